Source: an optimization exercise on an open RTL-to-GDS flow (aim: small area). Production flows keep margins and buffers that such runs may drop.
Function was checked by simulation only, so behaviour that the tests miss may differ from the original.
Runs are listed by start time; runs that overlapped did not see each other's results, and the first one shown may already differ from the original design.
Not every run is shown, and edits may drop behaviour that the tests do not exercise.

### design.v
package intra16_pkg;
	typedef enum logic [1:0] {
		mode_vertical,
		mode_horizontal,
		mode_dc,
		mode_plane
	} pred_mode_e;
	typedef enum logic [2:0] {
		op_none,
		op_top,       
		op_left0,
		op_left1,
		op_left2,
		op_left3,
		op_corner
	} edge_op_e;
	typedef struct packed {
		logic [16-1:0][8-1:0] top;
		logic [16-1:0][8-1:0] left;
		logic [8-1:0] corner;    
	} edge_set_t;
	typedef struct packed {
		logic [16-1:0] a;
		logic [16-1:0] b;
		logic [16-1:0] c;
	} plane_param_t;
	typedef struct packed {
		logic [16-1:0][8-1:0] px;    
	} pred_block_t;
endpackage
`timescale 1ns/100ps
module intra16_pred (
	input  logic                     clk,
	input  logic                     reset_n,
	input  logic [2:0]               edge_op,
	input  logic [32-1:0]       edge_word,
	input  logic                     top_avail,
	input  logic                     left_avail,
	input  logic                     param_strobe,
	input  logic                     plane_strobe,
	input  logic                     out_strobe,
	input  logic [3:0]               block_idx,
	input  logic [1:0]               mode,
	output logic [127:0]             pred
);
	logic [31:0] top_w [4];     
	logic [31:0] left_w [4];
	logic [7:0]  corner;
	logic [3:0]  top_v;
	logic [3:0]  left_v;
	logic        corner_v;
	logic [1:0]  tw;
	logic        op_top;
	logic        op_corner;
	logic [3:0]  wr_top;
	logic [3:0]  wr_left;
	assign op_top = (edge_op == 3'd1);
	assign op_corner = (edge_op == 3'd6);
	always_comb begin
		for (int w = 0; w < 4; w++) begin
			wr_top[w] = op_top && (tw == 2'(w));
			wr_left[w] = (edge_op == 3'(w + 2));
		end
	end
	always_ff @(posedge clk) begin
		for (int w = 0; w < 4; w++) begin
			if (wr_top[w]) top_w[w] <= edge_word;
			if (wr_left[w]) left_w[w] <= edge_word;
		end
		if (op_corner) corner <= edge_word[7:0];
	end
	always_ff @(posedge clk or negedge reset_n) begin
		if (!reset_n) begin
			top_v <= '0;
			left_v <= '0;
			corner_v <= 1'b0;
			tw <= '0;
		end else begin
			top_v <= top_v | wr_top;
			left_v <= left_v | wr_left;
			corner_v <= corner_v | op_corner;
			tw <= op_top ? tw + 2'd1 : 2'd0;
		end
	end
	logic [11:0] sum_t;
	logic [11:0] sum_l;
	logic signed [14:0] grad_h;
	logic signed [14:0] grad_v;
	logic [31:0] old_w;
	logic [31:0] new_w;
	logic [1:0]  idx;
	logic signed [8:0]  d [4];
	logic signed [10:0] d_sum;
	logic signed [14:0] g;
	logic signed [14:0] d_x;
	always_comb begin
		old_w = '0;
		for (int w = 0; w < 4; w++) begin
			if (wr_top[w] && top_v[w]) old_w = old_w | top_w[w];
			if (wr_left[w] && left_v[w]) old_w = old_w | left_w[w];
		end
		if (op_corner && corner_v) old_w[7:0] = old_w[7:0] | corner;
		new_w = op_corner ? {24'd0, edge_word[7:0]} : edge_word;
		idx = op_top ? tw : 2'(edge_op - 3'd2);
		for (int k = 0; k < 4; k++) begin
			d[k] = $signed({1'b0, new_w[8*k +: 8]}) - $signed({1'b0, old_w[8*k +: 8]});
		end
		d_sum = 11'(d[0]) + 11'(d[1]) + 11'(d[2]) + 11'(d[3]);
		d_x = op_corner ? -(15'(d_sum) <<< 3) :
			(idx == 2'd0) ? 15'(d_sum) - (15'(d_sum) <<< 3) :
			(idx == 2'd1) ? 15'(d_sum) - (15'(d_sum) <<< 2) :
			(idx == 2'd2) ? 15'(d_sum) :
			15'(d_sum) + (15'(d_sum) <<< 2);
		g = d_x + 15'(d[1]) + (15'(d[2]) <<< 1) + 15'(d[3]) + (15'(d[3]) <<< 1);
	end
	always_ff @(posedge clk or negedge reset_n) begin
		if (!reset_n) begin
			sum_t <= '0;
			sum_l <= '0;
			grad_h <= '0;
			grad_v <= '0;
		end else begin
			if (op_top) sum_t <= sum_t + 12'(d_sum);
			if (|wr_left) sum_l <= sum_l + 12'(d_sum);
			if (op_top || op_corner) grad_h <= grad_h + g;
			if ((|wr_left) || op_corner) grad_v <= grad_v + g;
		end
	end
	logic [8:0]  pa;
	logic signed [10:0] pb;
	logic signed [10:0] pc;
	function automatic logic signed [10:0] slope(input logic signed [14:0] gr);
		logic signed [16:0] t;
		t = 17'(gr) + (17'(gr) <<< 2) + 17'sd32;
		slope = 11'(t >>> 6);
	endfunction
	always_ff @(posedge clk or negedge reset_n) begin
		if (!reset_n) begin
			pa <= 9'd1;
			pb <= '0;
			pc <= '0;
		end else if (param_strobe) begin
			pa <= 9'(top_v[3] ? top_w[3][31:24] : 8'd0) + 9'(left_v[3] ? left_w[3][31:24] : 8'd0) + 9'd1;
			pb <= slope(grad_h);
			pc <= slope(grad_v);
		end
	end
	logic signed [15:0] pl_base;
	logic signed [10:0] pl_b;
	logic signed [10:0] pl_c;
	logic               pl_v;
	function automatic logic signed [15:0] times_off(input logic signed [10:0] v, input logic [1:0] i);
		logic signed [15:0] e;
		e = 16'(v);
		case (i)
			2'd0: times_off = e - (e <<< 3);
			2'd1: times_off = e - (e <<< 2);
			2'd2: times_off = e;
			default: times_off = e + (e <<< 2);
		endcase
	endfunction
	always_ff @(posedge clk) begin
		if (plane_strobe) begin
			pl_base <= $signed({3'b000, pa, 4'b0000}) + times_off(pb, block_idx[1:0])
				+ times_off(pc, block_idx[3:2]);
			pl_b <= pb;
			pl_c <= pc;
		end
	end
	always_ff @(posedge clk or negedge reset_n) begin
		if (!reset_n) begin
			pl_v <= 1'b0;
		end else if (plane_strobe) begin
			pl_v <= 1'b1;
		end
	end
	logic [1:0]  kind;
	logic [37:0] od;
	logic [13:0] sum_all;
	logic [7:0]  dc_val;
	logic [31:0] sel_top;
	logic [31:0] sel_left;
	logic [37:0] od_next;
	assign sum_all = 14'(sum_t) + 14'(sum_l) + 14'd16;
	always_comb begin
		case ({top_avail, left_avail})
			2'b11: dc_val = sum_all[12:5];
			2'b10: dc_val = 8'((13'(sum_t) + 13'd8) >> 4);
			2'b01: dc_val = 8'((13'(sum_l) + 13'd8) >> 4);
			default: dc_val = 8'd128;
		endcase
		sel_top = '0;
		sel_left = '0;
		for (int w = 0; w < 4; w++) begin
			if (block_idx[1:0] == 2'(w) && top_v[w]) sel_top = sel_top | top_w[w];
			if (block_idx[3:2] == 2'(w) && left_v[w]) sel_left = sel_left | left_w[w];
		end
		case (mode)
			2'd0: od_next = {6'd0, sel_top};
			2'd1: od_next = {6'd0, sel_left};
			2'd2: od_next = {6'd0, {4{dc_val}}};
			default: od_next = pl_v ? {pl_base, pl_b, pl_c} : 38'd0;
		endcase
	end
	always_ff @(posedge clk) begin
		if (out_strobe) od <= od_next;
	end
	always_ff @(posedge clk or negedge reset_n) begin
		if (!reset_n) begin
			kind <= 2'd0;
		end else if (out_strobe) begin
			case (mode)
				2'd1: kind <= 2'd2;
				2'd3: kind <= 2'd3;
				default: kind <= 2'd1;
			endcase
		end
	end
	logic signed [15:0] o_base;
	logic signed [15:0] o_b;
	logic signed [15:0] o_c;
	logic signed [15:0] row [4];
	logic signed [15:0] colv [4];
	logic signed [15:0] v;
	logic [7:0] pix;
	assign o_base = od[37:22];
	assign o_b = 16'($signed(od[21:11]));
	assign o_c = 16'($signed(od[10:0]));
	always_comb begin
		row[0] = o_base;
		row[1] = o_base + o_c;
		row[2] = o_base + (o_c <<< 1);
		row[3] = row[1] + (o_c <<< 1);
		colv[0] = '0;
		colv[1] = o_b;
		colv[2] = o_b <<< 1;
		colv[3] = o_b + (o_b <<< 1);
		for (int y = 0; y < 4; y++) begin
			for (int x = 0; x < 4; x++) begin
				v = row[y] + colv[x];
				if (v[15]) pix = 8'd0;
				else if (v[14:13] != 2'b00) pix = 8'd255;
				else pix = v[12:5];
				case (kind)
					2'd1: pred[8*(4*y + x) +: 8] = od[8*x +: 8];
					2'd2: pred[8*(4*y + x) +: 8] = od[8*y +: 8];
					2'd3: pred[8*(4*y + x) +: 8] = pix;
					default: pred[8*(4*y + x) +: 8] = 8'd0;
				endcase
			end
		end
	end
endmodule
### run.sh
#!/bin/bash
# synth_recipe.tcl (not shown) runs the flow's synth.tcl, then flattens the netlist and writes it again
# the make line also repeats each setting of config.mk as NAME=value (left out here)
make -C /OpenROAD-flow-scripts/flow DESIGN_CONFIG=/design/flow/config.mk WORK_HOME=/design/flow/orfs CLKGATE_MAP_FILE= SYNTH_SCRIPT=/design/flow/synth_recipe.tcl finish
### config.mk
export PLATFORM = sky130hd
export DESIGN_NAME = intra16_pred
export DESIGN_NICKNAME = intra16_pred
export VERILOG_FILES = /design/flow/design.v
export SDC_FILE = /design/flow/constraint.sdc
export NUM_CORES = 4
export LEC_CHECK = 0
export CAP_MARGIN = 20
export CORE_MARGIN = 2
export CORE_UTILIZATION = 40
export SLEW_MARGIN = 20
### constraint.sdc
create_clock -name core_clock -period 12.0 [get_ports {clk}]
set_input_delay 2.4000 -clock core_clock [delete_from_list [all_inputs] [get_ports {clk}]]
set_output_delay 2.4000 -clock core_clock [all_outputs]
set_load 0.01 [all_outputs]
==> results.json, run 1 <==
{
  "crit_path_end_kind": "flop",
  "rsz0062_at_grt": "yes",
  "final.min_clock_period_ns": 12.45,
  "postSynthNetCount": 4859,
  "worstPathRequired_ns": 12.51,
  "dp_hpwl_um": 109000,
  "ctsHoldBuffers": 0,
  "async_flop_share": 0.226,
  "status": "failed layout checks",
  "ctsLongestPathBuffers": 3,
  "syn_inst": 4235,
  "reg2reg_depth": 51,
  "path_max_fanout": 6,
  "regToRegEndpoint": "grad_h[14]",
  "synth-edff-count": 340,
  "grtUsageMet2": 0.436,
  "synth_seq_cells": 439,
  "final_hold_viol_count": 0,
  "cp_slowest_cell": "fa_1",
  "dieWidth_um": 321,
  "hold_ws_ns": 0.506,
  "clock_sinks": 439,
  "initial_core_util": 0.403,
  "drive_gt1_frac": 0.173,
  "routed_wl_um": 146000,
  "cts_buffers": 50,
  "synthToLayoutAreaGrowth_pct": 23.3,
  "slew_headroom": 0.224,
  "portBuffers": 175,
  "hold_class": "reg2reg",
  "vias": 36400,
  "tightest_slew_ns": 1.16,
  "top_usage_layer": "met2",
  "layout_common_cells": "ha_1, buf_4, edfxtp_1, inv_1, nand2_1",
  "syn_avg_cell_area_um2": 9.51,
  "path_clk_slew_ns": 0.06,
  "period_share": 1.04,
  "rr_startpoint": "left_v[3]",
  "r2r_setup_slack_ns": 1.02,
  "gp_congestion": 0.974,
  "grt_pass1_wl_um": 215000,
  "vias_per_cell": 5.96,
  "rows": 116,
  "path_common_cell": "fa_1",
  "max_cap_violations": 0,
  "ys_seq_area_frac": 0.315,
  "startpoint_type": "input pin",
  "cts_tree": "built",
  "ys_types": 93,
  "first_pass_iters": 8,
  "netlist_area_um2": 40300,
  "layout.cells.most_common": "ha_1",
  "drt-initial-drc-count": 3451,
  "grt_pass1_vias": 34600,
  "critical_path_class": "in2reg",
  "slowest_delay_ns": 0.54,
  "synth_top_cell_area_share": 0.254,
  "slew_viol_final": 0,
  "endpoint": "grad_h[14]",
  "worst_slack_ns": -0.451,
  "fin_skew_ns": 0.0556,
  "met1_usage": 0.371,
  "htreeDepth": 2,
  "yosys-top-cells-area": "edfxtp_1, ha_1, dfrtp_1",
  "clock-root-buffer": "clkbuf_16",
  "insertion_delay_ns": 0.65,
  "setup_viol": 2,
  "antenna_found_initial": 5,
  "yosys_warnings": 6,
  "die_area_um2": 103000,
  "fmax_mhz": 80.3,
  "met3_usage": 0.0438,
  "grtUsageTotal": 0.273,
  "place_ws_ns": -1.69,
  "synth_top_area_cell": "edfxtp_1",
  "ios": 176,
  "drc": 0,
  "layout.nets": 5383,
  "die_y_um": 321,
  "worstSetupStartpoint": "edge_op[0]",
  "grt_overflow_total": 0,
  "postRouteAntennaNets": 0,
  "core_area_um2": 100000,
  "critPathArrivalTime_ns": 12.96,
  "ys.flop_type": "edfxtp_1",
  "wire_per_inst_um": 24.0,
  "so_faults": "setup timing",
  "grt_max_degree": 97
}
[flip-flops by register name, summed over array words and instances (netlist names)]
register,count
top_v,4
corner,8
pl_v,1
sum_l,12
tw,2
left_v,4
pb,11
left_w,128
pl_b,11
grad_v,15
od,38
pl_c,11
pc,11
sum_t,12
grad_h,15
top_w,128
pa,9
kind,2
corner_v,1
pl_base,16
[synth_stat cells (all sizes together) (15+ instances only)]
master  count
ha        491
edfxtp    340
inv       282
nand2     266
a21oi     258
nor2      256
o21ai     256
xnor2     219
clkbuf    153
a22o      106
xor2      106
dfrtp      98
a221oi     93
a21o       92
nor3       89
and2       88
a31oi      87
fa         85
nor2b      69
nand3      66
and3       62
a22oi      61
o21bai     54
o211ai     46
o21a       43
nand2b     38
a221o      34
a211oi     31
o31ai      26
a211o      25
mux2i      24
a222oi     23
o22ai      23
or2        21
or3        21
a31o       20
a21boi     17
buf        17
o41ai      17
nor4       15
[cells by family after synthesis]
kind of cell,Yosys count,synth area share
DFF,439,0.315
adders and majority gates,577,0.195
and+or+nand+nor,1020,0.123
muxes,45,0.0144
xor gates and xnor gates,328,0.0728
AOI/OAI and AO/OA,1372,0.237
buffers and inverters,454,0.0427
[metrics by stage]
stage	utilization	instance area, µm²	std cells	TNS (ns)
finish	0.497	49700	6098	-0.891
global route	0.496	49700	6097	-2.98
CTS	0.489	48900	6073	-0.798
floorplan	-	40700	4235	-5.90
global placement	0.466	46600	5954	-14.40
detailed placement	0.466	46600	5954	-15.28
[metal layers]
metal | wire [µm] | part of all wire
met3 | 12100 | 0.083
met1 | 62200 | 0.43
met4 | 6110 | 0.042
met5 | 37 | 0.00025
met2 | 65800 | 0.45
[timing repair]
| item | CTS | global route |
|---|---|---|
| endpoints found under the setup margin | 13 | 11 |
| hold endpoints to repair | 0 | 0 |
| pin swaps | 90 | 110 |
| resized for setup | 114 | 96 |
| setup buffers | 29 | 24 |
| cloned | 0 | 1 |
[worst min path at each step]
stage / cells past startpoint / to / startpoint
after floorplan: 1 / corner_v / corner_v
after global placement: 2 / pa[0] / pa[0]
after detailed placement: 2 / pa[0] / pa[0]
after CTS: 2 / pa[0] / pa[0]
after global routing: 2 / pa[0] / pa[0]
final: 2 / pa[0] / pa[0]
[cell type report]
cell class	count	area (µm²)
Timing Repair Buffer	642	5490
Inverter	284	1070
Antenna cell	1	2.50
Sequential cell	439	12700
Multi-Input combinational cell	3342	27100
Fill cell	9238	50300
Clock inverter	21	241
Tap cell	1298	1620
Clock buffer	71	1410
[critical path, delay by kind of cell]
family,cells,cell delay (ns)
multiplexers,1,0.47
buffers and inverters,13,1.20
XOR/XNOR,4,0.75
AND/OR/NAND/NOR,13,2.16
AO/OA/AOI/OAI,13,2.11
adder cells (fa/ha/maj),11,3.85
Power of run 1 is left out: the tool's default activity adds up to more than one toggle a clock period on the data nets, which glitch-free logic cannot reach.
==> run 2, diff against run 1 <==
==> design.v (replaced) <==
package intra16_pkg;
	typedef enum logic [1:0] {
		mode_vertical,
		mode_horizontal,
		mode_dc,
		mode_plane
	} pred_mode_e;
	typedef enum logic [2:0] {
		op_none,
		op_top,       
		op_left0,
		op_left1,
		op_left2,
		op_left3,
		op_corner
	} edge_op_e;
	typedef struct packed {
		logic [16-1:0][8-1:0] top;
		logic [16-1:0][8-1:0] left;
		logic [8-1:0] corner;    
	} edge_set_t;
	typedef struct packed {
		logic [16-1:0] a;
		logic [16-1:0] b;
		logic [16-1:0] c;
	} plane_param_t;
	typedef struct packed {
		logic [16-1:0][8-1:0] px;    
	} pred_block_t;
endpackage
`timescale 1ns/100ps
module intra16_pred (
	input  logic                     clk,
	input  logic                     reset_n,
	input  logic [2:0]               edge_op,
	input  logic [32-1:0]       edge_word,
	input  logic                     top_avail,
	input  logic                     left_avail,
	input  logic                     param_strobe,
	input  logic                     plane_strobe,
	input  logic                     out_strobe,
	input  logic [3:0]               block_idx,
	input  logic [1:0]               mode,
	output logic [127:0]             pred
);
	typedef logic [16:0] w17_t;
	function automatic w17_t rca(input w17_t a, input w17_t b, input logic ci);
		logic c;
		w17_t s;
		c = ci;
		for (int i = 0; i < 17; i++) begin
			s[i] = a[i] ^ b[i] ^ c;
			c = (a[i] & b[i]) | (a[i] & c) | (b[i] & c);
		end
		rca = s;
	endfunction
	function automatic w17_t csa_s(input w17_t a, input w17_t b, input w17_t c);
		csa_s = a ^ b ^ c;
	endfunction
	function automatic w17_t csa_c(input w17_t a, input w17_t b, input w17_t c);
		csa_c = ((a & b) | (a & c) | (b & c)) << 1;
	endfunction
	logic [31:0] top_w [4];     
	logic [31:0] left_w [4];
	logic [7:0]  corner;
	logic [3:0]  top_v;
	logic [3:0]  left_v;
	logic        corner_v;
	logic [1:0]  tw;
	logic        op_top;
	logic        op_left;
	logic        op_corner;
	logic [3:0]  wr_top;
	logic [3:0]  wr_left;
	assign op_top = (edge_op == 3'd1);
	assign op_corner = (edge_op == 3'd6);
	assign op_left = |wr_left;
	always_comb begin
		for (int w = 0; w < 4; w++) begin
			wr_top[w] = op_top && (tw == 2'(w));
			wr_left[w] = (edge_op == 3'(w + 2));
		end
	end
	always_ff @(posedge clk) begin
		for (int w = 0; w < 4; w++) begin
			if (wr_top[w]) top_w[w] <= edge_word;
			if (wr_left[w]) left_w[w] <= edge_word;
		end
		if (op_corner) corner <= edge_word[7:0];
	end
	always_ff @(posedge clk or negedge reset_n) begin
		if (!reset_n) begin
			top_v <= '0;
			left_v <= '0;
			corner_v <= 1'b0;
			tw <= '0;
		end else begin
			top_v <= top_v | wr_top;
			left_v <= left_v | wr_left;
			corner_v <= corner_v | op_corner;
			tw <= op_top ? tw + 2'd1 : 2'd0;
		end
	end
	logic [11:0] sum_t;
	logic [11:0] sum_l;
	logic [16:0] grad_h;
	logic [16:0] grad_v;
	logic [31:0] old_w;
	logic [31:0] new_w;
	logic [1:0]  idx;
	w17_t        d [4];       
	w17_t        u;           
	w17_t        d_sum;       
	w17_t        e_sum;       
	logic [10:0] pend_d;
	logic [11:0] pend_e;
	logic [1:0]  pend_idx;
	logic        pend_top;
	logic        pend_left;
	logic        pend_corner;
	always_comb begin
		old_w = '0;
		for (int w = 0; w < 4; w++) begin
			if (wr_top[w] && top_v[w]) old_w = old_w | top_w[w];
			if (wr_left[w] && left_v[w]) old_w = old_w | left_w[w];
		end
		if (op_corner && corner_v) old_w[7:0] = old_w[7:0] | corner;
		new_w = op_corner ? {24'd0, edge_word[7:0]} : edge_word;
		idx = op_top ? tw : (op_left ? 2'(edge_op - 3'd2) : 2'd0);
		for (int k = 0; k < 4; k++) begin
			w17_t diff;
			diff = rca({9'd0, new_w[8*k +: 8]}, ~{9'd0, old_w[8*k +: 8]}, 1'b1);
			d[k] = {{8{diff[8]}}, diff[8:0]};
		end
		u = rca(d[2], d[3], 1'b0);
		u = {{7{u[9]}}, u[9:0]};
		d_sum = rca(csa_s(d[0], d[1], u), csa_c(d[0], d[1], u), 1'b0);
		e_sum = rca(csa_s(d[1], u << 1, d[3]), csa_c(d[1], u << 1, d[3]), 1'b0);
	end
	always_ff @(posedge clk) begin
		pend_d <= d_sum[10:0];
		pend_e <= e_sum[11:0];
		pend_idx <= idx;
	end
	always_ff @(posedge clk or negedge reset_n) begin
		if (!reset_n) begin
			pend_top <= 1'b0;
			pend_left <= 1'b0;
			pend_corner <= 1'b0;
		end else begin
			pend_top <= op_top;
			pend_left <= op_left;
			pend_corner <= op_corner;
		end
	end
	w17_t        g;           
	w17_t        g5;          
	w17_t        sum_t_eff;
	w17_t        sum_l_eff;
	w17_t        gh_eff;
	w17_t        gv_eff;
	always_comb begin
		w17_t pd, pe, p0, p1, q0, q1, dt, dl, gh, gv;
		pd = {{6{pend_d[10]}}, pend_d};
		pe = {{5{pend_e[11]}}, pend_e};
		case (pend_idx)
			2'd0: p0 = ~(pd << 3);    
			2'd1: p0 = ~(pd << 2);    
			2'd2: p0 = '0;
			default: p0 = pd << 2;
		endcase
		p1 = pend_corner ? '0 : pd;
		q0 = csa_s(p0, p1, pe);
		q1 = csa_c(p0, p1, pe);
		g = rca(q0, q1, ~pend_idx[1]);
		g5 = rca(g, g << 2, 1'b0);
		dt = pend_top ? pd : '0;
		dl = pend_left ? pd : '0;
		gh = (pend_top || pend_corner) ? g5 : '0;
		gv = (pend_left || pend_corner) ? g5 : '0;
		sum_t_eff = rca({5'd0, sum_t}, dt, 1'b0);
		sum_l_eff = rca({5'd0, sum_l}, dl, 1'b0);
		gh_eff = rca(grad_h, gh, 1'b0);
		gv_eff = rca(grad_v, gv, 1'b0);
	end
	always_ff @(posedge clk or negedge reset_n) begin
		if (!reset_n) begin
			sum_t <= 12'd8;
			sum_l <= 12'd8;
			grad_h <= 17'd32;
			grad_v <= 17'd32;
		end else begin
			sum_t <= sum_t_eff[11:0];
			sum_l <= sum_l_eff[11:0];
			grad_h <= gh_eff;
			grad_v <= gv_eff;
		end
	end
	logic [8:0]  pa;
	logic [10:0] pb;
	logic [10:0] pc;
	w17_t        pa_next;
	assign pa_next = rca({9'd0, top_v[3] ? top_w[3][31:24] : 8'd0},
		{9'd0, left_v[3] ? left_w[3][31:24] : 8'd0}, 1'b1);
	always_ff @(posedge clk or negedge reset_n) begin
		if (!reset_n) begin
			pa <= 9'd1;
			pb <= '0;
			pc <= '0;
		end else if (param_strobe) begin
			pa <= pa_next[8:0];
			pb <= gh_eff[16:6];
			pc <= gv_eff[16:6];
		end
	end
	logic [15:0] pl_base;
	logic [10:0] pl_b;
	logic [10:0] pl_c;
	logic        pl_v;
	w17_t        base_next;
	function automatic w17_t off_mul(input w17_t e, input logic [1:0] i);
		case (i)
			2'd0: off_mul = ~(e << 3);    
			2'd1: off_mul = ~(e << 2);    
			2'd2: off_mul = '0;
			default: off_mul = e << 2;
		endcase
	endfunction
	always_comb begin
		w17_t eb, ec, o0, o1, o2, o3, o4, s0, s1, s2, s3, s4, s5;
		eb = {{6{pb[10]}}, pb};
		ec = {{6{pc[10]}}, pc};
		o0 = {4'd0, pa, 3'd0, ~block_idx[3]};    
		o1 = eb;
		o2 = off_mul(eb, block_idx[1:0]);
		o3 = ec;
		o4 = off_mul(ec, block_idx[3:2]);
		s0 = csa_s(o0, o1, o2);
		s1 = csa_c(o0, o1, o2);
		s2 = csa_s(s0, s1, o3);
		s3 = csa_c(s0, s1, o3);
		s4 = csa_s(s2, s3, o4);
		s5 = csa_c(s2, s3, o4);
		base_next = rca(s4, s5, ~block_idx[1]);
	end
	always_ff @(posedge clk) begin
		if (plane_strobe) begin
			pl_base <= base_next[15:0];
			pl_b <= pb;
			pl_c <= pc;
		end
	end
	always_ff @(posedge clk or negedge reset_n) begin
		if (!reset_n) begin
			pl_v <= 1'b0;
		end else if (plane_strobe) begin
			pl_v <= 1'b1;
		end
	end
	logic [1:0]  kind;
	logic [37:0] od;
	w17_t        sum_all;
	logic [7:0]  dc_val;
	logic [31:0] sel_top;
	logic [31:0] sel_left;
	logic [37:0] od_next;
	assign sum_all = rca({5'd0, sum_t_eff[11:0]}, {5'd0, sum_l_eff[11:0]}, 1'b0);
	always_comb begin
		case ({top_avail, left_avail})
			2'b11: dc_val = sum_all[12:5];
			2'b10: dc_val = sum_t_eff[11:4];
			2'b01: dc_val = sum_l_eff[11:4];
			default: dc_val = 8'd128;
		endcase
		sel_top = '0;
		sel_left = '0;
		for (int w = 0; w < 4; w++) begin
			if (block_idx[1:0] == 2'(w) && top_v[w]) sel_top = sel_top | top_w[w];
			if (block_idx[3:2] == 2'(w) && left_v[w]) sel_left = sel_left | left_w[w];
		end
		case (mode)
			2'd0: od_next = {6'd0, sel_top};
			2'd1: od_next = {6'd0, sel_left};
			2'd2: od_next = {6'd0, {4{dc_val}}};
			default: od_next = pl_v ? {pl_base, pl_b, pl_c} : 38'd0;
		endcase
	end
	always_ff @(posedge clk) begin
		if (out_strobe) od <= od_next;
	end
	always_ff @(posedge clk or negedge reset_n) begin
		if (!reset_n) begin
			kind <= 2'd0;
		end else if (out_strobe) begin
			case (mode)
				2'd1: kind <= 2'd2;
				2'd3: kind <= 2'd3;
				default: kind <= 2'd1;
			endcase
		end
	end
	w17_t o_base;
	w17_t o_b;
	w17_t o_c;
	w17_t row [4];
	w17_t colv [4];
	assign o_base = {1'b0, od[37:22]};
	assign o_b = {{6{od[21]}}, od[21:11]};
	assign o_c = {{6{od[10]}}, od[10:0]};
	always_comb begin
		w17_t v;
		logic [7:0] pix;
		row[0] = o_base;
		row[1] = rca(o_base, o_c, 1'b0);
		row[2] = rca(o_base, o_c << 1, 1'b0);
		row[3] = rca(row[1], o_c << 1, 1'b0);
		colv[0] = '0;
		colv[1] = o_b;
		colv[2] = o_b << 1;
		colv[3] = rca(o_b, o_b << 1, 1'b0);
		for (int y = 0; y < 4; y++) begin
			for (int x = 0; x < 4; x++) begin
				v = (x == 0) ? row[y] : rca(row[y], colv[x], 1'b0);
				if (v[15]) pix = 8'd0;
				else if (v[14:13] != 2'b00) pix = 8'd255;
				else pix = v[12:5];
				case (kind)
					2'd1: pred[8*(4*y + x) +: 8] = od[8*x +: 8];
					2'd2: pred[8*(4*y + x) +: 8] = od[8*y +: 8];
					2'd3: pred[8*(4*y + x) +: 8] = pix;
					default: pred[8*(4*y + x) +: 8] = 8'd0;
				endcase
			end
		end
	end
endmodule
==> run 2 against run 1 <==
  * Synthesized area shrank 19%
  * Core utilization shrank 3.3 points
  * Now clean on timing, DRC and antenna
  * Hold slack lost 0.028 ns
  * Critical path depth shrank 28
  * Count of clock-buffer cells in the layout shrank 7
  * Setup slack gained 0.79 ns
  * Wire length shrank 25%
  * Global-route usage shrank 0.82 points
==> results.json, run 2 <==
{
  "drt-initial-drc-count": 2524,
  "ctsLongestPathBuffers": 3,
  "critical_path_class": "reg2out",
  "ys.flop_type": "edfxtp_1",
  "grt_max_degree": 98,
  "reg_top3": "left_w: 128 flops, top_w: 128 flops, od: 38 flops",
  "startpoint_type": "flop",
  "core_area_um2": 80400,
  "final_area_um2": 37300,
  "status": "no timing/DRC/antenna violations",
  "placed_area_um2": 35500,
  "fin_skew_ns": 0.0234,
  "reg2reg_depth": 26,
  "postRouteAntennaNets": 0,
  "max_cap_violations": 0,
  "period_share": 0.972,
  "slowest_delay_ns": 0.58,
  "setup_viol": 0,
  "synth_common_cells": "fa_1, edfxtp_1, inv_1",
  "dp_hpwl_um": 81400,
  "r2r_setup_slack_ns": 2.35,
  "yosysMostFrequentCell": "fa_1",
  "wire_per_inst_um": 27.3,
  "ctsHoldBuffers": 0,
  "hold_start": "grad_v[0]",
  "drc": 0,
  "min_to": "grad_v[0]",
  "min_path_cells": 1,
  "cts_tree": "built",
  "vias_per_cell": 5.93,
  "worst_slack_ns": 0.335,
  "worstPathRequired_ns": 9.60,
  "initial_core_util": 0.404,
  "synthToLayoutAreaGrowth_pct": 14.9,
  "worstSetupStartpoint": "od[22]",
  "rr_startpoint": "pend_idx[0]",
  "dieWidth_um": 289,
  "grt_overflow_total": 0,
  "ios": 176,
  "vias": 23800,
  "synth_top_cell_area_share": 0.314,
  "grt_pass1_wl_um": 162000,
  "final_hold_viol_count": 0,
  "insertion_delay_ns": 0.61,
  "syn_inst": 2765,
  "ys_seq_area_frac": 0.412,
  "synth_top_area_cell": "edfxtp_1",
  "ys_types": 75,
  "path_clk_slew_ns": 0.06,
  "crit_path_end_kind": "primary output",
  "yosys-top-cells-area": "edfxtp_1, fa_1, dfrtp_1",
  "yosys_warnings": 6,
  "clock-root-buffer": "clkbuf_16",
  "gp_congestion": 0.996,
  "fmax_mhz": 85.7,
  "netlist_area_um2": 32500,
  "routed_wl_um": 110000,
  "first_pass_iters": 8,
  "place_ws_ns": -0.0733,
  "final.min_clock_period_ns": 11.66,
  "path_max_fanout": 3,
  "grt_pass1_vias": 24900,
  "die_y_um": 289,
  "antenna_found_initial": 5,
  "cts_buffers": 52,
  "slew_headroom": 0.250,
  "layout.cells.most_common": "fa_1",
  "critPathArrivalTime_ns": 9.26,
  "layout_common_cells": "fa_1, edfxtp_1, inv_1, nand2_1, a22oi_1",
  "clock_sinks": 471,
  "tightest_slew_ns": 1.13,
  "hold_class": "reg2reg",
  "grtUsageTotal": 0.265,
  "syn_avg_cell_area_um2": 11.7,
  "rows": 104,
  "synth-edff-count": 340,
  "regToRegEndpoint": "pc[10]",
  "drive_gt1_frac": 0.0983,
  "fin_util": 0.464,
  "synth_seq_cells": 471,
  "rsz0062_at_grt": "no",
  "cp_slowest_cell": "fa_1",
  "die_area_um2": 83500,
  "portBuffers": 175,
  "hold_ws_ns": 0.478,
  "async_flop_share": 0.225,
  "fillers": 7297,
  "path_common_cell": "fa_2",
  "slew_viol_final": 0,
  "htreeDepth": 2,
  "postSynthNetCount": 3246,
  "layout.nets": 3400
}
run 2: cell count changes in the layout (fill, tap and decap cells not counted), sizes merged, moves of 147 or more:
cell   before  now
nor2      256   53
ha        491   55
fa         85  378
xnor2     219   40
a21oi     258  111
buf       473   87
run 2: worst max path at each step:
stage	slack [ns]	to	cells after the start
after global routing	0.03	pred[116]	29
after CTS	0.03	pred[114]	29
after detailed placement	-0.07	pred[114]	23
after global placement	0.06	pred[112]	24
after floorplan	0.70	pend_d[10]	27
final	0.34	pred[115]	27
run 2: stage by stage:
| step | TNS [ns] | cells |
|---|---|---|
| detailed placement | -0.431 | 3912 |
| global placement | 0 | 3912 |
| CTS | 0 | 4019 |
| finish | 0 | 4022 |
| floorplan | 0 | 2765 |
| global route | 0 | 4021 |
run 2: worst max-delay path: cells and delay by family, from the launching register on:
family | cells | cell delay [ns]
AOI/OAI and AO/OA | 2 | 0.32
xor gates and xnor gates | 1 | 0.17
adders and majority gates | 17 | 6.88
buffers and inverters | 6 | 0.84
DFF | 1 | 0.36
and+or+nand+nor | 1 | 0.11
run 2: cell families (layout without fill, tap and decap cells):
| kind of cell | after synthesis | after routing | share of synthesized area |
|---|---|---|---|
| DFF | 471 | 471 | 0.412 |
| muxes | 34 | 34 | 0.0113 |
| adders and majority gates | 464 | 464 | 0.264 |
| xor gates and xnor gates | 58 | 58 | 0.0170 |
| AOI/OAI and AO/OA | 777 | 777 | 0.165 |
| and+or+nand+nor | 494 | 494 | 0.0753 |
| buffers and inverters | 467 | 663 | 0.0558 |
| other | 0 | 1 | 0 |
run 2: timing repair:
action | in CTS | in global routing
pin swaps | 4 | 4
setup buffers | 11 | 2
endpoints found under the setup margin | 32 | 40
gates resized for setup | 56 | 41
run 2: layout make-up:
class                      instances  area, µm²  area share
antenna                            1       2.50   0.0000671
inverter                         310       1160      0.0312
clock inverter                    32        267     0.00715
sequential                       471      13400       0.359
tap                             1060       1330      0.0356
timing repair buffer             257       2340      0.0627
clock buffer                      64       1380      0.0369
multi-input combinational       1827      17400       0.468
run 2: layer usage:
layer | track usage | up-vias | part of all wire
li1 | - | 10100 | -
met1 | 0.338 | 12100 | 0.38
met2 | 0.449 | 1301 | 0.49
met3 | 0.0445 | 300 | 0.083
met4 | 0.108 | 8 | 0.045
met5 | 0 | - | 0.00042
Power of run 2 is left out for the same reason.
==> run 3, diff against run 2 <==
--- a/design.v
+++ b/design.v
@@ -261,8 +261,6 @@
 	logic [37:0] od;
 	w17_t        sum_all;
 	logic [7:0]  dc_val;
-	logic [31:0] sel_top;
-	logic [31:0] sel_left;
 	logic [37:0] od_next;
 	assign sum_all = rca({5'd0, sum_t_eff[11:0]}, {5'd0, sum_l_eff[11:0]}, 1'b0);
 	always_comb begin
@@ -272,21 +270,16 @@
 			2'b01: dc_val = sum_l_eff[11:4];
 			default: dc_val = 8'd128;
 		endcase
-		sel_top = '0;
-		sel_left = '0;
+		od_next = out_strobe ? '0 : od;
 		for (int w = 0; w < 4; w++) begin
-			if (block_idx[1:0] == 2'(w) && top_v[w]) sel_top = sel_top | top_w[w];
-			if (block_idx[3:2] == 2'(w) && left_v[w]) sel_left = sel_left | left_w[w];
+			if (out_strobe && mode == 2'd0 && block_idx[1:0] == 2'(w) && top_v[w]) od_next[31:0] = od_next[31:0] | top_w[w];
+			if (out_strobe && mode == 2'd1 && block_idx[3:2] == 2'(w) && left_v[w]) od_next[31:0] = od_next[31:0] | left_w[w];
 		end
-		case (mode)
-			2'd0: od_next = {6'd0, sel_top};
-			2'd1: od_next = {6'd0, sel_left};
-			2'd2: od_next = {6'd0, {4{dc_val}}};
-			default: od_next = pl_v ? {pl_base, pl_b, pl_c} : 38'd0;
-		endcase
+		if (out_strobe && mode == 2'd2) od_next[31:0] = od_next[31:0] | {4{dc_val}};
+		if (out_strobe && mode == 2'd3 && pl_v) od_next = od_next | {pl_base, pl_b, pl_c};
 	end
 	always_ff @(posedge clk) begin
-		if (out_strobe) od <= od_next;
+		od <= od_next;
 	end
 	always_ff @(posedge clk or negedge reset_n) begin
 		if (!reset_n) begin
@@ -307,9 +300,13 @@
 	assign o_base = {1'b0, od[37:22]};
 	assign o_b = {{6{od[21]}}, od[21:11]};
 	assign o_c = {{6{od[10]}}, od[10:0]};
+	logic k_v, k_h, k_p;
+	assign k_v = (kind == 2'd1);
+	assign k_h = (kind == 2'd2);
+	assign k_p = (kind == 2'd3);
 	always_comb begin
 		w17_t v;
-		logic [7:0] pix;
+		logic pz, po;
 		row[0] = o_base;
 		row[1] = rca(o_base, o_c, 1'b0);
 		row[2] = rca(o_base, o_c << 1, 1'b0);
@@ -321,15 +318,10 @@
 		for (int y = 0; y < 4; y++) begin
 			for (int x = 0; x < 4; x++) begin
 				v = (x == 0) ? row[y] : rca(row[y], colv[x], 1'b0);
-				if (v[15]) pix = 8'd0;
-				else if (v[14:13] != 2'b00) pix = 8'd255;
-				else pix = v[12:5];
-				case (kind)
-					2'd1: pred[8*(4*y + x) +: 8] = od[8*x +: 8];
-					2'd2: pred[8*(4*y + x) +: 8] = od[8*y +: 8];
-					2'd3: pred[8*(4*y + x) +: 8] = pix;
-					default: pred[8*(4*y + x) +: 8] = 8'd0;
-				endcase
+				pz = k_p & ~v[15];
+				po = pz & (v[14] | v[13]);
+				pred[8*(4*y + x) +: 8] = ({8{pz}} & v[12:5]) | {8{po}}
+					| ({8{k_v}} & od[8*x +: 8]) | ({8{k_h}} & od[8*y +: 8]);
 			end
 		end
 	end
==> run 3 against run 2 <==
  * Maximum frequency fell by 0.63%
  * Die area fell by 4.2%
  * Flip-flop and latch count did not move
  * Setup slack got worse by 0.074 ns
  * Design area fell by 3.2%
  * Wire length rose by 4.5%
  * Clock skew rose by 0.0062 ns
  * Critical path type unchanged
==> results.json, run 3 <==
{
  "status": "no timing/DRC/antenna violations",
  "ys.flop_type": "edfxtp_1",
  "htreeDepth": 2,
  "ctsLongestPathBuffers": 3,
  "tightest_slew_ns": 1.32,
  "core_area_um2": 77200,
  "critical_path.top_delay_family": "adder cells",
  "cts_buffers": 48,
  "slowest_delay_ns": 0.62,
  "setup_viol": 0,
  "portBuffers": 175,
  "synth_seq_cells": 471,
  "layout.cells.most_common": "fa_1",
  "slew_viol_final": 0,
  "critPathArrivalTime_ns": 9.34,
  "clock-root-buffer": "clkbuf_16",
  "rows": 102,
  "ys_types": 72,
  "worstPathBufferInverterCount": 5,
  "final.min_clock_period_ns": 11.74,
  "min_to": "corner_v",
  "netlist_area_um2": 31100,
  "cp_slowest_cell": "fa_2",
  "crit_path_end_kind": "primary output",
  "fillers": 6917,
  "path_common_cell": "fa_1",
  "path_clk_slew_ns": 0.06,
  "period_share": 0.978,
  "async_flop_share": 0.225,
  "min_path_cells": 1,
  "grt_pass1_wl_um": 166000,
  "clock_sinks": 471,
  "die_area_um2": 80000,
  "routed_wl_um": 115000,
  "path_max_fanout": 8,
  "postRouteAntennaNets": 0,
  "syn_avg_cell_area_um2": 11.7,
  "regToRegEndpoint": "pc[10]",
  "insertion_delay_ns": 0.61,
  "critical_path_class": "reg2out",
  "die_y_um": 283,
  "rr_startpoint": "pend_corner",
  "grt_pass1_vias": 24500,
  "synthToLayoutAreaGrowth_pct": 16.2,
  "hold_start": "corner_v",
  "synth_common_cells": "fa_1, inv_1, edfxtp_1",
  "ys_seq_area_frac": 0.418,
  "first_pass_iters": 9,
  "reg2reg_depth": 29,
  "drive_gt1_frac": 0.0892,
  "max_cap_violations": 0,
  "grt_max_degree": 56,
  "hold_class": "reg2reg",
  "postSynthNetCount": 3124,
  "reg_top3": "left_w: 128 flops, top_w: 128 flops, od: 38 flops",
  "synth_top_area_cell": "edfxtp_1",
  "fin_skew_ns": 0.0296,
  "fmax_mhz": 85.2,
  "ios": 176,
  "yosys-top-cells-area": "edfxtp_1, fa_1, dfrtp_1",
  "rsz0062_at_grt": "no",
  "drc": 0,
  "seq_area_um2": 13000,
  "yosysMostFrequentCell": "fa_1",
  "yosys_warnings": 6,
  "drt-initial-drc-count": 3309,
  "r2r_setup_slack_ns": 2.08,
  "setup_tns_ns": 0,
  "initial_core_util": 0.403,
  "vias_per_cell": 5.99,
  "multi_input_area_um2": 16500,
  "grt_overflow_total": 0,
  "dp_hpwl_um": 85900,
  "worstPathRequired_ns": 9.60,
  "wire_per_inst_um": 29.4,
  "syn_inst": 2647,
  "slew_headroom": 0.115,
  "hold_ws_ns": 0.468,
  "layout_common_cells": "fa_1, inv_1, edfxtp_1, nand2_1, clkdlybuf4s50_1",
  "startpoint_type": "flop",
  "synth_top_cell_area_share": 0.292,
  "gp_congestion": 1.00,
  "antenna_found_initial": 6,
  "dieWidth_um": 283,
  "final_hold_viol_count": 0,
  "layout.nets": 3306,
  "vias": 23400,
  "grtUsageTotal": 0.289,
  "synth-edff-count": 302,
  "cts_tree": "built"
}
run 3: per-layer routing:
| layer | routed length [µm] | GRT usage | vias to the layer above |
|---|---|---|---|
| li1 | - | - | 9699 |
| met1 | 42200 | 0.363 | 11700 |
| met2 | 53300 | 0.473 | 1601 |
| met3 | 12200 | 0.0591 | 382 |
| met4 | 7200 | 0.152 | 6 |
| met5 | 36 | 0 | - |
run 3: cell type report:
cell class	instances	share of cell area
Antenna cell	2	0.000139
Sequential cell	471	0.360
Clock inverter	31	0.0106
Tap cell	1040	0.0360
Inverter	320	0.0333
Timing Repair Buffer	262	0.0666
Multi-Input combinational cell	1726	0.458
Clock buffer	59	0.0359
run 3: worst max path at each step:
| stage | from | to | slack, ns | depth (start not counted) |
|---|---|---|---|---|
| after floorplan | edge_op[1] | pend_e[11] | 0.85 | 26 |
| after global placement | od[22] | pred[123] | 0.46 | 27 |
| after detailed placement | od[22] | pred[123] | 0.39 | 27 |
| after CTS | od[22] | pred[123] | 0.04 | 27 |
| after global routing | od[22] | pred[117] | 0.01 | 25 |
| final | od[22] | pred[122] | 0.26 | 25 |
run 3: logic make-up after synthesis:
| family | Yosys count | synth area share |
|---|---|---|
| compound gates | 495 | 0.122 |
| flops | 471 | 0.418 |
| xor+xnor | 60 | 0.0169 |
| simple gates | 675 | 0.103 |
| mux | 37 | 0.0126 |
| buf+inv | 450 | 0.0548 |
| fa+ha+maj | 459 | 0.274 |
run 3: what timing repair did:
| action | 4_1_cts | 5_1_grt |
|---|---|---|
| setup buffers | 2 | 0 |
| pin swaps | 3 | 3 |
| resized for setup | 10 | 18 |
| hold buffers | 0 | 0 |
| setup endpoints to repair | 31 | 39 |
run 3: worst reg2reg max path, delay by kind of cell (launching register included):
kind            cells  cell delay, ns
simple gates        6            1.40
fa+ha+maj          17            6.57
flops               1            0.69
compound gates      1            0.26
xor+xnor            3            0.70
buf+inv             2            0.16
run 3: metrics by stage:
step	instance area, µm²	instances	setup slack, ns	utilization
6_report	36100	3911	0.261	0.468
5_1_grt	36100	3910	0.0119	0.468
4_1_cts	36100	3909	0.0428	0.467
3_5_place_dp	34300	3817	0.390	0.445
3_3_place_gp	34300	3816	0.461	0.445
2_1_floorplan	31100	2647	0.854	-
Power of run 3 is left out for the same reason.
==> run 4, diff against run 3 <==
==> flow/run.sh (new file) <==
#!/bin/bash
# Standard layout, except that the port buffers are the smallest buffer cell.
set -euo pipefail
export BUFFER_PORTS_ARGS="-buffer_cell sky130_fd_sc_hd__buf_1"
bash standard.sh finish > make_finish.log 2>&1
==> standard.sh (new file) <==
#!/bin/bash
# synth_recipe.tcl (not shown) runs the flow's synth.tcl, then flattens the netlist and writes it again
# the make line also repeats each setting of config.mk as NAME=value (left out here)
make -C /OpenROAD-flow-scripts/flow DESIGN_CONFIG=/design/flow/config.mk WORK_HOME=/design/flow/orfs CLKGATE_MAP_FILE= SYNTH_SCRIPT=/design/flow/synth_recipe.tcl "${@:-finish}"
--- a/config.mk
+++ b/config.mk
@@ -8,4 +8,7 @@
 export CAP_MARGIN = 20
 export CORE_MARGIN = 2
 export CORE_UTILIZATION = 40
+export CTS_BUF_LIST = sky130_fd_sc_hd__clkbuf_16
+export CTS_CLUSTER_DIAMETER = 70
+export CTS_CLUSTER_SIZE = 30
 export SLEW_MARGIN = 20
removed: run.sh
==> run 4 against run 3 <==
  * Flip-flop and latch count unchanged
  * Hold slack better by 0.013 ns
  * Final cell count decreased by 1.1%
  * Count of clock-buffer cells in the layout decreased by 30
  * Non-clock buffer count down 7
  * Core utilization is 2.2 points lower
  * Setup slack worse by 0.019 ns
  * Design area is 4.8% lower
  * Synthesized area is the same
  * Critical path type unchanged
  * Critical endpoint is now pred[109]
  * Highest routed layer unchanged
==> results.json, run 4 <==
{
  "dieWidth_um": 283,
  "cts_tree": "built",
  "worstPathBufferInverterCount": 3,
  "die_area_um2": 80000,
  "fmax_mhz": 85.1,
  "synth_common_cells": "fa_1, inv_1, edfxtp_1",
  "drt-initial-drc-count": 3077,
  "synth-edff-count": 302,
  "path_max_fanout": 8,
  "seq_area_um2": 13000,
  "final_hold_viol_count": 0,
  "postSynthNetCount": 3124,
  "vias": 23100,
  "syn_avg_cell_area_um2": 11.7,
  "cts_buffers": 29,
  "die_y_um": 283,
  "htreeDepth": 1,
  "routed_wl_um": 115000,
  "antenna_found_initial": 10,
  "ctsLongestPathBuffers": 3,
  "worstPathRequired_ns": 9.60,
  "setup_viol": 0,
  "layout.cells.most_common": "fa_1",
  "gp_congestion": 0.995,
  "critical_path.top_delay_family": "adder cells",
  "grtUsageTotal": 0.288,
  "final.min_clock_period_ns": 11.76,
  "yosysMostFrequentCell": "fa_1",
  "grt_overflow_total": 0,
  "grt_max_degree": 67,
  "reg_top3": "left_w: 128 flops, top_w: 128 flops, od: 38 flops",
  "cp_slowest_cell": "fa_1",
  "ios": 176,
  "portBuffers": 175,
  "async_flop_share": 0.225,
  "multi_input_area_um2": 16500,
  "grt_pass1_vias": 24200,
  "insertion_delay_ns": 0.62,
  "yosys-top-cells-area": "edfxtp_1, fa_1, dfrtp_1",
  "syn_inst": 2647,
  "regToRegEndpoint": "pb[10]",
  "synth_top_area_cell": "edfxtp_1",
  "startpoint_type": "flop",
  "layout.nets": 3280,
  "drive_gt1_frac": 0.0754,
  "tightest_slew_ns": 1.18,
  "slowest_delay_ns": 0.58,
  "status": "no timing/DRC/antenna violations",
  "synthToLayoutAreaGrowth_pct": 10.6,
  "endpoint": "pred[109]",
  "postRouteAntennaNets": 0,
  "wire_per_inst_um": 29.6,
  "critical_path_class": "reg2out",
  "crit_path_end_kind": "primary output",
  "grt_pass1_wl_um": 166000,
  "ys.flop_type": "edfxtp_1",
  "path_common_cell": "fa_1",
  "max_cap_violations": 0,
  "fillers": 7137,
  "r2r_setup_slack_ns": 2.13,
  "worstSetupStartpoint": "od[0]",
  "setup_tns_ns": 0,
  "clock-root-buffer": "clkbuf_16",
  "worstPathCellList": "ha_1 > inv_1 > fa_1 > fa_1 > fa_2 > inv_1 > fa_1 > fa_1 > fa_2 > fa_2 > fa_1 > fa_1 > fa_1 > fa_1 > fa_1 > fa_1 > fa_1 > fa_1 > fa_1 > nand2b_1 > nor2_1 > o211ai_1 > buf_1",
  "first_pass_iters": 10,
  "slew_headroom": 0.213,
  "path_clk_slew_ns": 0.11,
  "ctsHoldBuffers": 0,
  "vias_per_cell": 5.98,
  "initial_core_util": 0.403,
  "slew_viol_final": 0,
  "clock_sinks": 471,
  "synth_seq_cells": 471,
  "ys_types": 72,
  "synth_top_cell_area_share": 0.292,
  "fin_skew_ns": 0.0280,
  "ys_seq_area_frac": 0.418,
  "critPathArrivalTime_ns": 9.36,
  "yosys_warnings": 6,
  "cp_num_cells": 23,
  "netlist_area_um2": 31100,
  "period_share": 0.980,
  "layout_common_cells": "fa_1, inv_1, edfxtp_1, nand2_1, buf_1",
  "rsz0062_at_grt": "no",
  "hold_class": "reg2reg",
  "rows": 102,
  "core_area_um2": 77200,
  "dp_hpwl_um": 86400,
  "reg2reg_depth": 28,
  "drc": 0,
  "rr_startpoint": "pend_corner"
}
==> run 4: timing repair <==
action | CTS | global route
gates resized for setup | 2 | 14
setup buffers | 0 | 1
endpoints found under the setup margin | 3 | 32
hold endpoints to repair | 0 | 0
pin swaps | 0 | 2
==> run 4: cell families (layout without fill, tap and decap cells) <==
kind of cell,after synthesis,in the layout,share of synthesized area
adders and majority gates,459,459,0.274
DFF,471,471,0.418
buffers and inverters,450,628,0.0548
AOI/OAI and AO/OA,495,495,0.122
muxes,37,37,0.0126
other,0,2,0
and+or+nand+nor,675,675,0.103
xor gates and xnor gates,60,60,0.0169
==> run 4: metrics by stage <==
stage,setup WS (ns),hold WS (ns),area [µm²],instances,util
after floorplan,0.854,0.418,31100,2647,-
after global placement,0.735,0.444,33300,3811,0.431
after detailed placement,0.633,0.454,33300,3811,0.431
after CTS,0.0124,0.483,34300,3864,0.445
after global routing,0.0142,0.501,34400,3866,0.445
final,0.242,0.481,34400,3867,0.445
==> run 4: per-layer routing <==
layer	track usage	up-vias	routed length, µm
met1	0.369	11600	42700
met5	0	-	49
met4	0.137	8	6320
li1	-	9626	-
met2	0.472	1524	53500
met3	0.0548	331	12000
==> run 4: worst min path at each step <==
stage,startpoint,to,slack [ns],depth (start not counted)
finish,corner_v,corner_v,0.48,1
global route,pl_v,pl_v,0.50,1
CTS,corner_v,corner_v,0.48,1
detailed placement,corner_v,corner_v,0.45,1
global placement,corner_v,corner_v,0.44,1
floorplan,pl_base[10],od[32],0.42,2
==> run 4: layout make-up <==
| type | count | share of cell area |
|---|---|---|
| antenna | 2 | 0.000146 |
| clock buffer | 29 | 0.0211 |
| clock inverter | 24 | 0.0100 |
| inverter | 320 | 0.0349 |
| multi-input combinational | 1726 | 0.480 |
| sequential | 471 | 0.378 |
| tap | 1040 | 0.0378 |
| timing repair buffer | 255 | 0.0381 |
Power of run 4 is left out for the same reason.
==> run 5, diff against run 4 <==
--- a/config.mk
+++ b/config.mk
@@ -9,6 +9,6 @@
 export CORE_MARGIN = 2
 export CORE_UTILIZATION = 40
 export CTS_BUF_LIST = sky130_fd_sc_hd__clkbuf_16
-export CTS_CLUSTER_DIAMETER = 70
-export CTS_CLUSTER_SIZE = 30
+export CTS_CLUSTER_DIAMETER = 100
+export CTS_CLUSTER_SIZE = 24
 export SLEW_MARGIN = 20
==> run 5 against run 4 <==
  * Synthesized area unchanged
  * First-iteration DRC count up 1.4%
  * Final cell count shrank 0.26%
  * Largest cell class unchanged
  * Core utilization decreased by 0.49 points
  * Critical endpoint unchanged
  * Design area is 1.1% lower
  * Global-route usage decreased by 0.075 points
  * Flip-flop and latch count unchanged
  * Synthesized cell count unchanged
  * Critical path type unchanged
==> results.json, run 5 <==
{
  "status": "no timing/DRC/antenna violations",
  "crit_path_end_kind": "primary output",
  "initial_core_util": 0.403,
  "vias": 23200,
  "htreeDepth": 1,
  "grt_pass1_vias": 24200,
  "dieWidth_um": 283,
  "layout_common_cells": "fa_1, inv_1, edfxtp_1, nand2_1, buf_1",
  "clock-root-buffer": "clkbuf_16",
  "fmax_mhz": 85.0,
  "critPathArrivalTime_ns": 9.36,
  "fin_util": 0.440,
  "ys_seq_area_frac": 0.418,
  "r2r_setup_slack_ns": 2.17,
  "synth_common_cells": "fa_1, inv_1, edfxtp_1",
  "async_flop_share": 0.225,
  "ctsHoldBuffers": 0,
  "drt-initial-drc-count": 3121,
  "layout.cells.most_common": "fa_1",
  "portBuffers": 175,
  "path_max_fanout": 8,
  "netlist_area_um2": 31100,
  "cts_buffers": 23,
  "synth_seq_cells": 471,
  "first_pass_iters": 8,
  "yosys-top-cells-area": "edfxtp_1, fa_1, dfrtp_1",
  "grt_max_degree": 67,
  "endpoint": "pred[109]",
  "reg2reg_depth": 28,
  "routed_wl_um": 114000,
  "drive_gt1_frac": 0.0661,
  "rows": 102,
  "die_area_um2": 80000,
  "postRouteAntennaNets": 0,
  "synthToLayoutAreaGrowth_pct": 9.39,
  "dp_hpwl_um": 86400,
  "hold_class": "reg2reg",
  "slew_viol_final": 0,
  "clock_sinks": 471,
  "grt_pass1_wl_um": 166000,
  "period_share": 0.980,
  "path_clk_slew_ns": 0.11,
  "final_hold_viol_count": 0,
  "critical_path_class": "reg2out",
  "setup_viol": 0,
  "grtUsageTotal": 0.287,
  "gp_congestion": 0.995,
  "yosys_warnings": 6,
  "synth_top_area_cell": "edfxtp_1",
  "worstPathRequired_ns": 9.60,
  "vias_per_cell": 6.02,
  "startpoint_type": "flop",
  "rr_startpoint": "pend_corner",
  "die_y_um": 283,
  "ys_types": 72,
  "layout.nets": 3274,
  "ctsLongestPathBuffers": 3,
  "antenna_found_initial": 11,
  "synth-edff-count": 302,
  "fin_skew_ns": 0.0287,
  "tightest_slew_ns": 1.32,
  "cts_tree": "built",
  "max_cap_violations": 0,
  "drc": 0,
  "syn_inst": 2647,
  "ys.flop_type": "edfxtp_1",
  "syn_avg_cell_area_um2": 11.7,
  "ios": 176,
  "yosysMostFrequentCell": "fa_1",
  "grt_overflow_total": 0,
  "worstSetupStartpoint": "od[0]",
  "insertion_delay_ns": 0.60,
  "wire_per_inst_um": 29.7,
  "core_area_um2": 77200,
  "final.min_clock_period_ns": 11.76,
  "regToRegEndpoint": "pb[10]",
  "slew_headroom": 0.120,
  "synth_top_cell_area_share": 0.292,
  "reg_top3": "left_w: 128 flops, top_w: 128 flops, od: 38 flops",
  "postSynthNetCount": 3124
}
-- run 5: cell types whose count changed in the layout (fill, tap and decap cells not counted), moves of 2 or more --
cell,previous run,this run
inv_12,3,0
clkbuf_16,29,25
inv_6,6,1
inv_1,318,333
inv_8,4,0
clkinv_16,3,0
clkinv_8,2,0
inv_16,3,0
-- run 5: worst min-delay path by stage --
| stage | from | endpoint | slack [ns] | cells past startpoint |
|---|---|---|---|---|
| global route | pl_v | pl_v | 0.50 | 1 |
| finish | corner_v | corner_v | 0.47 | 1 |
| floorplan | pl_base[10] | od[32] | 0.42 | 2 |
| CTS | corner_v | corner_v | 0.48 | 1 |
| global placement | corner_v | corner_v | 0.44 | 1 |
| detailed placement | corner_v | corner_v | 0.45 | 1 |
-- run 5: through the flow --
stage                     hold WS (ns)  setup WS, ns  std cells  area, µm²  TNS (ns)
final                            0.474         0.239       3857      34000         0
after global routing             0.497      -0.00365       3856      34000  -0.00365
after CTS                        0.480        0.0200       3853      34000         0
after detailed placement         0.454         0.633       3811      33300         0
after global placement           0.444         0.735       3811      33300         0
after floorplan                  0.418         0.854       2647      31100         0
-- run 5: per-layer routing --
| metal | vias to the layer above | routed length, µm | global-route usage |
|---|---|---|---|
| li1 | 9599 | - | - |
| met1 | 11600 | 42600 | 0.367 |
| met2 | 1639 | 53700 | 0.471 |
| met3 | 340 | 11600 | 0.0504 |
| met4 | 8 | 6520 | 0.143 |
| met5 | - | 46 | 0 |
-- run 5: logic make-up after synthesis --
family | after synthesis | share of synthesized area
adder cells (fa/ha/maj) | 459 | 0.274
XOR/XNOR | 60 | 0.0169
AO/OA/AOI/OAI | 495 | 0.122
AND/OR/NAND/NOR | 675 | 0.103
flip-flops | 471 | 0.418
multiplexers | 37 | 0.0126
buffers and inverters | 450 | 0.0548
-- run 5: area by class of cell --
cell class / instances / area, µm²
fillers: 7176 / 43200
multi-input cells: 1726 / 16500
flip-flops and latches: 471 / 13000
repair buffers: 255 / 1310
well taps: 1040 / 1300
inverters: 320 / 1200
clock buffers: 25 / 626
clock inverters: 17 / 68.8
diodes: 3 / 7.51
-- run 5: critical path, stage by stage, from the launching register on --
cell      delay (ns)
dfxtp_4         0.39
ha_1            0.14
inv_1           0.05
fa_1            0.38
fa_1            0.42
fa_2            0.53
inv_1           0.08
fa_1            0.41
fa_1            0.45
fa_2            0.37
fa_2            0.38
fa_1            0.44
fa_1            0.43
fa_1            0.44
fa_1            0.45
fa_1            0.44
fa_1            0.45
fa_1            0.44
fa_1            0.58
fa_1            0.51
nand2b_1        0.39
nor2_1          0.09
o211ai_1        0.29
buf_1           0.19
-- run 5: what timing repair did --
item	4_1_cts	5_1_grt
setup buffers	0	1
pin swaps	0	2
resized for setup	2	14
setup endpoints to repair	2	31
gates cloned	0	0
Power of run 5 is left out for the same reason.
==> run 6, diff against run 5 <==
--- a/config.mk
+++ b/config.mk
@@ -5,10 +5,10 @@
 export SDC_FILE = /design/flow/constraint.sdc
 export NUM_CORES = 4
 export LEC_CHECK = 0
-export CAP_MARGIN = 20
+export CAP_MARGIN = 0
 export CORE_MARGIN = 2
 export CORE_UTILIZATION = 40
 export CTS_BUF_LIST = sky130_fd_sc_hd__clkbuf_16
 export CTS_CLUSTER_DIAMETER = 100
 export CTS_CLUSTER_SIZE = 24
-export SLEW_MARGIN = 20
+export SLEW_MARGIN = 0
==> run 6 against run 5 <==
  * Largest cell class unchanged
  * Highest routed layer unchanged
  * Still clean on timing, DRC and antenna
  * Via count increased by 0.62%
  * Non-clock buffer count unchanged
  * Register-to-register slack got worse by 0.06 ns
==> results.json, run 6 <==
{
  "grt_overflow_total": 0,
  "final.min_clock_period_ns": 11.76,
  "maxUsedRoutingLayer": "met5",
  "yosys_warnings": 6,
  "clock-root-buffer": "clkbuf_16",
  "routed_wl_um": 114000,
  "ys_seq_area_frac": 0.418,
  "hold_start": "corner_v",
  "layout.cells.most_common": "fa_1",
  "worst_slack_ns": 0.245,
  "synth_seq_cells": 471,
  "vias": 23400,
  "first_pass_iters": 9,
  "crit_path_end_kind": "primary output",
  "slew_viol_final": 0,
  "layout.nets": 3274,
  "htreeDepth": 1,
  "min_to": "corner_v",
  "die_y_um": 283,
  "ys.flop_type": "edfxtp_1",
  "async_flop_share": 0.225,
  "vias_per_cell": 6.06,
  "layout_common_cells": "fa_1, inv_1, edfxtp_1, nand2_1, buf_1",
  "rr_startpoint": "pend_corner",
  "ctsHoldBuffers": 0,
  "synth_common_cells": "fa_1, inv_1, edfxtp_1",
  "tightest_slew_ns": 1.24,
  "portBuffers": 175,
  "fin_skew_ns": 0.0291,
  "dieWidth_um": 283,
  "insertion_delay_ns": 0.59,
  "worstPathRequired_ns": 9.60,
  "min_path_cells": 1,
  "final_hold_viol_count": 0,
  "grt_pass1_wl_um": 166000,
  "netlist_area_um2": 31100,
  "wire_per_inst_um": 29.7,
  "path_max_fanout": 8,
  "synth_top_cell_area_share": 0.292,
  "max_cap_violations": 0,
  "dr_wl_met2_um": 53400,
  "period_share": 0.980,
  "status": "no timing/DRC/antenna violations",
  "grtUsageTotal": 0.287,
  "place_ws_ns": 0.616,
  "r2r_setup_slack_ns": 2.11,
  "dp_hpwl_um": 86500,
  "reg2reg_depth": 29,
  "die_area_um2": 80000,
  "path_clk_slew_ns": 0.11,
  "ctsLongestPathBuffers": 3,
  "antenna_found_initial": 7,
  "drt-initial-drc-count": 3196,
  "gp_congestion": 0.995,
  "clock_sinks": 471,
  "syn_inst": 2647,
  "core_area_um2": 77200,
  "initial_core_util": 0.403,
  "postRouteAntennaNets": 0,
  "cts_tree": "built",
  "syn_avg_cell_area_um2": 11.7,
  "rows": 102,
  "drive_gt1_frac": 0.0657,
  "wl_met3_um": 12000,
  "wirelength_met1_um": 42300,
  "synth_top_area_cell": "edfxtp_1",
  "hold_ws_ns": 0.478,
  "synthToLayoutAreaGrowth_pct": 9.27,
  "grt_max_degree": 67,
  "yosys-top-cells-area": "edfxtp_1, fa_1, dfrtp_1",
  "critPathArrivalTime_ns": 9.36,
  "startpoint_type": "flop",
  "reg_top3": "left_w: 128 flops, top_w: 128 flops, od: 38 flops",
  "ios": 176,
  "setup_viol": 0,
  "final_area_um2": 34000,
  "yosysMostFrequentCell": "fa_1",
  "ys_types": 72,
  "critical_path_class": "reg2out",
  "synth-edff-count": 302,
  "fmax_mhz": 85.1,
  "grt_pass1_vias": 24200,
  "drc": 0,
  "cts_buffers": 23,
  "postSynthNetCount": 3124,
  "regToRegEndpoint": "pb[10]",
  "hold_class": "reg2reg",
  "placed_area_um2": 33300,
  "slew_headroom": 0.170,
  "setup_tns_ns": 0
}
-- run 6: kinds of logic after synthesis --
logic type	synth area share
AOI/OAI and AO/OA	0.122
xor gates and xnor gates	0.0169
adders and majority gates	0.274
buffers and inverters	0.0548
DFF	0.418
muxes	0.0126
and+or+nand+nor	0.103
-- run 6: worst max-delay path by stage --
stage                from         end  slack, ns  depth (start not counted)
5_1_grt            od[22]   pred[123]      -0.01                         27
4_1_cts             od[1]   pred[125]       0.03                         26
2_1_floorplan  edge_op[1]  pend_e[11]       0.85                         26
3_5_place_dp        od[0]   pred[125]       0.62                         27
3_3_place_gp        od[0]   pred[123]       0.73                         27
6_report           od[22]   pred[123]       0.24                         27
-- run 6: layer usage --
metal  vias to the layer above  track usage
met5                         -            0
met4                         4        0.143
met1                     11800        0.369
met2                      1618        0.469
met3                       344       0.0519
li1                       9605            -
-- run 6: final cells by class --
class / count / area (µm²)
fillers: 7182 / 43200
multi-input cells: 1726 / 16500
repair buffers: 255 / 1310
clock inverters: 18 / 73.8
clock buffers: 24 / 601
well taps: 1040 / 1300
inverters: 320 / 1200
flip-flops and latches: 471 / 13000
diodes: 2 / 5.00
-- run 6: through the flow --
step	cells	utilization
after global placement	3811	0.431
after detailed placement	3811	0.431
after CTS	3853	0.439
after global routing	3854	0.440
after floorplan	2647	-
final	3856	0.440
-- run 6: repair_timing --
item,CTS,global route
endpoints found under the setup margin,4,32
setup buffers,0,1
pin swaps,0,1
gates resized for setup,2,13
cloned,0,0
endpoints found under the hold margin,0,0
-- run 6: worst max-delay path: stages, from the launching register on --
cell and delay [ns]:
dfxtp_4 0.39, ha_1 0.15, inv_1 0.05, fa_1 0.39, fa_1 0.42, fa_2 0.53, inv_1 0.08, fa_1 0.42
fa_1 0.45, fa_2 0.55, inv_1 0.05, fa_1 0.41, fa_1 0.48, fa_1 0.48, fa_1 0.48, fa_1 0.48
fa_1 0.47, fa_1 0.47, fa_1 0.44, inv_1 0.09, fa_1 0.18, inv_1 0.06, fa_1 0.43, xor2_1 0.17
nor2_1 0.13, buf_4 0.21, a22o_1 0.18, clkbuf_2 0.14
Power of run 6 is left out for the same reason.
==> run 7, diff against run 6 <==
--- a/config.mk
+++ b/config.mk
@@ -11,4 +11,5 @@
 export CTS_BUF_LIST = sky130_fd_sc_hd__clkbuf_16
 export CTS_CLUSTER_DIAMETER = 100
 export CTS_CLUSTER_SIZE = 24
+export PLACE_DENSITY = 0.75
 export SLEW_MARGIN = 0
==> run 7 against run 6 <==
  * Still clean
  * Core utilization decreased by 0.11 points
  * Sequential share of layout area up 0.084 points
  * Global-route usage fell by 2.8 points
  * Wire length fell by 9.5%
  * Register-to-register slack improved by 0.15 ns
  * Clock skew grew 0.0066 ns
  * Non-clock buffer count decreased by 10
  * Synthesized area did not move
==> results.json, run 7 <==
{
  "status": "no timing/DRC/antenna violations",
  "ios": 176,
  "startpoint_type": "flop",
  "vias": 23100,
  "dp_hpwl_um": 78200,
  "placed_area_um2": 33200,
  "clock_sinks": 471,
  "postSynthNetCount": 3124,
  "first_pass_iters": 9,
  "fmax_mhz": 84.8,
  "vias_per_cell": 6.00,
  "yosys_warnings": 6,
  "period_share": 0.982,
  "worstPathRequired_ns": 9.60,
  "ctsHoldBuffers": 0,
  "wire_per_inst_um": 26.9,
  "fin_util": 0.439,
  "path_clk_slew_ns": 0.09,
  "synth_top_cell_area_share": 0.292,
  "cp_slowest_cell": "fa_2",
  "ys_types": 72,
  "drive_gt1_frac": 0.0621,
  "critPathArrivalTime_ns": 9.39,
  "setup_tns_ns": 0,
  "postRouteAntennaNets": 0,
  "synth_top_area_cell": "edfxtp_1",
  "setup_viol": 0,
  "critical_path_class": "reg2out",
  "gp_congestion": 1.00,
  "grt_pass1_wl_um": 152000,
  "synth_common_cells": "fa_1, inv_1, edfxtp_1",
  "antenna_found_initial": 11,
  "synth-edff-count": 302,
  "reg_top3": "left_w: 128 flops, top_w: 128 flops, od: 38 flops",
  "worstPathBufferInverterCount": 5,
  "syn_avg_cell_area_um2": 11.7,
  "portBuffers": 175,
  "yosysMostFrequentCell": "fa_1",
  "hold_ws_ns": 0.482,
  "layout_common_cells": "fa_1, inv_1, edfxtp_1, nand2_1, buf_1",
  "path_common_cell": "fa_1",
  "crit_path_end_kind": "primary output",
  "routed_wl_um": 104000,
  "dieWidth_um": 283,
  "hold_class": "reg2reg",
  "grt_overflow_total": 0,
  "initial_core_util": 0.403,
  "path_max_fanout": 6,
  "fin_skew_ns": 0.0357,
  "rows": 102,
  "ctsLongestPathBuffers": 3,
  "synth_seq_cells": 471,
  "grtUsageTotal": 0.259,
  "max_cap_violations": 0,
  "synthToLayoutAreaGrowth_pct": 9.00,
  "die_y_um": 283,
  "layout.cells.most_common": "fa_1",
  "slowest_delay_ns": 0.65,
  "htreeDepth": 1,
  "async_flop_share": 0.225,
  "critical_path.top_delay_family": "adder cells",
  "final.min_clock_period_ns": 11.79,
  "final_area_um2": 33900,
  "die_area_um2": 80000,
  "drc": 0,
  "slew_headroom": 0.0121,
  "grt_max_degree": 57,
  "tightest_slew_ns": 1.48,
  "slew_viol_final": 0,
  "final_hold_viol_count": 0,
  "insertion_delay_ns": 0.59,
  "yosys-top-cells-area": "edfxtp_1, fa_1, dfrtp_1",
  "drt-initial-drc-count": 3666,
  "ys_seq_area_frac": 0.418,
  "cts_tree": "built",
  "cts_buffers": 23,
  "grt_pass1_vias": 23300,
  "clock-root-buffer": "clkbuf_16",
  "layout.nets": 3264,
  "core_area_um2": 77200,
  "syn_inst": 2647,
  "ys.flop_type": "edfxtp_1",
  "netlist_area_um2": 31100
}
==> run 7: cell types whose count changed in the layout (fill, tap and decap cells not counted), moves of 2 or more <==
cell / previous run / this run
buf_4: 77 / 69
diode_2: 2 / 7
buf_1: 167 / 171
clkbuf_2: 7 / 3
buf_12: 3 / 1
inv_1: 332 / 330
==> run 7: area by class of cell <==
class	instances	area, µm²
Fill cell	7053	43300
Inverter	320	1200
Multi-Input combinational cell	1726	16500
Clock inverter	17	96.3
Antenna cell	7	17.5
Tap cell	1040	1300
Clock buffer	23	576
Sequential cell	471	13000
Timing Repair Buffer	245	1200
==> run 7: path summary, 6_finish.rpt <==
path / start / end / slack [ns] / cells after the start
setup / recovery: od[0] / pred[125] / 0.21 / 25
hold / removal: corner_v / corner_v / 0.48 / 1
setup reg to reg: pend_corner / pb[10] / 2.26 / 28
hold reg to reg: corner_v / corner_v / 0.48 / 1
max in group asynchronous: reset_n / sum_l[7] / 8.81 / 2
min in group asynchronous: reset_n / top_v[3] / 1.90 / 1
==> run 7: worst reg2reg max path, delay by kind of cell (launching register included) <==
| kind | cells | cell delay [ns] |
|---|---|---|
| adders and majority gates | 18 | 6.99 |
| buffers and inverters | 2 | 0.14 |
| DFF | 1 | 0.72 |
| muxes | 1 | 0.22 |
| AOI/OAI and AO/OA | 2 | 0.39 |
| and+or+nand+nor | 3 | 0.86 |
| xor gates and xnor gates | 2 | 0.33 |
==> run 7: logic make-up after synthesis <==
group,count (synthesis),synth area share
simple gates,675,0.103
flops,471,0.418
xor+xnor,60,0.0169
fa+ha+maj,459,0.274
compound gates,495,0.122
buf+inv,450,0.0548
mux,37,0.0126
==> run 7: per-layer routing <==
metal	track usage	up-vias	part of all wire
met1	0.332	11500	0.36
met2	0.400	1700	0.45
met5	0	-	0.00070
met3	0.0706	335	0.13
li1	-	9605	-
met4	0.138	12	0.061
==> run 7: repair_timing <==
action | in CTS | in global routing
pin swaps | 0 | 2
endpoints found under the setup margin | 9 | 25
cloned | 0 | 0
setup buffers | 0 | 1
gates resized for setup | 4 | 10
==> run 7: per-stage QoR <==
| step | cells | worst slack, ns |
|---|---|---|
| 5_1_grt | 3843 | -0.00268 |
| 2_1_floorplan | 2647 | 0.854 |
| 6_report | 3849 | 0.214 |
| 4_1_cts | 3841 | 0.00181 |
| 3_5_place_dp | 3801 | 0.548 |
| 3_3_place_gp | 3801 | 0.610 |
Power of run 7 is left out for the same reason.
==> run 8, diff against run 7 <==
--- a/config.mk
+++ b/config.mk
@@ -7,9 +7,9 @@
 export LEC_CHECK = 0
 export CAP_MARGIN = 0
 export CORE_MARGIN = 2
-export CORE_UTILIZATION = 40
+export CORE_UTILIZATION = 50
 export CTS_BUF_LIST = sky130_fd_sc_hd__clkbuf_16
 export CTS_CLUSTER_DIAMETER = 100
 export CTS_CLUSTER_SIZE = 24
-export PLACE_DENSITY = 0.75
+export PLACE_DENSITY = 0.65
 export SLEW_MARGIN = 0
==> run 8 against run 7 <==
  * Still clean on timing, DRC and antenna
  * Flip-flop and latch count is the same
  * Critical path depth grew 2
  * Maximum frequency is 0.64% higher
  * Via count is 1.1% higher
  * Register-to-register slack worse by 0.29 ns
  * Synthesized cell count is the same
  * Setup slack better by 0.075 ns
==> results.json, run 8 <==
{
  "status": "no timing/DRC/antenna violations",
  "drc": 0,
  "critPathArrivalTime_ns": 9.31,
  "ios": 176,
  "tightest_slew_ns": 1.41,
  "max_cap_violations": 0,
  "hold_class": "reg2reg",
  "cts_buffers": 23,
  "final_cell_count_no_fill": 3640,
  "routed_wl_um": 111000,
  "grtUsageTotal": 0.352,
  "syn_inst": 2647,
  "ctsHoldBuffers": 0,
  "postSynthNetCount": 3124,
  "final.min_clock_period_ns": 11.71,
  "fmax_mhz": 85.4,
  "yosys_warnings": 6,
  "grt_overflow_total": 0,
  "ctsLongestPathBuffers": 3,
  "worst_slack_ns": 0.289,
  "vias": 23400,
  "hold_ws_ns": 0.454,
  "die_area_um2": 64200,
  "htreeDepth": 1,
  "crit_path_end_kind": "primary output",
  "synth_common_cells": "fa_1, inv_1, edfxtp_1",
  "rows": 91,
  "cts_tree": "built",
  "synth_top_cell_area_share": 0.292,
  "antenna_found_initial": 6,
  "vias_per_cell": 6.42,
  "dp_hpwl_um": 83000,
  "path_max_fanout": 8,
  "yosys-top-cells-area": "edfxtp_1, fa_1, dfrtp_1",
  "ys_types": 72,
  "slew_headroom": 0.0552,
  "clock-root-buffer": "clkbuf_16",
  "ys_seq_area_frac": 0.418,
  "setup_viol": 0,
  "reg_top3": "left_w: 128 flops, top_w: 128 flops, od: 38 flops",
  "worstPathRequired_ns": 9.60,
  "initial_core_util": 0.505,
  "ys.flop_type": "edfxtp_1",
  "synthToLayoutAreaGrowth_pct": 7.98,
  "grt_max_degree": 71,
  "insertion_delay_ns": 0.58,
  "dp_cells": 3594,
  "dieWidth_um": 253,
  "setup_tns_ns": 0,
  "slew_viol_final": 0,
  "layout.nets": 3260,
  "top_usage_layer": "met2",
  "netlist_area_um2": 31100,
  "gp_congestion": 1.00,
  "period_share": 0.976,
  "critical_path_class": "reg2out",
  "wire_per_inst_um": 30.6,
  "clock_sinks": 471,
  "startpoint_type": "flop",
  "fillers": 5375,
  "grt_pass1_wl_um": 162000,
  "path_clk_slew_ns": 0.10,
  "die_y_um": 253,
  "drive_gt1_frac": 0.0607,
  "synth_top_area_cell": "edfxtp_1",
  "met3_usage": 0.0764,
  "layout.cells.most_common": "fa_1",
  "async_flop_share": 0.225,
  "synth_seq_cells": 471,
  "rsz0062_at_grt": "no",
  "portBuffers": 175,
  "synth-edff-count": 302,
  "fin_skew_ns": 0.0246,
  "grt_pass1_vias": 23600,
  "grtUsageMet2": 0.548,
  "postRouteAntennaNets": 0,
  "drt-initial-drc-count": 3628,
  "first_pass_iters": 8,
  "core_area_um2": 61600,
  "yosysMostFrequentCell": "fa_1",
  "syn_avg_cell_area_um2": 11.7,
  "layout_common_cells": "fa_1, inv_1, edfxtp_1, nand2_1, buf_1",
  "place_ws_ns": 0.661,
  "final_hold_viol_count": 0,
  "met1_usage": 0.470
}
run 8: cell counts after synthesis:
No cell type changed its count.
run 8: final timing paths:
| check | slack, ns | start | cells after the start | endpoint |
|---|---|---|---|---|
| max in group asynchronous | 8.78 | reset_n | 2 | tw[0] |
| min in group asynchronous | 1.84 | reset_n | 1 | grad_v[4] |
| max reg2reg | 1.97 | pend_idx[0] | 27 | pb[10] |
| min reg2reg | 0.45 | pl_base[13] | 2 | od[35] |
| min | 0.45 | pl_base[13] | 2 | od[35] |
| max | 0.29 | od[0] | 27 | pred[120] |
run 8: final cells by class:
cell class / instances / area, µm² / share of cell area
Multi-Input combinational cell: 1726 / 16500 / 0.491
Tap cell: 837 / 1050 / 0.0312
Clock inverter: 19 / 82.6 / 0.00246
Clock buffer: 23 / 576 / 0.0171
Antenna cell: 3 / 7.51 / 0.000224
Sequential cell: 471 / 13000 / 0.387
Timing Repair Buffer: 241 / 1160 / 0.0346
Inverter: 320 / 1200 / 0.0358
run 8: cells by family after synthesis:
group	after synthesis	share of synthesized area
xor+xnor	60	0.0169
simple gates	675	0.103
compound gates	495	0.122
fa+ha+maj	459	0.274
flops	471	0.418
buf+inv	450	0.0548
mux	37	0.0126
run 8: stage by stage:
step,utilization,cell area [µm²]
2_1_floorplan,-,31100
3_3_place_gp,0.534,32900
3_5_place_dp,0.534,32900
4_1_cts,0.544,33500
5_1_grt,0.545,33600
6_report,0.545,33600
run 8: worst max-delay path: stages (launching register included):
cell      delay, ns
dfxtp_4        0.39
ha_1           0.15
inv_1          0.05
fa_1           0.40
fa_1           0.41
fa_1           0.41
fa_2           0.59
inv_1          0.08
fa_1           0.42
fa_2           0.56
inv_1          0.05
fa_1           0.40
fa_1           0.46
fa_1           0.47
fa_1           0.48
fa_1           0.47
fa_1           0.46
fa_1           0.46
fa_1           0.44
inv_1          0.09
fa_1           0.17
inv_1          0.06
fa_1           0.52
nor2b_1        0.12
buf_4          0.17
nand2_1        0.06
a22o_1         0.24
clkbuf_2       0.14
run 8: per-layer routing:
metal  part of all wire  vias up  wire length (µm)
met1               0.37    11800             41800
met3               0.12      306             12800
li1                   -     9579                 -
met4              0.056        6              6300
met2               0.45     1660             50500
met5            0.00062        -                69
run 8: timing repair:
item	CTS	global route
gates resized for setup	0	11
endpoints found under the setup margin	0	32
setup buffers	0	1
Power of run 8 is left out for the same reason.
==> run 9, diff against run 8 <==
--- a/design.v
+++ b/design.v
@@ -257,8 +257,10 @@
 			pl_v <= 1'b1;
 		end
 	end
-	logic [1:0]  kind;
 	logic [37:0] od;
+	logic        k_v;         
+	logic        k_h;         
+	logic        k_p;         
 	w17_t        sum_all;
 	logic [7:0]  dc_val;
 	logic [37:0] od_next;
@@ -283,13 +285,13 @@
 	end
 	always_ff @(posedge clk or negedge reset_n) begin
 		if (!reset_n) begin
-			kind <= 2'd0;
+			k_v <= 1'b0;
+			k_h <= 1'b0;
+			k_p <= 1'b0;
 		end else if (out_strobe) begin
-			case (mode)
-				2'd1: kind <= 2'd2;
-				2'd3: kind <= 2'd3;
-				default: kind <= 2'd1;
-			endcase
+			k_v <= (mode == 2'd0) || (mode == 2'd2);
+			k_h <= (mode == 2'd1);
+			k_p <= (mode == 2'd3);
 		end
 	end
 	w17_t o_base;
@@ -300,10 +302,6 @@
 	assign o_base = {1'b0, od[37:22]};
 	assign o_b = {{6{od[21]}}, od[21:11]};
 	assign o_c = {{6{od[10]}}, od[10:0]};
-	logic k_v, k_h, k_p;
-	assign k_v = (kind == 2'd1);
-	assign k_h = (kind == 2'd2);
-	assign k_p = (kind == 2'd3);
 	always_comb begin
 		w17_t v;
 		logic pz, po;
==> run 9 against run 8 <==
  * Maximum frequency down 0.52%
  * Sequential share of layout area up 0.17 points
  * Core utilization up 0.074 points
  * Global-route usage down 1.3 points
  * Register-to-register slack better by 0.22 ns
  * Design area down 0.23%
  * Hold slack better by 0.026 ns
  * Final cell count down 2.9%
  * Die area down 0.60%
  * Synthesized cell count down 2.8%
  * Via count down 1.7%
==> results.json, run 9 <==
{
  "htreeDepth": 1,
  "startpoint_type": "flop",
  "dp_hpwl_um": 80000,
  "yosysMostFrequentCell": "fa_1",
  "cts_tree": "built",
  "worstPathRequired_ns": 9.60,
  "postSynthNetCount": 3050,
  "rows": 91,
  "reg_top3": "left_w: 128 flops, top_w: 128 flops, od: 38 flops",
  "grtUsageTotal": 0.339,
  "ctsLongestPathBuffers": 3,
  "layout.nets": 3199,
  "yosys-top-cells-area": "edfxtp_1, fa_1, dfrtp_1",
  "fillers": 5217,
  "place_ws_ns": 0.350,
  "first_pass_iters": 8,
  "postRouteAntennaNets": 0,
  "gp_congestion": 1.01,
  "antenna_found_initial": 13,
  "vias": 23000,
  "tightest_slew_ns": 1.24,
  "initial_core_util": 0.503,
  "hold_start": "corner_v",
  "synth-edff-count": 302,
  "grt_overflow_total": 0,
  "worst_slack_ns": 0.227,
  "regToRegEndpoint": "pb[10]",
  "cts_buffers": 23,
  "final_hold_viol_count": 0,
  "clock-root-buffer": "clkbuf_16",
  "min_to": "corner_v",
  "rr_startpoint": "pend_idx[0]",
  "ios": 176,
  "critical_path_class": "reg2out",
  "drive_gt1_frac": 0.0698,
  "status": "no timing/DRC/antenna violations",
  "setup_viol": 0,
  "yosys_warnings": 6,
  "min_path_cells": 1,
  "clock_sinks": 472,
  "dieWidth_um": 253,
  "dp_cells": 3485,
  "insertion_delay_ns": 0.59,
  "grt_pass1_vias": 23700,
  "ys_types": 59,
  "grt_pass1_wl_um": 156000,
  "critPathArrivalTime_ns": 9.37,
  "worstSetupStartpoint": "od[0]",
  "slew_viol_final": 0,
  "path_max_fanout": 8,
  "syn_avg_cell_area_um2": 12.0,
  "hold_class": "reg2reg",
  "final_cell_count_no_fill": 3535,
  "ys_seq_area_frac": 0.421,
  "final.min_clock_period_ns": 11.77,
  "async_flop_share": 0.227,
  "syn_inst": 2573,
  "wire_per_inst_um": 30.4,
  "hold_ws_ns": 0.480,
  "fmax_mhz": 84.9,
  "die_y_um": 253,
  "portBuffers": 175,
  "die_area_um2": 63800,
  "vias_per_cell": 6.49,
  "fin_skew_ns": 0.0280,
  "core_area_um2": 61400,
  "drc": 0,
  "slew_headroom": 0.171,
  "synthToLayoutAreaGrowth_pct": 8.38,
  "layout_common_cells": "fa_1, inv_1, edfxtp_1, nand2_1, buf_1",
  "synth_top_cell_area_share": 0.293,
  "path_clk_slew_ns": 0.10,
  "r2r_setup_slack_ns": 2.19,
  "grt_max_degree": 59,
  "netlist_area_um2": 30900,
  "synth_seq_cells": 472,
  "fin_util": 0.546,
  "period_share": 0.981,
  "ys.flop_type": "edfxtp_1",
  "routed_wl_um": 107000,
  "synth_top_area_cell": "edfxtp_1",
  "drt-initial-drc-count": 3319,
  "layout.cells.most_common": "fa_1",
  "reg2reg_depth": 27,
  "crit_path_end_kind": "primary output",
  "max_cap_violations": 0,
  "synth_common_cells": "fa_1, inv_1, edfxtp_1"
}
==> run 9: cell types whose count changed in the layout (fill, tap and decap cells not counted), sizes merged, moves of 16 or more <==
cell     previous run  this run
nand3              80        55
a222oi            104        88
and3               38        57
o211ai             34         6
a21oi              51        27
o2111ai            25        56
nand4              25        73
nand2             274       242
nor2              113        63
==> run 9: how the worst max path moves through the flow <==
stage | endpoint | slack [ns] | depth (start not counted)
2_1_floorplan | pend_e[11] | 0.84 | 26
3_3_place_gp | pred[125] | 0.43 | 26
3_5_place_dp | pred[125] | 0.35 | 26
4_1_cts | pred[122] | 0.01 | 26
5_1_grt | pred[123] | -0.03 | 26
6_report | pred[124] | 0.23 | 26
==> run 9: cells by family after synthesis <==
group | synth area share
and+or+nand+nor | 0.101
DFF | 0.421
AOI/OAI and AO/OA | 0.118
adders and majority gates | 0.276
buffers and inverters | 0.0551
xor gates and xnor gates | 0.0176
muxes | 0.0122
==> run 9: what timing repair did <==
action                     4_1_cts  5_1_grt
gates cloned                     0        0
setup endpoints to repair        9       28
hold endpoints to repair         0        0
hold buffers                     0        0
pin swaps                        2        4
resized for setup               12       19
setup buffers                    0        2
==> run 9: through the flow <==
step	TNS [ns]	area (µm²)
global placement	0	32700
detailed placement	0	32700
finish	0	33500
CTS	0	33400
floorplan	0	30900
global route	-0.103	33500
==> run 9: area by class of cell <==
type	count	area [µm²]	share of cell area
diodes	7	17.5	0.000523
clock buffers	23	576	0.0172
clock inverters	18	72.6	0.00217
inverters	323	1210	0.0362
multi-input cells	1650	16400	0.488
flip-flops and latches	472	13000	0.389
well taps	790	988	0.0295
repair buffers	252	1250	0.0373
==> run 9: critical path, cell delays in order (launching register included) <==
cell and delay (ns):
dfxtp_4 0.40, ha_1 0.14, inv_1 0.05, fa_1 0.37
fa_1 0.41, fa_1 0.42, fa_2 0.58, inv_1 0.08
fa_1 0.41, fa_2 0.58, inv_1 0.06, fa_1 0.42
fa_2 0.44, fa_2 0.42, fa_1 0.48, fa_1 0.48
fa_2 0.43, fa_1 0.46, fa_1 0.43, inv_1 0.09
fa_1 0.17, inv_1 0.06, fa_1 0.46, xnor2_2 0.30
nand2_4 0.18, o2111ai_2 0.26, buf_1 0.19
==> run 9: layer usage <==
metal | global-route usage | up-vias | routed length (µm)
met1 | 0.435 | 11500 | 39000
met2 | 0.523 | 1603 | 48000
met5 | 0 | - | 111
met3 | 0.0830 | 373 | 12600
met4 | 0.203 | 16 | 7670
li1 | - | 9450 | -
Power of run 9 is left out for the same reason.
==> run 10, diff against run 9 <==
--- a/design.v
+++ b/design.v
@@ -213,7 +213,8 @@
 			pc <= gv_eff[16:6];
 		end
 	end
-	logic [15:0] pl_base;
+	localparam int PL_OFF = 12288;    
+	logic [14:0] pl_base;
 	logic [10:0] pl_b;
 	logic [10:0] pl_c;
 	logic        pl_v;
@@ -230,7 +231,7 @@
 		w17_t eb, ec, o0, o1, o2, o3, o4, s0, s1, s2, s3, s4, s5;
 		eb = {{6{pb[10]}}, pb};
 		ec = {{6{pc[10]}}, pc};
-		o0 = {4'd0, pa, 3'd0, ~block_idx[3]};    
+		o0 = {2'd0, pa[8], ~pa[8], ~pa[8], pa[7:0], 3'd0, ~block_idx[3]};
 		o1 = eb;
 		o2 = off_mul(eb, block_idx[1:0]);
 		o3 = ec;
@@ -245,7 +246,7 @@
 	end
 	always_ff @(posedge clk) begin
 		if (plane_strobe) begin
-			pl_base <= base_next[15:0];
+			pl_base <= base_next[14:0];
 			pl_b <= pb;
 			pl_c <= pc;
 		end
@@ -257,13 +258,13 @@
 			pl_v <= 1'b1;
 		end
 	end
-	logic [37:0] od;
+	logic [36:0] od;
 	logic        k_v;         
 	logic        k_h;         
 	logic        k_p;         
 	w17_t        sum_all;
 	logic [7:0]  dc_val;
-	logic [37:0] od_next;
+	logic [36:0] od_next;
 	assign sum_all = rca({5'd0, sum_t_eff[11:0]}, {5'd0, sum_l_eff[11:0]}, 1'b0);
 	always_comb begin
 		case ({top_avail, left_avail})
@@ -277,7 +278,7 @@
 			if (out_strobe && mode == 2'd0 && block_idx[1:0] == 2'(w) && top_v[w]) od_next[31:0] = od_next[31:0] | top_w[w];
 			if (out_strobe && mode == 2'd1 && block_idx[3:2] == 2'(w) && left_v[w]) od_next[31:0] = od_next[31:0] | left_w[w];
 		end
-		if (out_strobe && mode == 2'd2) od_next[31:0] = od_next[31:0] | {4{dc_val}};
+		if (out_strobe && mode == 2'd2) od_next[36:27] = od_next[36:27] | {dc_val[7], ~dc_val[7], ~dc_val[7], dc_val[6:0]};
 		if (out_strobe && mode == 2'd3 && pl_v) od_next = od_next | {pl_base, pl_b, pl_c};
 	end
 	always_ff @(posedge clk) begin
@@ -289,9 +290,9 @@
 			k_h <= 1'b0;
 			k_p <= 1'b0;
 		end else if (out_strobe) begin
-			k_v <= (mode == 2'd0) || (mode == 2'd2);
+			k_v <= (mode == 2'd0);
 			k_h <= (mode == 2'd1);
-			k_p <= (mode == 2'd3);
+			k_p <= (mode == 2'd3) || (mode == 2'd2);
 		end
 	end
 	w17_t o_base;
@@ -299,7 +300,7 @@
 	w17_t o_c;
 	w17_t row [4];
 	w17_t colv [4];
-	assign o_base = {1'b0, od[37:22]};
+	assign o_base = {2'b0, od[36:22]};
 	assign o_b = {{6{od[21]}}, od[21:11]};
 	assign o_c = {{6{od[10]}}, od[10:0]};
 	always_comb begin
@@ -316,9 +317,9 @@
 		for (int y = 0; y < 4; y++) begin
 			for (int x = 0; x < 4; x++) begin
 				v = (x == 0) ? row[y] : rca(row[y], colv[x], 1'b0);
-				pz = k_p & ~v[15];
-				po = pz & (v[14] | v[13]);
-				pred[8*(4*y + x) +: 8] = ({8{pz}} & v[12:5]) | {8{po}}
+				pz = k_p & (v[14] | (v[13] & v[12]));
+				po = pz & v[14] & (v[13] | v[12]);
+				pred[8*(4*y + x) +: 8] = ({8{pz}} & {~v[12], v[11:5]}) | {8{po}}
 					| ({8{k_v}} & od[8*x +: 8]) | ({8{k_h}} & od[8*y +: 8]);
 			end
 		end
==> run 10 against run 9 <==
  * Die area fell by 0.33%
  * Synthesized area fell by 0.33%
  * Highest routed layer unchanged
  * Sequential share of layout area barely moved
  * Via count fell by 0.44%
  * Maximum frequency rose by 0.27%
  * Non-clock buffer count fell by 13
  * Setup slack improved by 0.032 ns
  * Synthesized cell count fell by 1.4%
  * Flip-flop and latch count fell by 2
  * First-iteration DRC count fell by 4.1%
  * Register-to-register slack got worse by 0.04 ns
  * Global-route usage fell by 1.1 points
  * Largest cell class unchanged
==> results.json, run 10 <==
{
  "final.min_clock_period_ns": 11.74,
  "grt_pass1_wl_um": 152000,
  "post_cts_buffers": 0,
  "ios": 176,
  "async_flop_share": 0.228,
  "path_common_cell": "fa_1",
  "syn_inst": 2536,
  "grt_pass1_vias": 23100,
  "layout.nets": 3134,
  "antenna_found_initial": 6,
  "htreeDepth": 1,
  "ys.flop_type": "edfxtp_1",
  "slowest_delay_ns": 0.60,
  "syn_avg_cell_area_um2": 12.1,
  "dieWidth_um": 252,
  "critical_path_class": "reg2out",
  "synth_top_cell_area_share": 0.293,
  "setup_viol": 0,
  "initial_core_util": 0.508,
  "synth_compound_area_frac": 0.148,
  "gp_congestion": 1.04,
  "rows": 90,
  "synth_top_area_cell": "edfxtp_1",
  "drc": 0,
  "clock-root-buffer": "clkbuf_16",
  "fin_skew_ns": 0.0491,
  "cts_tree": "built",
  "synth_common_cells": "fa_1, inv_1, edfxtp_1",
  "worstPathBufferInverterCount": 4,
  "cp_slowest_cell": "fa_2",
  "worstPathRequired_ns": 9.60,
  "ys_seq_area_frac": 0.421,
  "portBuffers": 175,
  "wire_per_inst_um": 29.8,
  "max_cap_violations": 0,
  "crit_path_end_kind": "primary output",
  "dp_hpwl_um": 77300,
  "yosys.area_share.simple": 0.0791,
  "postRouteAntennaNets": 0,
  "period_share": 0.978,
  "hold_class": "reg2reg",
  "vias_per_cell": 6.56,
  "layout.cells.most_common": "fa_1",
  "path_max_fanout": 7,
  "final_cell_count_no_fill": 3482,
  "die_area_um2": 63600,
  "grtUsageTotal": 0.327,
  "synthToLayoutAreaGrowth_pct": 8.37,
  "final_hold_viol_count": 0,
  "synthXorXnorAreaFrac": 0.0171,
  "drive_gt1_frac": 0.0634,
  "synthMuxAreaShare": 0.0110,
  "grt_overflow_total": 0,
  "vias": 22900,
  "rsz0062_at_grt": "no",
  "critical_path.top_delay_family": "adder cells",
  "reg_top3": "left_w: 128 flops, top_w: 128 flops, od: 37 flops",
  "core_area_um2": 60600,
  "first_pass_iters": 10,
  "tightest_slew_ns": 1.22,
  "startpoint_type": "flop",
  "drt-initial-drc-count": 3182,
  "grt_max_degree": 79,
  "yosysMostFrequentCell": "fa_1",
  "status": "no timing/DRC/antenna violations",
  "critPathArrivalTime_ns": 9.34,
  "synth_seq_cells": 470,
  "ys_types": 70,
  "insertion_delay_ns": 0.61,
  "synth-edff-count": 301,
  "worstPathCellList": "ha_1 > inv_1 > fa_1 > fa_1 > fa_1 > fa_1 > fa_1 > inv_1 > fa_2 > inv_1 > fa_1 > fa_1 > fa_1 > fa_1 > fa_1 > fa_1 > fa_1 > fa_1 > fa_1 > xor2_2 > and2_1 > nand2_4 > o2111ai_1 > buf_1",
  "setup_tns_ns": 0,
  "yosys.area_share.adder": 0.266,
  "yosys-top-cells-area": "edfxtp_1, fa_1, dfrtp_1",
  "layout_common_cells": "fa_1, inv_1, edfxtp_1, nand2_1, buf_1",
  "slew_viol_final": 0,
  "hold_ws_ns": 0.477,
  "path_clk_slew_ns": 0.10,
  "clock_sinks": 470,
  "cts_buffers": 26,
  "netlist_area_um2": 30800,
  "fmax_mhz": 85.2,
  "postSynthNetCount": 2994,
  "yosys_warnings": 6,
  "routed_wl_um": 104000,
  "slew_headroom": 0.184,
  "synth_comb_area_leader": "adder cells",
  "ctsLongestPathBuffers": 3,
  "die_y_um": 252,
  "dp_cells": 3430
}
[run 10: changes by cell type in the layout (fill, tap and decap cells not counted), sizes merged, moves of 8 or more]
cell / previous run / this run
inv: 340 / 360
and3: 57 / 29
nor2: 63 / 55
a31oi: 12 / 21
nand4: 73 / 17
fa: 378 / 363
a221o: 1 / 33
o2111ai: 56 / 106
nand2: 242 / 177
a222oi: 88 / 78
buf: 246 / 236
a21o: 3 / 14
[run 10: layer usage]
metal / vias up / track usage / wire [µm]
li1: 9423 / - / -
met1: 11600 / 0.450 / 40200
met2: 1514 / 0.501 / 46200
met3: 305 / 0.0615 / 11300
met4: 6 / 0.166 / 6210
met5: - / 0 / 34
[run 10: logic make-up after synthesis]
group / count (synthesis)
AOI/OAI and AO/OA: 572
and+or+nand+nor: 491
xor gates and xnor gates: 58
muxes: 32
adders and majority gates: 442
buffers and inverters: 471
DFF: 470
[run 10: worst paths after layout]
path	end	slack (ns)	startpoint	depth (start not counted)
min in group asynchronous	pa[8]	1.77	reset_n	1
max in group asynchronous	grad_v[2]	8.80	reset_n	2
min	corner_v	0.48	corner_v	1
min reg2reg	corner_v	0.48	corner_v	1
max reg2reg	pc[10]	2.15	pend_idx[0]	27
max	pred[125]	0.26	od[0]	24
[run 10: through the flow]
step / setup slack [ns] / cell area (µm²) / util
6_report: 0.260 / 33400 / 0.551
5_1_grt: 0.0242 / 33400 / 0.551
4_1_cts: 0.0588 / 33300 / 0.550
3_5_place_dp: 0.571 / 32500 / 0.537
3_3_place_gp: 0.642 / 32500 / 0.537
2_1_floorplan: 1.01 / 30800 / -
[run 10: repair_timing]
action,in CTS,in global routing
hold buffers,0,0
pin swaps,0,0
resized for setup,1,8
endpoints found under the setup margin,3,7
[run 10: area by class of cell]
type                    count  area, µm²
clock inverters            21        150
fillers                  5123      27200
clock buffers              27        676
repair buffers            239       1160
multi-input cells        1595      16100
well taps                 782        978
flip-flops and latches    470      13000
diodes                      4       10.0
inverters                 344       1290
Power of run 10 is left out for the same reason.
==> run 11, diff against run 10 <==
--- a/config.mk
+++ b/config.mk
@@ -7,9 +7,9 @@
 export LEC_CHECK = 0
 export CAP_MARGIN = 0
 export CORE_MARGIN = 2
-export CORE_UTILIZATION = 50
+export CORE_UTILIZATION = 55
 export CTS_BUF_LIST = sky130_fd_sc_hd__clkbuf_16
 export CTS_CLUSTER_DIAMETER = 100
 export CTS_CLUSTER_SIZE = 24
-export PLACE_DENSITY = 0.65
+export PLACE_DENSITY = 0.7
 export SLEW_MARGIN = 0
==> run 11 against run 10 <==
  * Still clean on timing, DRC and antenna
  * Non-clock buffer count shrank 7
  * Setup slack lost 0.013 ns
  * Count of clock-buffer cells in the layout shrank 1
  * Register-to-register slack lost 0.03 ns
  * Synthesized cell count is the same
  * Flip-flop and latch count is the same
  * Critical endpoint is now pred[120]
==> results.json, run 11 <==
{
  "gp_congestion": 0.998,
  "grt_pass1_vias": 22800,
  "yosysMostFrequentCell": "fa_1",
  "postSynthNetCount": 2994,
  "vias_per_cell": 6.69,
  "path_max_fanout": 7,
  "layout.nets": 3126,
  "crit_path_end_kind": "primary output",
  "dp_cells": 3389,
  "postRouteAntennaNets": 0,
  "ctsLongestPathBuffers": 3,
  "fillers": 4471,
  "netlist_area_um2": 30800,
  "slew_headroom": 0.164,
  "first_pass_iters": 10,
  "max_cap_violations": 0,
  "reg_top3": "left_w: 128 flops, top_w: 128 flops, od: 37 flops",
  "synth_common_cells": "fa_1, inv_1, edfxtp_1",
  "cts_buffers": 25,
  "layout.cells.most_common": "fa_1",
  "grt_max_degree": 64,
  "setup_viol": 0,
  "critical_path_class": "reg2out",
  "clock_sinks": 470,
  "async_flop_share": 0.228,
  "final_cell_count_no_fill": 3439,
  "grt_pass1_wl_um": 153000,
  "path_common_cell": "fa_1",
  "critPathArrivalTime_ns": 9.35,
  "final_hold_viol_count": 0,
  "cts_tree": "built",
  "worstPathCellList": "ha_1 > inv_1 > fa_1 > fa_1 > fa_1 > fa_1 > fa_1 > inv_1 > fa_1 > inv_1 > fa_1 > fa_1 > fa_1 > fa_1 > fa_1 > fa_1 > fa_1 > fa_1 > fa_1 > xor2_1 > o21ai_1 > buf_4 > o2111ai_1 > buf_1",
  "worstPathRequired_ns": 9.60,
  "hold_ws_ns": 0.485,
  "dieWidth_um": 241,
  "portBuffers": 175,
  "synth_seq_cells": 470,
  "antenna_found_initial": 6,
  "status": "no timing/DRC/antenna violations",
  "rsz0062_at_grt": "no",
  "drive_gt1_frac": 0.0592,
  "ios": 176,
  "vias": 23000,
  "synth-edff-count": 301,
  "worst_slack_ns": 0.247,
  "routed_wl_um": 105000,
  "core_area_um2": 55200,
  "clock-root-buffer": "clkbuf_16",
  "setup_tns_ns": 0,
  "period_share": 0.979,
  "startpoint_type": "flop",
  "cp_slowest_cell": "fa_1",
  "synthToLayoutAreaGrowth_pct": 7.84,
  "drt-initial-drc-count": 3760,
  "slew_viol_final": 0,
  "final.min_clock_period_ns": 11.75,
  "path_clk_slew_ns": 0.10,
  "ys.flop_type": "edfxtp_1",
  "ys_seq_area_frac": 0.421,
  "die_area_um2": 57900,
  "initial_core_util": 0.558,
  "place_ws_ns": 0.781,
  "wire_per_inst_um": 30.4,
  "dp_hpwl_um": 78400,
  "layout_common_cells": "fa_1, inv_1, edfxtp_1, nand2_1, buf_1",
  "reg2reg_depth": 27,
  "synth_top_cell_area_share": 0.293,
  "syn_inst": 2536,
  "grtUsageTotal": 0.366,
  "htreeDepth": 1,
  "drc": 0,
  "fmax_mhz": 85.1,
  "min_path_cells": 1,
  "fin_skew_ns": 0.0288,
  "synth_top_area_cell": "edfxtp_1",
  "slowest_delay_ns": 0.58,
  "yosys-top-cells-area": "edfxtp_1, fa_1, dfrtp_1",
  "ys_types": 70,
  "die_y_um": 241,
  "hold_class": "reg2reg",
  "ctsHoldBuffers": 0,
  "rows": 86,
  "syn_avg_cell_area_um2": 12.1,
  "insertion_delay_ns": 0.61,
  "grt_overflow_total": 0,
  "yosys_warnings": 6,
  "tightest_slew_ns": 1.25
}
run 11: critical path, delay by kind of cell, from the launching register on:
family | cells | cell delay [ns]
flip-flops | 1 | 0.40
AO/OA/AOI/OAI | 2 | 0.35
adder cells (fa/ha/maj) | 16 | 7.13
XOR/XNOR | 1 | 0.19
buffers and inverters | 5 | 0.67
run 11: repair_timing:
action,in CTS,in global routing
endpoints found under the setup margin,0,7
resized for setup,0,4
setup buffers,0,0
run 11: final timing paths:
path                         startpoint        end  slack, ns
setup / recovery                  od[0]  pred[120]       0.25
hold / removal             top_w[0][30]     od[30]       0.48
setup reg to reg            pend_idx[0]     pb[10]       2.12
hold reg to reg            top_w[0][30]     od[30]       0.48
max in group asynchronous       reset_n  grad_v[3]       8.86
min in group asynchronous       reset_n      pa[5]       1.93
run 11: area by class of cell:
type | instances | area [µm²] | area share
Sequential cell | 470 | 13000 | 0.390
Timing Repair Buffer | 232 | 1100 | 0.0332
Inverter | 344 | 1290 | 0.0389
Antenna cell | 4 | 10.0 | 0.000301
Multi-Input combinational cell | 1595 | 16100 | 0.485
Clock buffer | 26 | 651 | 0.0196
Tap cell | 748 | 936 | 0.0282
Clock inverter | 20 | 134 | 0.00403
run 11: routing by layer:
metal  GRT usage  share of wire
met5           0        0.00037
met3      0.0851           0.12
met2       0.547           0.44
met4       0.186          0.063
met1       0.507           0.38
run 11: cell families after synthesis:
family          Yosys count  synth area share
compound gates          572             0.148
fa+ha+maj               442             0.266
buf+inv                 471            0.0579
xor+xnor                 58            0.0171
simple gates            491            0.0791
mux                      32            0.0110
flops                   470             0.421
run 11: per-stage QoR:
step | utilization | instance area [µm²]
global route | 0.602 | 33200
global placement | 0.587 | 32400
floorplan | - | 30800
finish | 0.602 | 33200
detailed placement | 0.587 | 32400
CTS | 0.601 | 33200
Power of run 11 is left out for the same reason.
==> run 12, diff against run 11 <==
--- a/design.v
+++ b/design.v
@@ -258,14 +258,20 @@
 			pl_v <= 1'b1;
 		end
 	end
-	logic [36:0] od;
-	logic        k_v;         
-	logic        k_h;         
-	logic        k_p;         
+	logic [127:0] pred_q;
+	logic [31:0] od;           
+	logic [36:0] pl_m;         
+	logic        k_v;          
+	logic        k_h;          
+	logic        k_p;          
+	logic [127:0] pred_next;
 	w17_t        sum_all;
 	logic [7:0]  dc_val;
-	logic [36:0] od_next;
 	assign sum_all = rca({5'd0, sum_t_eff[11:0]}, {5'd0, sum_l_eff[11:0]}, 1'b0);
+	assign k_v = (mode == 2'd0) || (mode == 2'd2);
+	assign k_h = (mode == 2'd1);
+	assign k_p = (mode == 2'd3);
+	assign pl_m = pl_v ? {pl_base, pl_b, pl_c} : 37'd0;
 	always_comb begin
 		case ({top_avail, left_avail})
 			2'b11: dc_val = sum_all[12:5];
@@ -273,36 +279,29 @@
 			2'b01: dc_val = sum_l_eff[11:4];
 			default: dc_val = 8'd128;
 		endcase
-		od_next = out_strobe ? '0 : od;
+		od = '0;
 		for (int w = 0; w < 4; w++) begin
-			if (out_strobe && mode == 2'd0 && block_idx[1:0] == 2'(w) && top_v[w]) od_next[31:0] = od_next[31:0] | top_w[w];
-			if (out_strobe && mode == 2'd1 && block_idx[3:2] == 2'(w) && left_v[w]) od_next[31:0] = od_next[31:0] | left_w[w];
+			if (mode == 2'd0 && block_idx[1:0] == 2'(w) && top_v[w]) od[31:0] = od[31:0] | top_w[w];
+			if (mode == 2'd1 && block_idx[3:2] == 2'(w) && left_v[w]) od[31:0] = od[31:0] | left_w[w];
 		end
-		if (out_strobe && mode == 2'd2) od_next[36:27] = od_next[36:27] | {dc_val[7], ~dc_val[7], ~dc_val[7], dc_val[6:0]};
-		if (out_strobe && mode == 2'd3 && pl_v) od_next = od_next | {pl_base, pl_b, pl_c};
-	end
-	always_ff @(posedge clk) begin
-		od <= od_next;
+		if (mode == 2'd2) od = od | {4{dc_val}};
 	end
 	always_ff @(posedge clk or negedge reset_n) begin
 		if (!reset_n) begin
-			k_v <= 1'b0;
-			k_h <= 1'b0;
-			k_p <= 1'b0;
+			pred_q <= '0;
 		end else if (out_strobe) begin
-			k_v <= (mode == 2'd0);
-			k_h <= (mode == 2'd1);
-			k_p <= (mode == 2'd3) || (mode == 2'd2);
+			pred_q <= pred_next;
 		end
 	end
+	assign pred = pred_q;
 	w17_t o_base;
 	w17_t o_b;
 	w17_t o_c;
 	w17_t row [4];
 	w17_t colv [4];
-	assign o_base = {2'b0, od[36:22]};
-	assign o_b = {{6{od[21]}}, od[21:11]};
-	assign o_c = {{6{od[10]}}, od[10:0]};
+	assign o_base = {2'b0, pl_m[36:22]};
+	assign o_b = {{6{pl_m[21]}}, pl_m[21:11]};
+	assign o_c = {{6{pl_m[10]}}, pl_m[10:0]};
 	always_comb begin
 		w17_t v;
 		logic pz, po;
@@ -319,7 +318,7 @@
 				v = (x == 0) ? row[y] : rca(row[y], colv[x], 1'b0);
 				pz = k_p & (v[14] | (v[13] & v[12]));
 				po = pz & v[14] & (v[13] | v[12]);
-				pred[8*(4*y + x) +: 8] = ({8{pz}} & {~v[12], v[11:5]}) | {8{po}}
+				pred_next[8*(4*y + x) +: 8] = ({8{pz}} & {~v[12], v[11:5]}) | {8{po}}
 					| ({8{k_v}} & od[8*x +: 8]) | ({8{k_h}} & od[8*y +: 8]);
 			end
 		end
--- a/config.mk
+++ b/config.mk
@@ -7,9 +7,9 @@
 export LEC_CHECK = 0
 export CAP_MARGIN = 0
 export CORE_MARGIN = 2
-export CORE_UTILIZATION = 55
+export CORE_UTILIZATION = 50
 export CTS_BUF_LIST = sky130_fd_sc_hd__clkbuf_16
 export CTS_CLUSTER_DIAMETER = 100
 export CTS_CLUSTER_SIZE = 24
-export PLACE_DENSITY = 0.7
+export PLACE_DENSITY = 0.65
 export SLEW_MARGIN = 0
==> run 12 against run 11 <==
  * Still clean on timing, DRC and antenna
  * Design area increased by 12%
  * Synthesized area increased by 12%
  * Maximum frequency increased by 16%
  * Largest cell class unchanged
==> results.json, run 12 <==
{
  "status": "no timing/DRC/antenna violations",
  "dp_cells": 3929,
  "grt_max_degree": 95,
  "layout.cells.most_common": "fa_1",
  "netlist_area_um2": 34600,
  "rr_startpoint": "pl_v",
  "postRouteAntennaNets": 0,
  "reg_top3": "left_w: 128 flops, pred_q: 128 flops, top_w: 128 flops",
  "grt_pass1_vias": 25600,
  "drt-initial-drc-count": 3011,
  "async_flop_share": 0.416,
  "portBuffers": 175,
  "initial_core_util": 0.505,
  "drc": 0,
  "synth_common_cells": "fa_1, edfxtp_1, inv_1",
  "worstPathRequired_ns": 12.54,
  "post_cts_buffers": 0,
  "min_path_cells": 1,
  "syn_avg_cell_area_um2": 11.9,
  "synth-edff-count": 301,
  "path_common_cell": "fa_1",
  "yosysMostFrequentCell": "fa_1",
  "gp_congestion": 0.982,
  "drive_gt1_frac": 0.0622,
  "hold_start": "corner_v",
  "postSynthNetCount": 3378,
  "layout_common_cells": "fa_1, edfxtp_1, inv_1, dfrtp_1, nor2_1",
  "setup_tns_ns": 0,
  "period_share": 0.843,
  "clock-root-buffer": "clkbuf_16",
  "grt_pass1_wl_um": 167000,
  "synthToLayoutAreaGrowth_pct": 7.78,
  "rsz0062_at_grt": "no",
  "cts_tree": "built",
  "ys.flop_type": "edfxtp_1",
  "synth_seq_cells": 558,
  "syn_inst": 2920,
  "ctsHoldBuffers": 0,
  "synth_top_cell_area_share": 0.261,
  "path_clk_slew_ns": 0.10,
  "insertion_delay_ns": 0.64,
  "placed_area_um2": 36300,
  "min_to": "corner_v",
  "first_pass_iters": 9,
  "core_area_um2": 68600,
  "htreeDepth": 1,
  "ys_seq_area_frac": 0.443,
  "yosys_warnings": 6,
  "slew_headroom": 0.158,
  "routed_wl_um": 111000,
  "fmax_mhz": 98.9,
  "cp_slowest_cell": "a31oi_1",
  "yosys-top-cells-area": "edfxtp_1, fa_1, dfrtp_1",
  "final_hold_viol_count": 0,
  "cts_buffers": 31,
  "critPathArrivalTime_ns": 10.65,
  "path_max_fanout": 47,
  "antenna_found_initial": 6,
  "regToRegEndpoint": "pred_q[123]",
  "final_cell_count_no_fill": 3989,
  "rows": 96,
  "dieWidth_um": 267,
  "ys_types": 78,
  "die_y_um": 267,
  "final_area_um2": 37300,
  "startpoint_type": "flop",
  "fin_skew_ns": 0.0209,
  "synth_top_area_cell": "edfxtp_1",
  "hold_class": "reg2reg",
  "die_area_um2": 71400,
  "final.min_clock_period_ns": 10.12,
  "slew_viol_final": 0,
  "ios": 176,
  "ctsLongestPathBuffers": 3,
  "slowest_delay_ns": 0.88,
  "setup_viol": 0,
  "grtUsageTotal": 0.317,
  "tightest_slew_ns": 1.26,
  "r2r_setup_slack_ns": 1.88,
  "max_cap_violations": 0,
  "vias": 25000,
  "clock_sinks": 558,
  "vias_per_cell": 6.28,
  "place_ws_ns": 1.66,
  "grt_overflow_total": 0,
  "reg2reg_depth": 25,
  "critical_path_class": "reg2reg",
  "wire_per_inst_um": 27.9,
  "dp_hpwl_um": 81800,
  "crit_path_end_kind": "flop",
  "layout.nets": 3489,
  "cts_resized": 0,
  "worst_slack_ns": 1.88
}
==> run 12: cell types whose count changed after synthesis, moves of 45 or more <==
| cell | previous run | this run |
|---|---|---|
| nor2_1 | 55 | 182 |
| dfrtp_1 | 102 | 227 |
| o2111ai_1 | 106 | 5 |
| nand3_1 | 61 | 152 |
| a22o_1 | 22 | 83 |
| a21oi_1 | 22 | 82 |
| a222oi_1 | 78 | 24 |
| inv_1 | 340 | 286 |
| o32a_1 | 0 | 45 |
==> run 12: cell families (layout without fill, tap and decap cells) <==
logic type	count (synthesis)	after routing	synth area share
simple gates	775	775	0.116
other cells	0	4	0
xor+xnor	59	59	0.0173
mux	33	33	0.0101
buf+inv	447	581	0.0510
compound gates	614	614	0.128
flops	558	558	0.443
fa+ha+maj	434	434	0.234
==> run 12: how the worst max path moves through the flow <==
stage / slack, ns / endpoint / from / cells past startpoint
CTS: 1.92 / pred_q[123] / pl_v / 25
global route: 1.47 / pred_q[122] / pl_v / 25
global placement: 1.78 / pl_base[14] / block_idx[1] / 25
detailed placement: 1.66 / pend_e[11] / edge_op[0] / 27
floorplan: 0.0007 / pend_e[11] / edge_op[2] / 26
finish: 1.88 / pred_q[123] / pl_v / 25
==> run 12: area by class of cell <==
type,instances,area [µm²]
inverter,289,1080
clock inverter,25,258
fill,5879,31300
timing repair buffer,236,1130
sequential,558,15400
clock buffer,31,776
antenna,4,10.0
tap,931,1160
multi-input combinational,1915,17500
==> run 12: metal layers <==
metal	vias to the layer above	routed length, µm	track usage
met1	12800	41300	0.406
met3	323	11100	0.0715
met2	1376	52100	0.511
li1	10500	-	-
met4	6	6690	0.155
met5	-	36	0
==> run 12: metrics by stage <==
step / hold slack [ns] / util
after floorplan: 0.425 / -
after global placement: 0.445 / 0.529
after detailed placement: 0.447 / 0.529
after CTS: 0.468 / 0.544
after global routing: 0.494 / 0.544
final: 0.463 / 0.544
==> run 12: critical path: cells and delay by family, from the launching register on <==
family                   cells  cell delay (ns)
buffers and inverters        4             0.64
XOR/XNOR                     1             0.20
AND/OR/NAND/NOR              1             0.25
AO/OA/AOI/OAI                3             1.30
flip-flops                   1             0.33
adder cells (fa/ha/maj)     16             7.28
Power of run 12 is left out for the same reason.
==> run 13, diff against run 12 <==
==> design.v: back to that of run 10 <==
--- a/config.mk
+++ b/config.mk
@@ -7,9 +7,9 @@
 export LEC_CHECK = 0
 export CAP_MARGIN = 0
 export CORE_MARGIN = 2
-export CORE_UTILIZATION = 50
+export CORE_UTILIZATION = 60
 export CTS_BUF_LIST = sky130_fd_sc_hd__clkbuf_16
 export CTS_CLUSTER_DIAMETER = 100
 export CTS_CLUSTER_SIZE = 24
-export PLACE_DENSITY = 0.65
+export PLACE_DENSITY = 0.75
 export SLEW_MARGIN = 0
==> run 13 against run 12 <==
  * Register-to-register slack improved by 0.31 ns
  * Die area fell by 26%
  * Still clean
  * Critical path type is now reg2out
  * Maximum frequency fell by 14%
==> results.json, run 13 <==
{
  "fillers": 3866,
  "vias_per_cell": 6.93,
  "slew_headroom": 0.145,
  "synthToLayoutAreaGrowth_pct": 7.46,
  "critical_path_class": "reg2out",
  "synth_top_area_cell": "edfxtp_1",
  "yosys.area_share.simple": 0.0791,
  "clock_sinks": 470,
  "netlist_area_um2": 30800,
  "final_hold_viol_count": 0,
  "post_cts_buffers": 0,
  "cp_num_cells": 23,
  "path_common_cell": "fa_1",
  "drc": 0,
  "worstPathRequired_ns": 9.60,
  "setup_tns_ns": 0,
  "worstSetupStartpoint": "od[22]",
  "cp_slowest_cell": "fa_1",
  "grt_overflow_total": 0,
  "period_share": 0.975,
  "synth_top_cell_area_share": 0.293,
  "ys_seq_area_frac": 0.421,
  "ys_types": 70,
  "fin_util": 0.649,
  "synth_comb_area_leader": "adder cells",
  "clock-root-buffer": "clkbuf_16",
  "critical_path.top_delay_family": "adder cells",
  "grt_pass1_vias": 23700,
  "rr_startpoint": "pend_idx[0]",
  "yosys-top-cells-area": "edfxtp_1, fa_1, dfrtp_1",
  "hold_start": "corner_v",
  "vias": 23400,
  "max_cap_violations": 0,
  "fmax_mhz": 85.4,
  "antenna_found_initial": 6,
  "insertion_delay_ns": 0.59,
  "layout.cells.most_common": "fa_1",
  "postSynthNetCount": 2994,
  "reg_top3": "left_w: 128 flops, top_w: 128 flops, od: 37 flops",
  "cts_buffers": 24,
  "setup_viol": 0,
  "layout.nets": 3129,
  "grt_max_degree": 75,
  "critPathArrivalTime_ns": 9.30,
  "slowest_delay_ns": 0.59,
  "wire_per_inst_um": 30.1,
  "grtUsageTotal": 0.385,
  "syn_avg_cell_area_um2": 12.1,
  "dieWidth_um": 231,
  "ys.flop_type": "edfxtp_1",
  "hold_class": "reg2reg",
  "postRouteAntennaNets": 0,
  "synth-edff-count": 301,
  "drive_gt1_frac": 0.0591,
  "final.min_clock_period_ns": 11.70,
  "die_y_um": 231,
  "min_path_cells": 1,
  "routed_wl_um": 102000,
  "grt_pass1_wl_um": 151000,
  "yosysMostFrequentCell": "fa_1",
  "ios": 176,
  "ctsHoldBuffers": 0,
  "yosys_warnings": 6,
  "worstPathBufferInverterCount": 4,
  "htreeDepth": 1,
  "core_area_um2": 51000,
  "drt-initial-drc-count": 3464,
  "layout_common_cells": "fa_1, inv_1, edfxtp_1, nand2_1, buf_1",
  "gp_congestion": 1.17,
  "reg2reg_depth": 27,
  "path_clk_slew_ns": 0.10,
  "synth_compound_area_frac": 0.148,
  "synthMuxAreaShare": 0.0110,
  "portBuffers": 175,
  "startpoint_type": "flop",
  "cts_tree": "built",
  "path_max_fanout": 7,
  "fin_skew_ns": 0.0360,
  "yosys.area_share.adder": 0.266,
  "rows": 83,
  "cts_resized": 0,
  "dp_hpwl_um": 75600,
  "syn_inst": 2536,
  "rsz0062_at_grt": "no",
  "synth_seq_cells": 470,
  "initial_core_util": 0.604,
  "ctsLongestPathBuffers": 3,
  "synth_common_cells": "fa_1, inv_1, edfxtp_1",
  "async_flop_share": 0.228,
  "status": "no timing/DRC/antenna violations",
  "tightest_slew_ns": 1.28,
  "die_area_um2": 53200,
  "synthXorXnorAreaFrac": 0.0171,
  "worstPathCellList": "ha_1 > inv_1 > fa_1 > fa_1 > fa_1 > fa_1 > fa_1 > inv_1 > fa_1 > inv_1 > fa_1 > fa_1 > fa_1 > fa_1 > fa_1 > fa_1 > fa_1 > fa_1 > fa_1 > xor2_1 > o21ai_2 > o2111ai_1 > buf_1",
  "first_pass_iters": 9,
  "slew_viol_final": 0,
  "crit_path_end_kind": "primary output"
}
run 13: changes by cell type in the layout (fill, tap and decap cells not counted), moves of 42 or more:
| cell | before | now |
|---|---|---|
| o32a_1 | 45 | 0 |
| o21ai_0 | 110 | 68 |
| a22o_1 | 83 | 22 |
| a21oi_1 | 82 | 22 |
| a22oi_1 | 74 | 116 |
| dfrtp_1 | 227 | 102 |
| o2111ai_1 | 5 | 106 |
| a222oi_1 | 24 | 78 |
| nand3_1 | 152 | 61 |
| inv_1 | 296 | 356 |
| nor2_1 | 182 | 53 |
run 13: path summary, 6_finish.rpt:
check / end / slack, ns
hold / removal: corner_v / 0.47
setup / recovery: pred[120] / 0.30
hold reg to reg: corner_v / 0.47
setup reg to reg: pb[10] / 2.19
min in group asynchronous: pa[3] / 1.80
max in group asynchronous: sum_t[0] / 8.79
run 13: area by class of cell:
class,instances,area [µm²],area share
clock buffer,25,626,0.0189
clock inverter,19,100,0.00302
timing repair buffer,236,1120,0.0339
multi-input combinational,1595,16100,0.487
inverter,344,1290,0.0390
sequential,470,13000,0.392
antenna,6,15.0,0.000454
tap,680,851,0.0257
run 13: logic make-up (layout without fill, tap and decap cells):
family	after synthesis	after routing
other cells	0	6
fa+ha+maj	442	442
compound gates	572	572
simple gates	491	491
xor+xnor	58	58
flops	470	470
buf+inv	471	624
mux	32	32
run 13: through the flow:
stage	hold slack (ns)	worst slack, ns	cells	cell area (µm²)
floorplan	0.425	1.01	2536	30800
global placement	0.445	0.787	3325	32300
detailed placement	0.444	0.729	3325	32300
CTS	0.470	0.109	3369	33100
global route	0.485	0.0277	3372	33100
finish	0.470	0.297	3375	33100
run 13: metal layers:
metal	routed length, µm	global-route usage	vias up
li1	-	-	9428
met1	36100	0.510	11600
met2	44800	0.579	1913
met3	13600	0.103	402
met4	7010	0.223	8
met5	151	0	-
Power of run 13 is left out for the same reason.

[separate check: timing with driven ports]
In the flow no input, the clock included, has a driving cell. The finished layouts below were timed again as built, in two steps.
Step 1 sets driving cells, clkbuf_16 on the clock port and buf_2 on the other inputs (assumed; they add their load-dependent delay and slew).
Step 2 adds t to the input delays and takes it off the output delays; t is the mean of the earliest and latest rising clock arrival at the registers after step 1. Input paths then give back, and output paths get back, about the clock's delay inside the block.
Three values: ideal, step 1, step 2; two values: the first two.
run | t, ns | setup WS [ns] | worst register clock-pin slew, ns | worst data-port slew with drivers (ns) | pins driven straight from the clock port
run 1 | 0.679 | -0.451 / -0.431 / -1.110 | 0.06 / 0.06 | 0.12 | 1
run 2 | 0.657 | 0.335 / 0.276 / 0.578 | 0.07 / 0.07 | 0.12 | 1
run 3 | 0.653 | 0.261 / 0.200 / 0.643 | 0.07 / 0.07 | 0.15 | 1
run 4 | 0.666 | 0.242 / 0.181 / 0.847 | 0.11 / 0.11 | 0.14 | 1
run 5 | 0.651 | 0.239 / 0.176 / 0.827 | 0.11 / 0.11 | 0.14 | 1
run 6 | 0.635 | 0.245 / 0.185 / 0.820 | 0.11 / 0.11 | 0.13 | 1
run 7 | 0.636 | 0.214 / 0.154 / 0.790 | 0.10 / 0.10 | 0.15 | 1
run 8 | 0.635 | 0.289 / 0.227 / 0.862 | 0.11 / 0.11 | 0.16 | 1
run 9 | 0.633 | 0.227 / 0.167 / 0.800 | 0.11 / 0.11 | 0.14 | 1
run 10 | 0.651 | 0.260 / 0.196 / 0.846 | 0.11 / 0.11 | 0.16 | 1
run 11 | 0.663 | 0.247 / 0.186 / 0.849 | 0.11 / 0.11 | 0.13 | 1
run 12 | 0.691 | 1.884 / 1.884 / 1.553 | 0.10 / 0.10 | 0.12 | 1
run 13 | 0.640 | 0.297 / 0.234 / 0.853 | 0.11 / 0.11 | 0.13 | 1
For run 1, which loses most, drivers alone change the setup slack by +0.020 ns; drivers and shift together by -0.659 ns.
